From an optimization exercise on the open Yosys and OpenROAD flow, aimed at small area and few clock cycles; shortcuts taken in it are not production practice.
The RTL was checked by simulation tests, not by an equivalence proof against the original design.
Order is by start time. A run may have started before the one above it ended, and the first run may already hold edits.
The series may have gaps, and a smaller design here may also do less where the tests do not look.
Power and IR drop assume default switching activity.

$ cat design/flow/config.mk
export PLATFORM = sky130hd
export DESIGN_NAME = rv_exec_core
export DESIGN_NICKNAME = rv_exec_core
export VERILOG_FILES = /design/flow/design.v
export SDC_FILE = /design/flow/constraint.sdc
export NUM_CORES = 4
export LEC_CHECK = 0
export CAP_MARGIN = 20
export CELL_PAD_IN_SITES_DETAIL_PLACEMENT = 1
export CELL_PAD_IN_SITES_GLOBAL_PLACEMENT = 2
export CORE_MARGIN = 2
export CORE_UTILIZATION = 40
export PLACE_DENSITY = 0.45
export SLEW_MARGIN = 20
$ cat design/flow/constraint.sdc
create_clock -name core_clock -period 10.0 [get_ports {clk}]
set_input_delay 2.0000 -clock core_clock [delete_from_list [all_inputs] [get_ports {clk}]]
set_output_delay 2.0000 -clock core_clock [all_outputs]
set_load 0.01 [all_outputs]
$ cat design/flow/design.v
package rv_exec_pkg;
   localparam int XLEN   = 32;
   localparam int REG_AW = 5;
   localparam logic [6:0] OPC_R   = 7'b0110011;
   localparam logic [6:0] OPC_I   = 7'b0010011;
   localparam logic [6:0] OPC_LUI = 7'b0110111;
   localparam logic [2:0] F3_ADD  = 3'b000;
   localparam logic [2:0] F3_SLL  = 3'b001;
   localparam logic [2:0] F3_SLT  = 3'b010;
   localparam logic [2:0] F3_SLTU = 3'b011;
   localparam logic [2:0] F3_XOR  = 3'b100;
   localparam logic [2:0] F3_SRX  = 3'b101;
   localparam logic [2:0] F3_OR   = 3'b110;
   localparam logic [2:0] F3_AND  = 3'b111;
   typedef enum logic [3:0] {
      ALU_ADD    = 4'b0000,
      ALU_SLL    = 4'b0001,
      ALU_SLT    = 4'b0010,
      ALU_SLTU   = 4'b0011,
      ALU_XOR    = 4'b0100,
      ALU_SRL    = 4'b0101,
      ALU_OR     = 4'b0110,
      ALU_AND    = 4'b0111,
      ALU_SUB    = 4'b1100,
      ALU_SRA    = 4'b1101,
      ALU_PASS_B = 4'b1111
   } alu_op_e;
   typedef struct packed {
      logic [6:0]        funct7;
      logic [REG_AW-1:0] rs2;
      logic [REG_AW-1:0] rs1;
      logic [2:0]        funct3;
      logic [REG_AW-1:0] rd;
      logic [6:0]        opcode;
   } inst_r_t;
   typedef struct packed {
      logic [11:0]       imm12;
      logic [REG_AW-1:0] rs1;
      logic [2:0]        funct3;
      logic [REG_AW-1:0] rd;
      logic [6:0]        opcode;
   } inst_i_t;
   typedef union packed {
      inst_r_t r;
      inst_i_t i;
   } inst_u;
   typedef struct packed {
      alu_op_e           alu_op;
      logic [REG_AW-1:0] rs1;
      logic [REG_AW-1:0] rs2;
      logic [REG_AW-1:0] rd;
      logic              use_imm;
      logic [XLEN-1:0]   imm;
      logic              illegal;
   } dec_op_t;
   typedef struct packed {
      logic [REG_AW-1:0] rd;
      logic [XLEN-1:0]   value;
      logic              illegal;
   } result_t;
endpackage
`timescale 1ns/1ps
module inst_decoder (
   input  logic    clk,
   input  logic    arst_n,
   input  logic    inst_valid,
   input  rv_exec_pkg::inst_u   inst,
   output logic    inst_ready,
   output logic    dec_valid,
   output rv_exec_pkg::dec_op_t dec_op,
   input  logic    dec_ready
);
   rv_exec_pkg::dec_op_t dec_next;
   logic    accept;
   assign inst_ready = !dec_valid || dec_ready;
   assign accept     = inst_valid && inst_ready;
   always_comb begin
      dec_next = '0;
      case (inst.r.opcode)
         rv_exec_pkg::OPC_R: begin
            dec_next.rs1 = inst.r.rs1;
            dec_next.rs2 = inst.r.rs2;
            dec_next.rd  = inst.r.rd;
            case (inst.r.funct3)
               rv_exec_pkg::F3_ADD:  dec_next.alu_op = inst.r.funct7[5] ? rv_exec_pkg::ALU_SUB : rv_exec_pkg::ALU_ADD;
               rv_exec_pkg::F3_SLL:  dec_next.alu_op = rv_exec_pkg::ALU_SLL;
               rv_exec_pkg::F3_SLT:  dec_next.alu_op = rv_exec_pkg::ALU_SLT;
               rv_exec_pkg::F3_SLTU: dec_next.alu_op = rv_exec_pkg::ALU_SLTU;
               rv_exec_pkg::F3_XOR:  dec_next.alu_op = rv_exec_pkg::ALU_XOR;
               rv_exec_pkg::F3_SRX:  dec_next.alu_op = inst.r.funct7[5] ? rv_exec_pkg::ALU_SRA : rv_exec_pkg::ALU_SRL;
               rv_exec_pkg::F3_OR:   dec_next.alu_op = rv_exec_pkg::ALU_OR;
               default: dec_next.alu_op = rv_exec_pkg::ALU_AND;
            endcase
         end
         rv_exec_pkg::OPC_I: begin
            dec_next.rs1     = inst.i.rs1;
            dec_next.rd      = inst.i.rd;
            dec_next.use_imm = 1'b1;
            dec_next.imm     = {{(rv_exec_pkg::XLEN-12){inst.i.imm12[11]}}, inst.i.imm12};
            case (inst.i.funct3)
               rv_exec_pkg::F3_ADD:  dec_next.alu_op = rv_exec_pkg::ALU_ADD;
               rv_exec_pkg::F3_SLT:  dec_next.alu_op = rv_exec_pkg::ALU_SLT;
               rv_exec_pkg::F3_SLTU: dec_next.alu_op = rv_exec_pkg::ALU_SLTU;
               rv_exec_pkg::F3_XOR:  dec_next.alu_op = rv_exec_pkg::ALU_XOR;
               rv_exec_pkg::F3_OR:   dec_next.alu_op = rv_exec_pkg::ALU_OR;
               rv_exec_pkg::F3_AND:  dec_next.alu_op = rv_exec_pkg::ALU_AND;
               rv_exec_pkg::F3_SLL: begin
                  dec_next.alu_op = rv_exec_pkg::ALU_SLL;
                  dec_next.imm    = {{(rv_exec_pkg::XLEN-5){1'b0}}, inst.i.imm12[4:0]};
               end
               default: begin
                  dec_next.alu_op = inst.i.imm12[10] ? rv_exec_pkg::ALU_SRA : rv_exec_pkg::ALU_SRL;
                  dec_next.imm    = {{(rv_exec_pkg::XLEN-5){1'b0}}, inst.i.imm12[4:0]};
               end
            endcase
         end
         rv_exec_pkg::OPC_LUI: begin
            dec_next.rd      = inst.i.rd;
            dec_next.use_imm = 1'b1;
            dec_next.alu_op  = rv_exec_pkg::ALU_PASS_B;
            dec_next.imm     = {inst.i.imm12, inst.i.rs1, inst.i.funct3, 12'b0};
         end
         default: begin
            dec_next.illegal = 1'b1;
         end
      endcase
   end
   always_ff @(posedge clk or negedge arst_n) begin
      if (!arst_n) begin
         dec_valid <= 1'b0;
      end else if (inst_ready) begin
         dec_valid <= inst_valid;
      end
   end
   always_ff @(posedge clk) begin
      if (accept) begin
         dec_op <= dec_next;
      end
   end
endmodule
`timescale 1ns/1ps
module op_fifo #(
   parameter int DEPTH = 4
) (
   input  logic    clk,
   input  logic    arst_n,
   input  logic    in_valid,
   output logic    in_ready,
   input  rv_exec_pkg::dec_op_t in_op,
   output logic    out_valid,
   input  logic    out_ready,
   output rv_exec_pkg::dec_op_t out_op
);
   localparam int AW = $clog2(DEPTH);
   localparam logic [AW:0] FULL_CNT = (AW+1)'(DEPTH);
   if (DEPTH < 2 || (DEPTH & (DEPTH - 1)) != 0) begin : g_depth_check
      $error("op_fifo DEPTH must be a power of two, 2 or more");
   end
   localparam int OP_W = 4 + 3*rv_exec_pkg::REG_AW + 1 + rv_exec_pkg::XLEN + 1;
   logic [OP_W-1:0] mem [DEPTH];
   logic [AW-1:0] wr_ptr;
   logic [AW-1:0] rd_ptr;
   logic [AW:0]   count;
   logic          push;
   logic          pop;
   assign in_ready  = (count != FULL_CNT) || out_ready;
   assign out_valid = (count != '0);
   assign out_op    = mem[rd_ptr];
   assign push = in_valid && in_ready;
   assign pop  = out_valid && out_ready;
   always_ff @(posedge clk or negedge arst_n) begin
      if (!arst_n) begin
         wr_ptr <= '0;
         rd_ptr <= '0;
         count  <= '0;
      end else begin
         if (push) wr_ptr <= wr_ptr + 1'b1;
         if (pop) rd_ptr <= rd_ptr + 1'b1;
         case ({push, pop})
            2'b10:   count <= count + 1'b1;
            2'b01:   count <= count - 1'b1;
            default: count <= count;
         endcase
      end
   end
   always_ff @(posedge clk) begin
      if (push) begin
         mem[wr_ptr] <= in_op;
      end
   end
endmodule
`timescale 1ns/1ps
module exec_unit (
   input  logic    clk,
   input  logic    arst_n,
   input  logic    op_valid,
   output logic    op_ready,
   input  rv_exec_pkg::dec_op_t op,
   output logic    res_valid,
   input  logic    res_ready,
   output rv_exec_pkg::result_t res
);
   logic [rv_exec_pkg::XLEN-1:0] rf [2**rv_exec_pkg::REG_AW];
   logic [rv_exec_pkg::XLEN-1:0] a;
   logic [rv_exec_pkg::XLEN-1:0] rs2_val;
   logic [rv_exec_pkg::XLEN-1:0] b;
   logic [4:0]      shamt;
   logic [rv_exec_pkg::XLEN-1:0] alu_out;
   logic            accept;
   logic            wr_en;
   assign op_ready = !res_valid || res_ready;
   assign accept   = op_valid && op_ready;
   assign wr_en    = accept && !op.illegal && (op.rd != '0);
   assign a       = rf[op.rs1];
   assign rs2_val = rf[op.rs2];
   assign b       = op.use_imm ? op.imm : rs2_val;
   assign shamt   = b[4:0];
   always_comb begin
      case (op.alu_op)
         rv_exec_pkg::ALU_ADD:    alu_out = a + b;
         rv_exec_pkg::ALU_SUB:    alu_out = a - b;
         rv_exec_pkg::ALU_SLL:    alu_out = a << shamt;
         rv_exec_pkg::ALU_SLT:    alu_out = {{(rv_exec_pkg::XLEN-1){1'b0}}, $signed(a) < $signed(b)};
         rv_exec_pkg::ALU_SLTU:   alu_out = {{(rv_exec_pkg::XLEN-1){1'b0}}, a < b};
         rv_exec_pkg::ALU_XOR:    alu_out = a ^ b;
         rv_exec_pkg::ALU_SRL:    alu_out = a >> shamt;
         rv_exec_pkg::ALU_SRA:    alu_out = $unsigned($signed(a) >>> shamt);
         rv_exec_pkg::ALU_OR:     alu_out = a | b;
         rv_exec_pkg::ALU_AND:    alu_out = a & b;
         rv_exec_pkg::ALU_PASS_B: alu_out = b;
         default:    alu_out = '0;
      endcase
   end
   always_ff @(posedge clk or negedge arst_n) begin
      if (!arst_n) begin
         res_valid <= 1'b0;
         for (int i = 0; i < 2**rv_exec_pkg::REG_AW; i++) begin
            rf[i] <= '0;
         end
      end else begin
         if (accept) begin
            res_valid <= 1'b1;
         end else if (res_ready) begin
            res_valid <= 1'b0;
         end
         if (wr_en) begin
            rf[op.rd] <= alu_out;
         end
      end
   end
   always_ff @(posedge clk) begin
      if (accept) begin
         res.rd      <= op.rd;
         res.value   <= op.illegal ? '0 : alu_out;
         res.illegal <= op.illegal;
      end
   end
endmodule
`timescale 1ns/1ps
module rv_exec_core #(
   parameter int FIFO_DEPTH = 4
) (
   input  logic        clk,
   input  logic        arst_n,
   input  logic        inst_valid,
   output logic        inst_ready,
   input  logic [31:0] inst,
   output logic        res_valid,
   input  logic        res_ready,
   output logic [4:0]  res_rd,
   output logic [31:0] res_value,
   output logic        res_illegal
);
   rv_exec_pkg::result_t res;
   assign res_rd      = res.rd;
   assign res_value   = res.value;
   assign res_illegal = res.illegal;
   logic    dec_valid;
   logic    dec_ready;
   rv_exec_pkg::dec_op_t dec_op;
   logic    fifo_valid;
   logic    fifo_ready;
   rv_exec_pkg::dec_op_t fifo_op;
   inst_decoder u_inst_decoder (
      .clk        (clk),
      .arst_n     (arst_n),
      .inst_valid (inst_valid),
      .inst       (inst),
      .inst_ready (inst_ready),
      .dec_valid  (dec_valid),
      .dec_op     (dec_op),
      .dec_ready  (dec_ready)
   );
   op_fifo #(
      .DEPTH (FIFO_DEPTH)
   ) u_op_fifo (
      .clk       (clk),
      .arst_n    (arst_n),
      .in_valid  (dec_valid),
      .in_ready  (dec_ready),
      .in_op     (dec_op),
      .out_valid (fifo_valid),
      .out_ready (fifo_ready),
      .out_op    (fifo_op)
   );
   exec_unit u_exec_unit (
      .clk       (clk),
      .arst_n    (arst_n),
      .op_valid  (fifo_valid),
      .op_ready  (fifo_ready),
      .op        (fifo_op),
      .res_valid (res_valid),
      .res_ready (res_ready),
      .res       (res)
   );
endmodule
$ cat design/flow/run.sh
#!/bin/bash
# synth_recipe.tcl (not shown) runs the flow's synth.tcl, then flattens the netlist and writes it again
# the make line also repeats each setting of config.mk as NAME=value (left out here)
make -C /OpenROAD-flow-scripts/flow DESIGN_CONFIG=/design/flow/config.mk WORK_HOME=/design/flow/orfs CLKGATE_MAP_FILE= SYNTH_SCRIPT=/design/flow/synth_recipe.tcl finish
==> flow_metrics.tcl, run 1 <==
set metrics [dict create \
    drv_cap 0 \
    clk_pin_slew_worst_paths_ns 0.06 \
    max_stage_delay_ns 0.92 \
    slew_viol_final 0 \
    area_delta_synth_final_pct 15.1 \
    synth.cells.most_frequent "dfrtp_1 (1033), nand2_1 (847), nor2_1 (743), clkbuf_1 (625), a22oi_1 (507)" \
    cts_made_buffers 153 \
    drc 0 \
    final_cell_area_mm2 0.0873 \
    synth_most_common_cell "dfrtp_1" \
    place_area_mm2 0.0818 \
    synth.avg_cell_area_um2 9.10 \
    core_mm2 0.188 \
    wl_per_cell_um 46.3 \
    grt_util_all_layers 0.509 \
    drt_iter0_markers 15529 \
    clk_path_buf_depth 3 \
    cpLargestDelayFamily "simple AND/OR/NAND/NOR gates" \
    holdWs_ns 0.396 \
    layout-drive-gt1-share 0.136 \
    slowest_stage "nor2b_4" \
    postRouteAntennaNets 0 \
    worstMarginPinSlew_ns 1.32 \
    rsz0062_at_grt "no" \
    yosysUniqueCellTypes 110 \
    top_level_ports 76 \
    cts.repair.resized 0 \
    max_freq_mhz 104 \
    synth_edf_count 303 \
    yosys.area.top_type "dfrtp_1" \
    hold_violations 0 \
    die_w_um 440 \
    startpoint_type "register" \
    syn-cell-area_mm2 0.0759 \
    yosysSeqAreaShare 0.461 \
    dpl_worst_slack_ns 0.766 \
    ys_async_sr_fraction 0.773 \
    post-route-period-util 0.961 \
    cts-root-buf "clkbuf_16" \
    n_fill_cell 21094 \
    grt_pass1_wl_um 677000 \
    cts_hold_buf 0 \
    cp_max_fo 28 \
    vias 82595 \
    slew_headroom 0.121 \
    clkLatencyLatePin_ns 0.91 \
    critPathKind "register to register" \
    hold_class "register to register" \
    cp.required_ns 10.70 \
    cts_setup_buffers 0 \
    setup_viol 0 \
    synthTopCellsByArea "dfrtp_1 (34%), edfxtp_1 (12%), a22oi_1 (5.0%)" \
    cts_sinks 1336 \
    finalCriticalPeriod_ns 9.61 \
    synth_top_area_frac 0.341 \
    outcome "finished clean" \
    synth_warnings 4 \
    routabilityCongestion 1.09 \
    ys_seq_elements 1336 \
    clock_skew_ns 0.109 \
    fin_ws_ns 0.386 \
    grt_max_degree 154 \
    ys.flop_type "dfrtp_1" \
    grt_overflow 0 \
    start_util 0.403 \
    cp_num_buf_inv 4 \
    antenna_found_initial 69 \
    crit_path_end_kind "register" \
    layout.nets 8345 \
    hpwl_um 343000 \
    io_buffers 75 \
    wl_um 503000 \
    drt-pass1-iter-count 9 \
    vias_per_cell 7.60 \
    arrival_ns 10.31 \
    die_area_mm2 0.193 \
    htreeDepth 4 \
    cts_tree "done" \
    syn_inst 8334 \
    die_y_um 440 \
    fp-row-count 159 \
    grt_pass1_vias 78185 \
]
==> worst reg2reg max path, delay by kind of cell, from the launching register on <==
kind,cells,cell delay (ns)
adder cells (fa/ha/maj),1,0.33
AO/OA/AOI/OAI,9,2.85
flip-flops,1,0.78
buffers and inverters,4,1.20
multiplexers,1,0.73
XOR/XNOR,1,0.14
AND/OR/NAND/NOR,9,3.50
==> sequential cells by signal (all words and copies together), names as in the netlist <==
| register | count |
|---|---|
| u_exec_unit.res | 38 |
| u_exec_unit.res_valid | 1 |
| u_exec_unit.rf | 1024 |
| u_inst_decoder.dec_op | 53 |
| u_inst_decoder.dec_valid | 1 |
| u_op_fifo.count | 3 |
| u_op_fifo.mem | 212 |
| u_op_fifo.rd_ptr | 2 |
| u_op_fifo.wr_ptr | 2 |
==> cells in the final DEF (no fill, tap or decap), types with 41 or more instances in the layout <==
cell type and instances:
clkdlybuf4s50_1 74, o21ai_1 56, o31ai_1 75, a22o_1 56, a31oi_1 459, nand4_1 205, a22oi_1 506, diode_2 46
o21ai_0 485, dfrtp_1 1031, a21oi_1 226, nor3_1 116, inv_1 106, nor2_4 63, clkbuf_16 153, ha_1 105
nand2b_1 56, and3_1 362, o32ai_1 68, buf_4 455, and2_1 46, a21o_1 47, a221oi_1 48, nand2_1 819
edfxtp_1 303, nor4_1 76, clkbuf_1 51, nor2_1 665, nand3_1 451, a2111oi_0 116, a211oi_1 41, o211ai_1 88
mux4_2 56, buf_12 50
==> layer usage <==
| metal | up-vias | global-route usage | part of all wire |
|---|---|---|---|
| met1 | 41745 | 0.653 | 0.37 |
| li1 | 31292 | - | - |
| met3 | 2160 | 0.228 | 0.15 |
| met4 | 44 | 0.365 | 0.091 |
| met2 | 7354 | 0.670 | 0.38 |
| met5 | - | 0.00149 | 0.00070 |
==> cell type report <==
class	count	area [um^2]	area share
Multi-Input combinational cell	6007	38100	0.437
Sequential cell	1336	35000	0.400
Clock inverter	52	847	0.00970
Clock buffer	230	4380	0.0501
Tap cell	2495	3120	0.0358
Inverter	116	435	0.00499
Timing Repair Buffer	587	5320	0.0610
Antenna cell	46	115	0.00132
==> cell families after synthesis <==
logic type | synth area share
compound gates | 0.239
flops | 0.461
fa+ha+maj | 0.0181
buf+inv | 0.0548
simple gates | 0.202
mux | 0.0241
xor+xnor | 0.00208
==> stage by stage <==
| stage | cells | util | setup TNS (ns) |
|---|---|---|---|
| 6_report | 10869 | 0.464 | 0 |
| 5_1_grt | 10827 | 0.463 | 0 |
| 4_1_cts | 10818 | 0.463 | 0 |
| 3_5_place_dp | 10536 | 0.435 | 0 |
| 3_3_place_gp | 10530 | 0.434 | -26.45 |
| 2_1_floorplan | 8334 | - | 0 |
==> worst paths after layout <==
check / start / slack (ns) / end / cells past startpoint
max in group asynchronous: arst_n / 6.67 / u_op_fifo.rd_ptr[1] / 3
setup reg to reg: u_op_fifo.rd_ptr[0] / 0.39 / u_exec_unit.rf[20][28] / 25
setup / recovery: u_op_fifo.rd_ptr[0] / 0.39 / u_exec_unit.rf[20][28] / 25
hold reg to reg: u_exec_unit.rf[0][25] / 0.40 / u_exec_unit.rf[0][25] / 0
min in group asynchronous: arst_n / 1.11 / u_exec_unit.rf[24][1] / 1
hold / removal: u_exec_unit.rf[0][25] / 0.40 / u_exec_unit.rf[0][25] / 0
Testbench counts, summed over its fixed seeds: cycles 18,388.
Power of run 1 is left out: the tool's default activity adds up to more than one toggle a clock period on the data nets, which glitch-free logic cannot reach.
==> run 2, diff against run 1 <==
==> design/flow/design.v (replaced) <==
package rv_exec_pkg;
   localparam int XLEN   = 32;
   localparam int REG_AW = 5;
   localparam logic [6:0] OPC_R   = 7'b0110011;
   localparam logic [6:0] OPC_I   = 7'b0010011;
   localparam logic [6:0] OPC_LUI = 7'b0110111;
   localparam logic [1:0] CLS_ILL = 2'd0;
   localparam logic [1:0] CLS_R   = 2'd1;
   localparam logic [1:0] CLS_I   = 2'd2;
   localparam logic [1:0] CLS_LUI = 2'd3;
   localparam int QW = 27;
endpackage
`timescale 1ns/1ps
module inst_decoder (
   input  logic [31:0]                inst,
   output logic [rv_exec_pkg::QW-1:0] entry
);
   logic [1:0] cls;
   always_comb begin
      case (inst[6:0])
         rv_exec_pkg::OPC_R:   cls = rv_exec_pkg::CLS_R;
         rv_exec_pkg::OPC_I:   cls = rv_exec_pkg::CLS_I;
         rv_exec_pkg::OPC_LUI: cls = rv_exec_pkg::CLS_LUI;
         default:              cls = rv_exec_pkg::CLS_ILL;
      endcase
   end
   assign entry = {cls, inst[31:7]};
endmodule
module reg_dec (
   input  logic [4:0]  r,
   input  logic        en,
   input  logic [31:1] v,
   output logic [31:1] sel
);
   logic [3:0] lo;
   logic [7:0] hi;
   for (genvar k = 0; k < 4; k++) begin : g_lo
      assign lo[k] = (r[1:0] == 2'(k));
   end
   for (genvar k = 0; k < 8; k++) begin : g_hi
      assign hi[k] = en && (r[4:2] == 3'(k));
   end
   for (genvar i = 1; i < 32; i++) begin : g_sel
      assign sel[i] = v[i] && hi[i/4] && lo[i%4];
   end
endmodule
`timescale 1ns/1ps
module ao222n (
   input  logic [2:0] d,
   input  logic [2:0] s,
   output logic       y_n
);
   assign y_n = !(|(d & s));
endmodule
module q_rd_bit (
   input  logic [5:0] d,
   input  logic [5:0] s,
   output logic       q
);
   logic [1:0] y_n;
   ao222n u0 (.d(d[2:0]), .s(s[2:0]), .y_n(y_n[0]));
   ao222n u1 (.d(d[5:3]), .s(s[5:3]), .y_n(y_n[1]));
   assign q = !(&y_n);
endmodule
module q_rd #(
   parameter int W = rv_exec_pkg::QW
) (
   input  logic [6*W-1:0] d,
   input  logic [5:0]     s,
   output logic [W-1:0]   q
);
   for (genvar j = 0; j < W; j++) begin : g_b
      logic [5:0] col;
      for (genvar i = 0; i < 6; i++) begin : g_c
         assign col[i] = d[W*i + j];
      end
      q_rd_bit u_b (.d(col), .s(s), .q(q[j]));
   end
endmodule
`timescale 1ns/1ps
module or11n (
   input  logic [10:0] y_n,
   output logic        q
);
   assign q = !(&y_n);
endmodule
module rf_rd_bit (
   input  logic [31:1] d,
   input  logic [31:1] s,
   input  logic        xd,
   input  logic        xs,
   output logic        q
);
   logic [10:0] y_n;
   for (genvar g = 0; g < 10; g++) begin : g_grp
      ao222n u_g (.d(d[3*g+3:3*g+1]), .s(s[3*g+3:3*g+1]), .y_n(y_n[g]));
   end
   ao222n u_last (.d({d[31], xd, 1'b0}), .s({s[31], xs, 1'b0}), .y_n(y_n[10]));
   or11n u_or (.y_n(y_n), .q(q));
endmodule
module rf_rd (
   input  logic [32*31-1:0] d,
   input  logic [31:1]      s,
   input  logic [31:0]      xd,
   input  logic             xs,
   output logic [31:0]      q
);
   for (genvar j = 0; j < 32; j++) begin : g_b
      logic [31:1] col;
      for (genvar i = 1; i < 32; i++) begin : g_c
         assign col[i] = d[32*(i-1) + j];
      end
      rf_rd_bit u_b (.d(col), .s(s), .xd(xd[j]), .xs(xs), .q(q[j]));
   end
endmodule
module bk_carry (
   input  logic [31:0] g,
   input  logic [31:0] p,
   input  logic        cin,
   output logic [32:0] c
);
   logic [31:0] gg, pp;
   always_comb begin
      gg = g;
      pp = p;
      gg[0] = g[0] | (p[0] & cin);
      for (int d = 1; d < 32; d = d * 2) begin
         for (int i = 0; i < 32; i++) begin
            if ((i + 1) % (2 * d) == 0) begin
               gg[i] = gg[i] | (pp[i] & gg[i-d]);
               pp[i] = pp[i] & pp[i-d];
            end
         end
      end
      for (int d = 8; d >= 1; d = d / 2) begin
         for (int i = 0; i < 32; i++) begin
            if ((i + 1) % (2 * d) == d && i >= 3 * d - 1) begin
               gg[i] = gg[i] | (pp[i] & gg[i-d]);
               pp[i] = pp[i] & pp[i-d];
            end
         end
      end
   end
   assign c = {gg, cin};
endmodule
module shr32 (
   input  logic [31:0] x,
   input  logic [4:0]  shamt,
   input  logic        fill,
   output logic [31:0] y
);
   assign y = $unsigned($signed({fill, x}) >>> shamt);
endmodule
module bitrev_mux (
   input  logic [31:0] x,
   input  logic        rev,
   output logic [31:0] y
);
   for (genvar i = 0; i < 32; i++) begin : g_r
      assign y[i] = rev ? x[31-i] : x[i];
   end
endmodule
module alu (
   input  logic [31:0] a,
   input  logic [31:0] b,
   input  logic [2:0]  f3,
   input  logic        alt,
   input  logic        is_r,
   input  logic        is_lui,
   input  logic        legal,
   input  logic [19:0] imm20,
   output logic [31:0] value
);
   logic        sub;
   logic [31:0] bx, p, g, sum;
   logic [32:0] c;
   logic        lt;
   logic        left, fill;
   logic [31:0] sh_in, sh_out, shr;
   logic [31:0] alu_v;
   assign sub = (f3 == 3'd2) || (f3 == 3'd3) || (is_r && alt && f3 == 3'd0);
   assign bx  = b ^ {32{sub}};
   assign p   = a ^ bx;
   assign g   = a & bx;
   bk_carry u_carry (.g(g), .p(p), .cin(sub), .c(c));
   assign sum = p ^ c[31:0];
   assign lt  = f3[0] ? !c[32] : ((a[31] ^ b[31]) ? a[31] : sum[31]);
   assign left = !f3[2];
   assign fill = f3[2] && alt && a[31];
   bitrev_mux u_rev_in  (.x(a), .rev(left), .y(sh_in));
   shr32      u_shr     (.x(sh_in), .shamt(b[4:0]), .fill(fill), .y(sh_out));
   bitrev_mux u_rev_out (.x(sh_out), .rev(left), .y(shr));
   always_comb begin
      case (f3)
         3'd0:    alu_v = sum;
         3'd1:    alu_v = shr;
         3'd2:    alu_v = {31'd0, lt};
         3'd3:    alu_v = {31'd0, lt};
         3'd4:    alu_v = p;
         3'd5:    alu_v = shr;
         3'd6:    alu_v = p | g;
         default: alu_v = g;
      endcase
   end
   assign value = is_lui ? {imm20, 12'd0} : (legal ? alu_v : 32'd0);
endmodule
module exec_unit (
   input  logic [rv_exec_pkg::QW-1:0] entry,
   input  logic [32*31-1:0]           rf,
   input  logic [31:1]                rf_v,
   output logic [4:0]                 rd,
   output logic [31:0]                value,
   output logic                       illegal,
   output logic                       legal
);
   logic [1:0]  cls;
   logic [4:0]  rs1, rs2;
   logic [2:0]  f3;
   logic        alt;
   logic [11:0] imm12;
   logic [19:0] imm20;
   logic        is_r, is_i, is_lui;
   logic [31:1] sel1, sel2;
   logic [31:0] a, b;
   assign cls   = entry[26:25];
   assign imm20 = entry[24:5];      
   assign imm12 = entry[24:13];     
   assign alt   = entry[23];        
   assign rs2   = entry[17:13];     
   assign rs1   = entry[12:8];      
   assign f3    = entry[7:5];       
   assign is_r    = (cls == rv_exec_pkg::CLS_R);
   assign is_i    = (cls == rv_exec_pkg::CLS_I);
   assign is_lui  = (cls == rv_exec_pkg::CLS_LUI);
   assign legal   = (cls != rv_exec_pkg::CLS_ILL);
   assign illegal = !legal;
   assign rd      = legal ? entry[4:0] : 5'd0;
   reg_dec u_dec1 (.r(rs1), .en(1'b1), .v(rf_v), .sel(sel1));
   reg_dec u_dec2 (.r(rs2), .en(is_r), .v(rf_v), .sel(sel2));
   rf_rd u_rd1 (.d(rf), .s(sel1), .xd(32'd0), .xs(1'b0), .q(a));
   rf_rd u_rd2 (.d(rf), .s(sel2), .xd({{20{imm12[11]}}, imm12}), .xs(is_i), .q(b));
   alu u_alu (
      .a      (a),
      .b      (b),
      .f3     (f3),
      .alt    (alt),
      .is_r   (is_r),
      .is_lui (is_lui),
      .legal  (legal),
      .imm20  (imm20),
      .value  (value)
   );
endmodule
`timescale 1ns/1ps
module rv_exec_core (
   input  logic        clk,
   input  logic        arst_n,
   input  logic        inst_valid,
   output logic        inst_ready,
   input  logic [31:0] inst,
   output logic        res_valid,
   input  logic        res_ready,
   output logic [4:0]  res_rd,
   output logic [31:0] res_value,
   output logic        res_illegal
);
   localparam int QW    = rv_exec_pkg::QW;
   localparam int DEPTH = 6;
   logic [QW-1:0]   q_mem [DEPTH];
   logic [DEPTH*QW-1:0] q_flat;
   logic [DEPTH-1:0] wp, rp;
   logic [2:0]       count;
   logic [QW-1:0]    in_entry, head;
   logic             full, push, take;
   logic [31:0]      rf [1:31];
   logic [32*31-1:0] rf_flat;
   logic [31:1]      rf_v;
   logic [31:1]      we;
   logic             legal;
   assign full       = (count == 3'(DEPTH));
   assign inst_ready = !full;
   assign res_valid  = (count != 3'd0);
   assign push       = inst_valid && !full;
   assign take       = res_valid && res_ready;
   inst_decoder u_inst_decoder (.inst(inst), .entry(in_entry));
   for (genvar k = 0; k < DEPTH; k++) begin : g_q
      assign q_flat[QW*k +: QW] = q_mem[k];
      always_ff @(posedge clk) begin
         if (push && wp[k]) q_mem[k] <= in_entry;
      end
   end
   q_rd u_q_rd (.d(q_flat), .s(rp), .q(head));
   always_ff @(posedge clk or negedge arst_n) begin
      if (!arst_n) begin
         wp    <= DEPTH'(1);
         rp    <= DEPTH'(1);
         count <= '0;
      end else begin
         if (push) wp <= {wp[DEPTH-2:0], wp[DEPTH-1]};
         if (take) rp <= {rp[DEPTH-2:0], rp[DEPTH-1]};
         if (push && !take) count <= count + 1'b1;
         else if (take && !push) count <= count - 1'b1;
      end
   end
   exec_unit u_exec_unit (
      .entry   (head),
      .rf      (rf_flat),
      .rf_v    (rf_v),
      .rd      (res_rd),
      .value   (res_value),
      .illegal (res_illegal),
      .legal   (legal)
   );
   reg_dec u_wdec (.r(head[4:0]), .en(take && legal), .v('1), .sel(we));
   for (genvar i = 1; i < 32; i++) begin : g_rf
      assign rf_flat[32*(i-1) +: 32] = rf[i];
      always_ff @(posedge clk) begin
         if (we[i]) rf[i] <= res_value;
      end
   end
   always_ff @(posedge clk or negedge arst_n) begin
      if (!arst_n) begin
         rf_v <= '0;
      end else begin
         rf_v <= rf_v | we;
      end
   end
endmodule
--- a/design/flow/config.mk
+++ b/design/flow/config.mk
@@ -14 +14,3 @@
 export SLEW_MARGIN = 20
+export SYNTH_HIERARCHICAL = 1
+export SYNTH_MINIMUM_KEEP_SIZE = 0
==> flow_metrics.tcl, run 2 <==
set metrics [dict create \
    ys_seq_elements 1200 \
    drt-pass1-iter-count 13 \
    leakage_uw 0.0220 \
    area_delta_synth_final_pct 21.9 \
    clk_pin_slew_worst_paths_ns 0.06 \
    clk_path_buf_depth 3 \
    yosysSeqAreaShare 0.663 \
    met1_length_um 94000 \
    setup_viol 1 \
    slew_headroom 0.357 \
    top_register "rf" \
    largest_reg_flops 992 \
    startpoint "rp[3]" \
    ys.flop_type "edfxtp_1" \
    wl_um 240000 \
    worstMarginPinSlew_ns 0.962 \
    ir_drop_mv 0.154 \
    post-route-period-util 1.01 \
    cts_sinks 1200 \
    syn_inst 3353 \
    htreeDepth 4 \
    hpwl_um 162000 \
    ys_async_sr_fraction 0.0383 \
    cp_max_fo 27 \
    route.met2.wl_um 110000 \
    crit_path_end_kind "output pin" \
    p_per_area_mw_per_mm2 169 \
    grt_util_all_layers 0.339 \
    syn-cell-area_mm2 0.0540 \
    grt_overflow 0 \
    die_y_um 371 \
    start_util 0.404 \
    core_mm2 0.134 \
    layout-drive-gt1-share 0.227 \
    synth_warnings 14 \
    synth_edf_count 1154 \
    setup_tns_ns -0.0576 \
    cts_tree "done" \
    drv_cap 0 \
    crit_path_cell_trace "a222oi_1 > nand2_2 > and4bb_2 > and3_4 > buf_4 > a222oi_1 > nand4_1 > buf_4 > or3_1 > mux2_4 > mux4_2 > mux2i_1 > o221ai_1 > mux2_4 > a221o_1 > a32o_2 > buf_12 > clkdlybuf4s50_1" \
    cts-root-buf "clkbuf_16" \
    vias_per_cell 7.06 \
    slew_viol_final 0 \
    clkLatencyLatePin_ns 0.79 \
    layout_commonest_cell "edfxtp_1" \
    layout.nets 4142 \
    outcome "complete, but fails checks" \
    worstHoldStart "wp[1]" \
    arrival_ns 8.06 \
    so_faults "negative setup slack" \
    hold_class "register to register" \
    max_freq_mhz 99.4 \
    io_buffers 75 \
    grt_pass1_vias 41763 \
    rr_startpoint "rp[3]" \
    grt_max_degree 67 \
    yosys.area.top_type "edfxtp_1" \
    drt_iter0_markers 8962 \
    cpLargestDelayFamily "compound AO/OA/AOI/OAI gates" \
    slowest_stage "a222oi_1" \
    yosysUniqueCellTypes 90 \
    wl_per_cell_um 40.4 \
    drc 0 \
    startpoint_type "register" \
    die_area_mm2 0.138 \
    finalCriticalPeriod_ns 10.06 \
    hold_violations 0 \
    synth_top_area_frac 0.641 \
    cp.required_ns 8.00 \
    antenna_found_initial 9 \
    n_fill_cell 12949 \
    final_cell_mix "edfxtp_1 (1154), a222oi_1 (760), buf_4 (332)" \
    routed.top_layer "met5" \
    rsz0062_at_grt "yes" \
    vias 41850 \
    top_level_ports 76 \
    cts_hold_buf 0 \
    synth.cells.most_frequent "edfxtp_1 (1154), a222oi_1 (760), nand4_1 (129), and3_1 (100), nand2_1 (68)" \
    clock_skew_ns 0.0477 \
    die_w_um 371 \
    synthTopCellsByArea "edfxtp_1 (64%), a222oi_1 (14%), dfrtp_1 (2.0%)" \
    synth.avg_cell_area_um2 16.1 \
    fp-row-count 134 \
    routabilityCongestion 0.938 \
    cts_made_buffers 136 \
    dr_wl_met3_um 22700 \
    postRouteAntennaNets 0 \
    grt_pass1_wl_um 328000 \
    total_power_uw 11100 \
    synth_most_common_cell "edfxtp_1" \
    fin_ws_ns -0.0576 \
    max_stage_delay_ns 0.62 \
    cp_num_buf_inv 4 \
    critPathKind "register to output pin" \
]
==> run 2: metrics by stage <==
stage / cells / instance area [um^2] / util / worst slack [ns] / hold slack, ns
6_report: 5929 / 65900 / 0.492 / -0.0576 / 0.477
5_1_grt: 5924 / 65900 / 0.492 / -0.118 / 0.494
4_1_cts: 5909 / 65600 / 0.490 / 0.00973 / 0.478
3_5_place_dp: 5642 / 60700 / 0.454 / 0.129 / 0.464
3_3_place_gp: 5641 / 60700 / 0.454 / 0.0885 / 0.451
2_1_floorplan: 3517 / 54600 / - / 1.28 / 0.442
==> run 2: where the power goes <==
group          switching, uW  internal (uW)
Sequential              8.80           5440
Clock                   2100           2900
Combinational            379            279
==> run 2: final cells by class <==
cell class                 count  area [um^2]  share of cell area
tap                         1768         2210              0.0336
inverter                      46          178             0.00270
multi-input combinational   2180        18600               0.283
antenna                       10         25.0            0.000380
timing repair buffer         476         4570              0.0694
clock inverter                75          746              0.0113
clock buffer                 174         3710              0.0564
sequential                  1200        35800               0.544
==> run 2: worst reg2reg max path: stages (launching register included) <==
cell	delay (ns)
dfrtp_2	0.48
a222oi_1	0.62
nand2_2	0.27
and4bb_2	0.40
and3_4	0.42
buf_4	0.25
a222oi_1	0.44
nand4_1	0.17
buf_4	0.22
or3_1	0.58
mux2_4	0.41
mux4_2	0.56
mux2i_1	0.30
o221ai_1	0.39
mux2_4	0.45
a221o_1	0.37
a32o_2	0.32
buf_12	0.15
buf_4	0.24
==> run 2: timing repair <==
action | CTS | global route
setup buffers | 17 | 6
gates cloned | 1 | 4
setup endpoints to repair | 32 | 23
resized for setup | 75 | 49
pin swaps | 39 | 41
==> run 2: Yosys stat by module (local to each module, per instance), excerpt <==
| module | copies in the design | flip-flops and latches |
|---|---|---|
| bitrev_mux | 2 | 0 |
| alu | 1 | 0 |
| shr32 | 1 | 0 |
| bk_carry | 1 | 0 |
| reg_dec | 3 | 0 |
| inst_decoder | 1 | 0 |
| ao222n | 758 | 0 |
| rv_exec_core | 1 | 1200 |
| q_rd_bit | 27 | 0 |
| rf_rd_bit | 64 | 0 |
| or11n | 64 | 0 |
| exec_unit | 1 | 0 |
==> run 2: final timing paths <==
path / endpoint / slack [ns] / cells after the start
worst max register to register: rf[22][19] / 2.64 / 18
min in group asynchronous: rf_v[23] / 1.38 / 2
max in group asynchronous: rp[3] / 8.04 / 2
worst min register to register: wp[1] / 0.48 / 1
worst max-delay path: res_value[19] / -0.06 / 18
worst min-delay path: wp[1] / 0.48 / 1
==> run 2: routing by layer <==
layer	GRT usage	up-vias
li1	-	16670
met1	0.464	21986
met2	0.534	2780
met3	0.0460	408
met4	0.164	6
met5	0	-
==> run 2: kinds of logic (layout without fill, tap and decap cells) <==
family | count (synthesis) | in the layout | synth area share
DFF | 1200 | 1200 | 0.663
AOI/OAI and AO/OA | 1024 | 1024 | 0.176
and+or+nand+nor | 603 | 608 | 0.0669
muxes | 157 | 157 | 0.0428
buffers and inverters | 142 | 771 | 0.0166
xor gates and xnor gates | 94 | 94 | 0.0152
other | 67 | 241 | 0.00466
adders and majority gates | 66 | 66 | 0.0154
Testbench counts for the RTL of run 2, summed over its fixed seeds: cycles 18,348.
==> run 3, diff against run 2 <==
--- a/design/flow/design.v
+++ b/design/flow/design.v
@@ -28,3 +28,20 @@
 endmodule
-module reg_dec (
+module reg_dec_e (
+   input  logic [4:0]  r,
+   input  logic        en,
+   output logic [31:1] sel
+);
+   logic [3:0] lo;
+   logic [7:0] hi;
+   for (genvar k = 0; k < 4; k++) begin : g_lo
+      assign lo[k] = (r[1:0] == 2'(k));
+   end
+   for (genvar k = 0; k < 8; k++) begin : g_hi
+      assign hi[k] = en && (r[4:2] == 3'(k));
+   end
+   for (genvar i = 1; i < 32; i++) begin : g_sel
+      assign sel[i] = hi[i/4] && lo[i%4];
+   end
+endmodule
+module reg_dec_ve (
    input  logic [4:0]  r,
@@ -46,3 +63,42 @@
 endmodule
+module reg_dec_v (
+   input  logic [4:0]  r,
+   input  logic [31:1] v,
+   output logic [31:1] sel
+);
+   logic [3:0] lo;
+   logic [7:0] hi;
+   for (genvar k = 0; k < 4; k++) begin : g_lo
+      assign lo[k] = (r[1:0] == 2'(k));
+   end
+   for (genvar k = 0; k < 8; k++) begin : g_hi
+      assign hi[k] = (r[4:2] == 3'(k));
+   end
+   for (genvar i = 1; i < 32; i++) begin : g_sel
+      assign sel[i] = v[i] && hi[i/4] && lo[i%4];
+   end
+endmodule
 `timescale 1ns/1ps
+module hold_bit (
+   input  logic q,
+   input  logic d,
+   input  logic en,
+   input  logic en_n,
+   output logic y
+);
+   assign y = (q & en_n) | (d & en);
+endmodule
+module hold_word #(
+   parameter int W = 32
+) (
+   input  logic [W-1:0] q,
+   input  logic [W-1:0] d,
+   input  logic         en,
+   input  logic         en_n,
+   output logic [W-1:0] y
+);
+   for (genvar j = 0; j < W; j++) begin : g_b
+      hold_bit u_b (.q(q[j]), .d(d[j]), .en(en), .en_n(en_n), .y(y[j]));
+   end
+endmodule
 module ao222n (
@@ -54,5 +110,12 @@
 endmodule
+module ao22n (
+   input  logic [1:0] d,
+   input  logic [1:0] s,
+   output logic       y_n
+);
+   assign y_n = !(|(d & s));
+endmodule
 module q_rd_bit (
-   input  logic [5:0] d,
-   input  logic [5:0] s,
+   input  logic [4:0] d,
+   input  logic [4:0] s,
    output logic       q
@@ -61,3 +124,3 @@
    ao222n u0 (.d(d[2:0]), .s(s[2:0]), .y_n(y_n[0]));
-   ao222n u1 (.d(d[5:3]), .s(s[5:3]), .y_n(y_n[1]));
+   ao22n  u1 (.d(d[4:3]), .s(s[4:3]), .y_n(y_n[1]));
    assign q = !(&y_n);
@@ -67,4 +130,4 @@
 ) (
-   input  logic [6*W-1:0] d,
-   input  logic [5:0]     s,
+   input  logic [5*W-1:0] d,
+   input  logic [4:0]     s,
    output logic [W-1:0]   q
@@ -72,4 +135,4 @@
    for (genvar j = 0; j < W; j++) begin : g_b
-      logic [5:0] col;
-      for (genvar i = 0; i < 6; i++) begin : g_c
+      logic [4:0] col;
+      for (genvar i = 0; i < 5; i++) begin : g_c
          assign col[i] = d[W*i + j];
@@ -89,2 +152,14 @@
    input  logic [31:1] s,
+   output logic        q
+);
+   logic [10:0] y_n;
+   for (genvar g = 0; g < 10; g++) begin : g_grp
+      ao222n u_g (.d(d[3*g+3:3*g+1]), .s(s[3*g+3:3*g+1]), .y_n(y_n[g]));
+   end
+   assign y_n[10] = !(d[31] && s[31]);
+   or11n u_or (.y_n(y_n), .q(q));
+endmodule
+module rf_rd_bit_x (
+   input  logic [31:1] d,
+   input  logic [31:1] s,
    input  logic        xd,
@@ -97,3 +172,3 @@
    end
-   ao222n u_last (.d({d[31], xd, 1'b0}), .s({s[31], xs, 1'b0}), .y_n(y_n[10]));
+   ao22n u_last (.d({d[31], xd}), .s({s[31], xs}), .y_n(y_n[10]));
    or11n u_or (.y_n(y_n), .q(q));
@@ -103,2 +178,15 @@
    input  logic [31:1]      s,
+   output logic [31:0]      q
+);
+   for (genvar j = 0; j < 32; j++) begin : g_b
+      logic [31:1] col;
+      for (genvar i = 1; i < 32; i++) begin : g_c
+         assign col[i] = d[32*(i-1) + j];
+      end
+      rf_rd_bit u_b (.d(col), .s(s), .q(q[j]));
+   end
+endmodule
+module rf_rd_x (
+   input  logic [32*31-1:0] d,
+   input  logic [31:1]      s,
    input  logic [31:0]      xd,
@@ -112,3 +200,3 @@
       end
-      rf_rd_bit u_b (.d(col), .s(s), .xd(xd[j]), .xs(xs), .q(q[j]));
+      rf_rd_bit_x u_b (.d(col), .s(s), .xd(xd[j]), .xs(xs), .q(q[j]));
    end
@@ -145,18 +233,64 @@
 endmodule
-module shr32 (
-   input  logic [31:0] x,
-   input  logic [4:0]  shamt,
-   input  logic        fill,
-   output logic [31:0] y
+module mux2n (
+   input  logic a,
+   input  logic b,
+   input  logic s,
+   output logic y_n
 );
-   assign y = $unsigned($signed({fill, x}) >>> shamt);
+   assign y_n = !(s ? b : a);
 endmodule
-module bitrev_mux (
+module shr32 (
    input  logic [31:0] x,
    input  logic        rev,
+   input  logic [4:0]  shamt,
+   input  logic        fill,
    output logic [31:0] y
 );
-   for (genvar i = 0; i < 32; i++) begin : g_r
-      assign y[i] = rev ? x[31-i] : x[i];
+   logic [31:0] lv [6];
+   logic [5:0]  f;    
+   for (genvar j = 0; j < 32; j++) begin : g_rev
+      mux2n u_m (.a(x[j]), .b(x[31-j]), .s(rev), .y_n(lv[0][j]));
+   end
+   assign f[0] = !fill;
+   for (genvar k = 0; k < 5; k++) begin : g_lvl
+      assign f[k+1] = !f[k];
+      for (genvar j = 0; j < 32; j++) begin : g_b
+         if (j + (1 << (4-k)) < 32) begin : g_in
+            mux2n u_m (.a(lv[k][j]), .b(lv[k][j + (1 << (4-k))]), .s(shamt[4-k]), .y_n(lv[k+1][j]));
+         end else begin : g_fill
+            mux2n u_m (.a(lv[k][j]), .b(f[k]), .s(shamt[4-k]), .y_n(lv[k+1][j]));
+         end
+      end
    end
+   assign y = lv[5];
+endmodule
+module pg_bit (
+   input  logic a,
+   input  logic b,
+   input  logic sub,
+   output logic p,
+   output logic g
+);
+   logic bx;
+   assign bx = b ^ sub;
+   assign p  = a ^ bx;
+   assign g  = a & bx;
+endmodule
+module alu_bit_x (
+   input  logic p, g, c, sr, sl, x,
+   input  logic en_p, s_c, s_g, s_r, s_l, s_x,
+   output logic y
+);
+   logic al;
+   assign al = (p & en_p) ^ ((c & s_c) | (g & s_g));
+   assign y  = al | (sr & s_r) | (sl & s_l) | (x & s_x);
+endmodule
+module alu_bit (
+   input  logic p, g, c, sr, sl,
+   input  logic en_p, s_c, s_g, s_r, s_l,
+   output logic y
+);
+   logic al;
+   assign al = (p & en_p) ^ ((c & s_c) | (g & s_g));
+   assign y  = al | (sr & s_r) | (sl & s_l);
 endmodule
@@ -173,34 +307,41 @@
 );
-   logic        sub;
-   logic [31:0] bx, p, g, sum;
+   logic        sub, op;
+   logic [31:0] p, g;
    logic [32:0] c;
    logic        lt;
-   logic        left, fill;
-   logic [31:0] sh_in, sh_out, shr;
-   logic [31:0] alu_v;
+   logic [31:0] sh;
+   logic        en_p, s_c, s_g, s_r, s_l, s_lt;
    assign sub = (f3 == 3'd2) || (f3 == 3'd3) || (is_r && alt && f3 == 3'd0);
-   assign bx  = b ^ {32{sub}};
-   assign p   = a ^ bx;
-   assign g   = a & bx;
+   for (genvar j = 0; j < 32; j++) begin : g_pg
+      pg_bit u_pg (.a(a[j]), .b(b[j]), .sub(sub), .p(p[j]), .g(g[j]));
+   end
    bk_carry u_carry (.g(g), .p(p), .cin(sub), .c(c));
-   assign sum = p ^ c[31:0];
-   assign lt  = f3[0] ? !c[32] : ((a[31] ^ b[31]) ? a[31] : sum[31]);
-   assign left = !f3[2];
-   assign fill = f3[2] && alt && a[31];
-   bitrev_mux u_rev_in  (.x(a), .rev(left), .y(sh_in));
-   shr32      u_shr     (.x(sh_in), .shamt(b[4:0]), .fill(fill), .y(sh_out));
-   bitrev_mux u_rev_out (.x(sh_out), .rev(left), .y(shr));
-   always_comb begin
-      case (f3)
-         3'd0:    alu_v = sum;
-         3'd1:    alu_v = shr;
-         3'd2:    alu_v = {31'd0, lt};
-         3'd3:    alu_v = {31'd0, lt};
-         3'd4:    alu_v = p;
-         3'd5:    alu_v = shr;
-         3'd6:    alu_v = p | g;
-         default: alu_v = g;
-      endcase
+   assign lt = f3[0] ? !c[32] : (p[31] ? !c[31] : a[31]);
+   shr32 u_shr (.x(a), .rev(!f3[2]), .shamt(b[4:0]), .fill(f3[2] && alt && a[31]), .y(sh));
+   assign op   = legal && !is_lui;
+   assign en_p = op && (f3 == 3'd0 || f3 == 3'd4 || f3 == 3'd6);
+   assign s_c  = op && (f3 == 3'd0);
+   assign s_g  = op && (f3 == 3'd6 || f3 == 3'd7);
+   assign s_r  = op && (f3 == 3'd5);
+   assign s_l  = op && (f3 == 3'd1);
+   assign s_lt = op && (f3 == 3'd2 || f3 == 3'd3);
+   alu_bit_x u_b0 (
+      .p(p[0]), .g(g[0]), .c(c[0]), .sr(sh[0]), .sl(sh[31]), .x(lt),
+      .en_p(en_p), .s_c(s_c), .s_g(s_g), .s_r(s_r), .s_l(s_l), .s_x(s_lt),
+      .y(value[0])
+   );
+   for (genvar j = 1; j < 12; j++) begin : g_lo
+      alu_bit u_b (
+         .p(p[j]), .g(g[j]), .c(c[j]), .sr(sh[j]), .sl(sh[31-j]),
+         .en_p(en_p), .s_c(s_c), .s_g(s_g), .s_r(s_r), .s_l(s_l),
+         .y(value[j])
+      );
+   end
+   for (genvar j = 12; j < 32; j++) begin : g_hi
+      alu_bit_x u_b (
+         .p(p[j]), .g(g[j]), .c(c[j]), .sr(sh[j]), .sl(sh[31-j]), .x(imm20[j-12]),
+         .en_p(en_p), .s_c(s_c), .s_g(s_g), .s_r(s_r), .s_l(s_l), .s_x(is_lui),
+         .y(value[j])
+      );
    end
-   assign value = is_lui ? {imm20, 12'd0} : (legal ? alu_v : 32'd0);
 endmodule
@@ -237,6 +378,6 @@
    assign rd      = legal ? entry[4:0] : 5'd0;
-   reg_dec u_dec1 (.r(rs1), .en(1'b1), .v(rf_v), .sel(sel1));
-   reg_dec u_dec2 (.r(rs2), .en(is_r), .v(rf_v), .sel(sel2));
-   rf_rd u_rd1 (.d(rf), .s(sel1), .xd(32'd0), .xs(1'b0), .q(a));
-   rf_rd u_rd2 (.d(rf), .s(sel2), .xd({{20{imm12[11]}}, imm12}), .xs(is_i), .q(b));
+   reg_dec_v  u_dec1 (.r(rs1), .v(rf_v), .sel(sel1));
+   reg_dec_ve u_dec2 (.r(rs2), .en(is_r), .v(rf_v), .sel(sel2));
+   rf_rd   u_rd1 (.d(rf), .s(sel1), .q(a));
+   rf_rd_x u_rd2 (.d(rf), .s(sel2), .xd({{20{imm12[11]}}, imm12}), .xs(is_i), .q(b));
    alu u_alu (
@@ -267,9 +408,9 @@
    localparam int QW    = rv_exec_pkg::QW;
-   localparam int DEPTH = 6;
-   logic [QW-1:0]   q_mem [DEPTH];
+   localparam int DEPTH = 5;
+   logic [QW-1:0]       q_mem [DEPTH];
    logic [DEPTH*QW-1:0] q_flat;
-   logic [DEPTH-1:0] wp, rp;
-   logic [2:0]       count;
-   logic [QW-1:0]    in_entry, head;
-   logic             full, push, take;
+   logic [DEPTH-1:0]    wp, rp;
+   logic [2:0]          count;
+   logic [QW-1:0]       in_entry, head;
+   logic                full, q_valid, push, exec;
    logic [31:0]      rf [1:31];
@@ -278,8 +419,10 @@
    logic [31:1]      we;
-   logic             legal;
+   logic [4:0]       x_rd;
+   logic [31:0]      x_value;
+   logic             x_illegal, x_legal;
    assign full       = (count == 3'(DEPTH));
+   assign q_valid    = (count != 3'd0);
    assign inst_ready = !full;
-   assign res_valid  = (count != 3'd0);
    assign push       = inst_valid && !full;
-   assign take       = res_valid && res_ready;
+   assign exec       = q_valid && (!res_valid || res_ready);
    inst_decoder u_inst_decoder (.inst(inst), .entry(in_entry));
@@ -287,5 +430,7 @@
       assign q_flat[QW*k +: QW] = q_mem[k];
-      always_ff @(posedge clk) begin
-         if (push && wp[k]) q_mem[k] <= in_entry;
-      end
+      logic [QW-1:0] nxt;
+      logic          en;
+      assign en = push && wp[k];
+      hold_word #(.W(QW)) u_h (.q(q_mem[k]), .d(in_entry), .en(en), .en_n(!en), .y(nxt));
+      always_ff @(posedge clk) q_mem[k] <= nxt;
    end
@@ -299,5 +444,5 @@
          if (push) wp <= {wp[DEPTH-2:0], wp[DEPTH-1]};
-         if (take) rp <= {rp[DEPTH-2:0], rp[DEPTH-1]};
-         if (push && !take) count <= count + 1'b1;
-         else if (take && !push) count <= count - 1'b1;
+         if (exec) rp <= {rp[DEPTH-2:0], rp[DEPTH-1]};
+         if (push && !exec) count <= count + 1'b1;
+         else if (exec && !push) count <= count - 1'b1;
       end
@@ -308,13 +453,13 @@
       .rf_v    (rf_v),
-      .rd      (res_rd),
-      .value   (res_value),
-      .illegal (res_illegal),
-      .legal   (legal)
+      .rd      (x_rd),
+      .value   (x_value),
+      .illegal (x_illegal),
+      .legal   (x_legal)
    );
-   reg_dec u_wdec (.r(head[4:0]), .en(take && legal), .v('1), .sel(we));
+   reg_dec_e u_wdec (.r(head[4:0]), .en(exec && x_legal), .sel(we));
    for (genvar i = 1; i < 32; i++) begin : g_rf
       assign rf_flat[32*(i-1) +: 32] = rf[i];
-      always_ff @(posedge clk) begin
-         if (we[i]) rf[i] <= res_value;
-      end
+      logic [31:0] nxt;
+      hold_word #(.W(32)) u_h (.q(rf[i]), .d(x_value), .en(we[i]), .en_n(!we[i]), .y(nxt));
+      always_ff @(posedge clk) rf[i] <= nxt;
    end
@@ -322,7 +467,19 @@
       if (!arst_n) begin
-         rf_v <= '0;
+         rf_v      <= '0;
+         res_valid <= 1'b0;
       end else begin
          rf_v <= rf_v | we;
+         if (exec) res_valid <= 1'b1;
+         else if (res_ready) res_valid <= 1'b0;
       end
    end
+   logic [37:0] res_nxt;
+   hold_word #(.W(38)) u_h_res (
+      .q    ({res_rd, res_value, res_illegal}),
+      .d    ({x_rd, x_value, x_illegal}),
+      .en   (exec),
+      .en_n (!exec),
+      .y    (res_nxt)
+   );
+   always_ff @(posedge clk) {res_rd, res_value, res_illegal} <= res_nxt;
 endmodule
==> design/flow/config.mk (replaced) <==
export PLATFORM = sky130hd
export DESIGN_NAME = rv_exec_core
export DESIGN_NICKNAME = rv_exec_core
export VERILOG_FILES = /design/flow/design.v
export SDC_FILE = /design/flow/constraint.sdc
export NUM_CORES = 4
export LEC_CHECK = 0
export CAP_MARGIN = 0
export CELL_PAD_IN_SITES_DETAIL_PLACEMENT = 0
export CELL_PAD_IN_SITES_GLOBAL_PLACEMENT = 0
export CORE_MARGIN = 2
export CORE_UTILIZATION = 55
export CTS_BUF_LIST = sky130_fd_sc_hd__clkbuf_16
export CTS_CLUSTER_DIAMETER = 100
export CTS_CLUSTER_SIZE = 30
export GPL_TIMING_DRIVEN = 0
export PLACE_DENSITY = 0.65
export SLEW_MARGIN = 0
export SYNTH_HIERARCHICAL = 1
export SYNTH_MINIMUM_KEEP_SIZE = 0
==> flow_metrics.tcl, run 3 <==
set metrics [dict create \
    cp.required_ns 10.60 \
    layout-drive-gt1-share 0.106 \
    ys_async_sr_fraction 0.0372 \
    synthTopCellsByArea "dfxtp_1 (47%), a22o_1 (20%), a222oi_1 (14%)" \
    area_delta_synth_final_pct 9.93 \
    startpoint_type "register" \
    syn_inst 4200 \
    final_cell_mix "a22o_1 (1165), dfxtp_1 (1165), a222oi_1 (688)" \
    final_util 0.610 \
    synth-adder-area-share 0.00865 \
    clk_path_buf_depth 3 \
    outcome "complete, but fails checks" \
    crit_path_end_kind "register" \
    synth.cells.most_frequent "a22o_1 (1165), dfxtp_1 (1165), a222oi_1 (688), mux2i_1 (192), nand4_1 (130)" \
    yosysSeqAreaShare 0.489 \
    die_y_um 306 \
    clkLatencyLatePin_ns 0.72 \
    syn-cell-area_mm2 0.0500 \
    ys_seq_elements 1210 \
    ys.flop_type "dfxtp_1" \
    crit_path_cell_trace "a222oi_1 > nand2_1 > buf_6 > and2b_1 > nor4b_2 > and3_2 > a222oi_1 > nand4_1 > or3_2 > xor2_1 > ha_1 > a21o_1 > a31o_1 > a211o_2 > nand4_2 > a21oi_2 > a221o_1 > a31oi_4 > o21bai_1 > and2_1 > o31ai_1 > a222oi_1 > nand2_2 > a22o_1" \
    drt_iter0_markers 10187 \
    rsz0062_at_grt "no" \
    cpMostUsedCell "a222oi_1" \
    max_stage_delay_ns 1.21 \
    cts-root-buf "clkbuf_16" \
    grt_max_degree 36 \
    cts_tree "done" \
    drt-pass1-iter-count 14 \
    cpLargestDelayFamily "simple AND/OR/NAND/NOR gates" \
    synthSimpleGateAreaFrac 0.0664 \
    antenna_found_initial 21 \
    synth_compound_area_frac 0.375 \
    layout.nets 4427 \
    yosys.area.top_type "dfxtp_1" \
    core_mm2 0.0901 \
    grt_pass1_vias 44056 \
    slew_headroom -0.00596 \
    htreeDepth 2 \
    worstMarginPinSlew_ns 1.51 \
    clock_skew_ns 0.0383 \
    cts_hold_buf 0 \
    drc 0 \
    synth_edf_count 0 \
    fp-row-count 110 \
    synth_top_area_frac 0.466 \
    die_w_um 306 \
    largest_reg_flops 992 \
    cts_setup_buffers 0 \
    top_level_ports 76 \
    cp_max_fo 33 \
    so_faults "max-capacitance violations, max-slew violations" \
    cts_made_buffers 47 \
    grt_overflow 0 \
    vias 46693 \
    grt_pass1_wl_um 308000 \
    clk_pin_slew_worst_paths_ns 0.11 \
    cts.repair.resized 0 \
    setup_viol 0 \
    hpwl_um 130000 \
    slew_viol_final 33 \
    slowest_stage "dfrtp_1" \
    vias_per_cell 8.40 \
    hold_violations 0 \
    top_register "rf" \
    synth.avg_cell_area_um2 11.9 \
    routabilityCongestion 0.991 \
    yosysUniqueCellTypes 68 \
    io_buffers 50 \
    start_util 0.555 \
    die_area_mm2 0.0934 \
    postRouteAntennaNets 0 \
    wl_per_cell_um 39.0 \
    hold_class "register to register" \
    arrival_ns 10.09 \
    drv_cap 2 \
    cts_sinks 1210 \
    finalCriticalPeriod_ns 9.50 \
    post-route-period-util 0.950 \
    grt_util_all_layers 0.443 \
    cp_num_buf_inv 1 \
    synth_comb_area_leader "compound AO/OA/AOI/OAI gates" \
    max_freq_mhz 105 \
    synth_warnings 15 \
    wl_um 217000 \
    critPathKind "register to register" \
    synth_xor_xnor_area_share 0.0119 \
    yosys-mux-area-fraction 0.0412 \
]
## run 3: final cells by class
cell class,count,area [um^2]
diodes,14,35.0
plain buffers,32,236
clock inverters,14,118
well taps,1176,1470
inverters,47,176
flip-flops and latches,1210,24500
clock buffers,48,1200
fillers,7408,35100
repair buffers,108,1710
multi-input cells,2911,25600
## run 3: path summary, 6_finish.rpt
kind	startpoint	endpoint	slack, ns	cells after the start
hold / removal	res_value[11]	res_value[11]	0.49	1
max in group asynchronous	arst_n	rf_v[31]	8.18	2
setup / recovery	rp[2]	rf[26][0]	0.50	24
setup reg to reg	rp[2]	rf[26][0]	0.50	24
min in group asynchronous	arst_n	count[0]	1.24	1
hold reg to reg	res_value[11]	res_value[11]	0.49	1
## run 3: per-layer routing
metal,vias to the layer above,track usage,part of all wire
li1,19128,-,-
met1,22886,0.562,0.37
met2,3781,0.630,0.41
met3,874,0.166,0.15
met4,24,0.284,0.073
met5,-,0,0.00072
## run 3: modules after synthesis, one instance, submodules excluded, excerpt
module	cell area, um^2	times used	cells	flip-flops and latches
q_rd_bit	3.75	27	1	0
mux2n	10.0	192	1	0
alu	120	1	17	0
bk_carry	539	1	82	0
rv_exec_core	25100	1	1310	1210
reg_dec_ve	308	1	43	0
reg_dec_e	226	1	46	0
rf_rd_bit	3.75	32	1	0
exec_unit	86.3	1	12	0
shr32	3.75	1	1	0
## run 3: cell families (layout without fill, tap and decap cells)
family / count (synthesis) / in the layout
AO/OA/AOI/OAI: 2021 / 2021
buffers and inverters: 79 / 249
adder cells (fa/ha/maj): 34 / 34
flip-flops: 1210 / 1210
multiplexers: 203 / 203
AND/OR/NAND/NOR: 585 / 585
XOR/XNOR: 68 / 68
other: 0 / 14
## run 3: worst reg2reg max path, stage by stage, from the launching register on
cell      delay (ns)
dfrtp_1         1.21
a222oi_1        0.26
nand2_1         0.18
buf_6           0.17
and2b_1         0.39
nor4b_2         0.29
and3_2          0.65
a222oi_1        0.65
nand4_1         0.44
or3_2           1.02
xor2_1          0.30
ha_1            0.35
a21o_1          0.16
a31o_1          0.22
a211o_2         0.28
nand4_2         0.15
a21oi_2         0.38
a221o_1         0.36
a31oi_4         0.15
o21bai_1        0.21
and2_1          0.16
o31ai_1         0.06
a222oi_1        0.31
nand2_2         0.61
a22o_1          0.43
## run 3: through the flow
stage | worst slack, ns | std cells | hold slack, ns | instance area (um^2) | TNS [ns]
after floorplan | 1.73 | 4200 | 0.443 | 50000 | 0
after global placement | -1.97 | 5426 | 0.458 | 52000 | -1206.65
after global routing | 0.399 | 5546 | 0.508 | 55000 | 0
after CTS | 0.951 | 5544 | 0.490 | 54900 | 0
after detailed placement | 0.981 | 5482 | 0.460 | 53600 | 0
final | 0.502 | 5560 | 0.491 | 55000 | 0
Testbench counts for the RTL of run 3, summed over its fixed seeds: cycles 18,370.
Power of run 3 is not shown: the default activity estimate is doubtful for this run.
==> run 4, diff against run 3 <==
--- a/design/flow/config.mk
+++ b/design/flow/config.mk
@@ -7,3 +7,3 @@
 export LEC_CHECK = 0
-export CAP_MARGIN = 0
+export CAP_MARGIN = 10
 export CELL_PAD_IN_SITES_DETAIL_PLACEMENT = 0
@@ -17,3 +17,3 @@
 export PLACE_DENSITY = 0.65
-export SLEW_MARGIN = 0
+export SLEW_MARGIN = 10
 export SYNTH_HIERARCHICAL = 1
==> flow_metrics.tcl, run 4 <==
set metrics [dict create \
    start_util 0.555 \
    area_delta_synth_final_pct 14.0 \
    place_area_mm2 0.0557 \
    synthTopCellsByArea "dfxtp_1 (47%), a22o_1 (20%), a222oi_1 (14%)" \
    drt_iter0_markers 10235 \
    setup_tns_ns 0 \
    post-route-period-util 0.900 \
    max_freq_mhz 111 \
    routabilityCongestion 0.991 \
    synth_edf_count 0 \
    die_w_um 306 \
    holdWs_ns 0.493 \
    clk_path_buf_depth 3 \
    slew_headroom 0.133 \
    cp_max_fo 32 \
    fp-row-count 110 \
    final_cell_area_mm2 0.0571 \
    layout-drive-gt1-share 0.125 \
    setup_viol 0 \
    ys_async_sr_fraction 0.0372 \
    grt_overflow 0 \
    die_y_um 306 \
    syn_inst 4200 \
    cts_made_buffers 47 \
    hpwl_um 139000 \
    yosys.area.top_type "dfxtp_1" \
    cpLargestDelayFamily "compound AO/OA/AOI/OAI gates" \
    die_area_mm2 0.0934 \
    rsz0062_at_grt "no" \
    slew_viol_final 0 \
    ys_seq_elements 1210 \
    layout.nets 4516 \
    critPathKind "register to register" \
    clkLatencyLatePin_ns 0.69 \
    wl_per_cell_um 38.5 \
    syn-cell-area_mm2 0.0500 \
    crit_path_end_kind "register" \
    largest_reg_flops 992 \
    n_fill_cell 7129 \
    top_register "rf" \
    grt_pass1_vias 44506 \
    max_stage_delay_ns 1.22 \
    io_buffers 50 \
    ys.flop_type "dfxtp_1" \
    core_mm2 0.0901 \
    cp_num_buf_inv 2 \
    outcome "finished clean" \
    cts-root-buf "clkbuf_16" \
    slowest_stage "dfrtp_1" \
    drv_cap 0 \
    startpoint_type "register" \
    drc 0 \
    synth.avg_cell_area_um2 11.9 \
    cts_hold_buf 0 \
    cts_setup_buffers 0 \
    synth.cells.most_frequent "a22o_1 (1165), dfxtp_1 (1165), a222oi_1 (688), mux2i_1 (192), nand4_1 (130)" \
    yosysUniqueCellTypes 68 \
    antenna_found_initial 19 \
    yosysSeqAreaShare 0.489 \
    clock_skew_ns 0.0337 \
    wl_um 217000 \
    arrival_ns 9.57 \
    vias 46855 \
    top_level_ports 76 \
    postRouteAntennaNets 0 \
    htreeDepth 2 \
    synth_top_area_frac 0.466 \
    final_cell_mix "a22o_1 (1165), dfxtp_1 (1165), a222oi_1 (688)" \
    drt-pass1-iter-count 14 \
    crit_path_cell_trace "a222oi_1 > nand2_1 > buf_6 > and2b_1 > nor4b_2 > and3_2 > buf_16 > a222oi_1 > nand4_1 > or3_2 > xor2_1 > ha_1 > a21o_1 > a31o_1 > a211o_2 > nand4_2 > a21oi_2 > a221o_1 > a31oi_4 > o21bai_1 > a22oi_2 > xnor2_1 > nand2_2 > a22o_1" \
    cts_sinks 1210 \
    cp.required_ns 10.57 \
    grt_util_all_layers 0.445 \
    cts_tree "done" \
    synth_warnings 15 \
    hold_class "register to register" \
    clk_pin_slew_worst_paths_ns 0.12 \
    cpMostUsedCell "a222oi_1" \
    hold_violations 0 \
    finalCriticalPeriod_ns 9.00 \
    cts.repair.resized 0 \
    vias_per_cell 8.30 \
    grt_max_degree 46 \
    worstMarginPinSlew_ns 1.30 \
    grt_pass1_wl_um 311000 \
]
run 4: cell counts after synthesis:
Identical to the previous run, type by type.
run 4: layout make-up:
cell class              count  area (um^2)  share of cell area
multi-input cells        2911        25600               0.449
flip-flops and latches   1210        24500               0.429
repair buffers            197         3760              0.0659
well taps                1176         1470              0.0258
clock buffers              47         1180              0.0206
plain buffers              32          236             0.00414
inverters                  47          176             0.00309
clock inverters            14          119             0.00208
diodes                     14         35.0            0.000614
run 4: modules after synthesis (local to each module, per instance), excerpt:
module | times used | area [um^2] | flops+latches
inst_decoder | 1 | 223 | 0
alu_bit | 11 | 30.0 | 0
reg_dec_v | 1 | 327 | 0
ao22n | 59 | 12.5 | 0
q_rd_bit | 27 | 3.75 | 0
reg_dec_e | 1 | 226 | 0
rf_rd_bit | 32 | 3.75 | 0
bk_carry | 1 | 539 | 0
rv_exec_core | 1 | 25100 | 1210
reg_dec_ve | 1 | 308 | 0
hold_bit | 1165 | 8.76 | 0
shr32 | 1 | 3.75 | 0
exec_unit | 1 | 86.3 | 0
or11n | 64 | 23.8 | 0
ao222n | 667 | 10.0 | 0
alu | 1 | 120 | 0
run 4: worst paths after layout:
| check | from | depth (start not counted) | endpoint | slack, ns |
|---|---|---|---|---|
| hold reg to reg | rf_v[11] | 1 | rf_v[11] | 0.49 |
| setup reg to reg | rp[2] | 24 | rf[30][31] | 1.00 |
| hold / removal | rf_v[11] | 1 | rf_v[11] | 0.49 |
| max in group asynchronous | arst_n | 1 | rp[4] | 8.07 |
| setup / recovery | rp[2] | 24 | rf[30][31] | 1.00 |
| min in group asynchronous | arst_n | 1 | count[1] | 1.39 |
run 4: per-stage QoR:
stage / worst slack, ns / cells / util
6_report: 1.00 / 5648 / 0.633
3_3_place_gp: -1.97 / 5426 / 0.577
4_1_cts: 1.34 / 5634 / 0.632
5_1_grt: 0.950 / 5634 / 0.632
3_5_place_dp: 1.37 / 5573 / 0.618
2_1_floorplan: 1.73 / 4200 / -
run 4: kinds of logic (layout without fill, tap and decap cells):
kind of cell | count (synthesis) | after routing | share of synthesized area
buffers and inverters | 79 | 337 | 0.00825
other | 0 | 14 | 0
adders and majority gates | 34 | 34 | 0.00865
muxes | 203 | 203 | 0.0412
AOI/OAI and AO/OA | 2021 | 2021 | 0.375
xor gates and xnor gates | 68 | 68 | 0.0119
and+or+nand+nor | 585 | 585 | 0.0664
DFF | 1210 | 1210 | 0.489
run 4: per-layer routing:
layer  wire length, um  vias to the layer above  GRT usage
met5                92                        -          0
met4             16000                       14      0.295
met3             31200                      820      0.161
met2             89000                     3648      0.631
met1             81000                    23067      0.568
li1                  -                    19306          -
Power of run 4 is not shown: the default activity estimate is doubtful for this run.
==> run 5, diff against run 4 <==
--- a/design/flow/config.mk
+++ b/design/flow/config.mk
@@ -7,3 +7,3 @@
 export LEC_CHECK = 0
-export CAP_MARGIN = 10
+export CAP_MARGIN = 20
 export CELL_PAD_IN_SITES_DETAIL_PLACEMENT = 0
@@ -17,3 +17,3 @@
 export PLACE_DENSITY = 0.65
-export SLEW_MARGIN = 10
+export SLEW_MARGIN = 20
 export SYNTH_HIERARCHICAL = 1
==> flow_metrics.tcl, run 5 <==
set metrics [dict create \
    area_delta_synth_final_pct 15.4 \
    synthTopCellsByArea "dfxtp_1 (47%), a22o_1 (20%), a222oi_1 (14%)" \
    yosys-mux-area-fraction 0.0412 \
    yosysSeqAreaShare 0.489 \
    wl_um 219000 \
    crit_path_end_kind "register" \
    largest_reg_flops 992 \
    layout.nets 4546 \
    grt_pass1_wl_um 313000 \
    clk_pin_slew_worst_paths_ns 0.12 \
    fp-row-count 110 \
    synth_warnings 15 \
    cp_max_fo 29 \
    postRouteAntennaNets 0 \
    cts_setup_buffers 0 \
    htreeDepth 2 \
    reg2reg_to "rf[26][0]" \
    clkLatencyLatePin_ns 0.71 \
    hold_violations 0 \
    startpoint_type "register" \
    hold_depth 1 \
    antenna_found_initial 14 \
    die_y_um 306 \
    top_register "rf" \
    syn-cell-area_mm2 0.0500 \
    grt_util_all_layers 0.449 \
    rsz0062_at_grt "no" \
    met1_length_um 80500 \
    routed.top_layer "met5" \
    hold_class "register to register" \
    start_util 0.555 \
    startpoint "rp[0]" \
    synth.avg_cell_area_um2 11.9 \
    grt_overflow 0 \
    outcome "finished clean" \
    cts_sinks 1210 \
    dr_wl_met3_um 32100 \
    ys_seq_elements 1210 \
    clock_skew_ns 0.0498 \
    worstHoldStart "rf_v[8]" \
    cts.repair.resized 0 \
    synth-adder-area-share 0.00865 \
    drc 0 \
    drt_iter0_markers 10584 \
    synth.cells.most_frequent "a22o_1 (1165), dfxtp_1 (1165), a222oi_1 (688), mux2i_1 (192), nand4_1 (130)" \
    yosysUniqueCellTypes 68 \
    cts-root-buf "clkbuf_16" \
    io_buffers 50 \
    route.met2.wl_um 89700 \
    ys_async_sr_fraction 0.0372 \
    clk_path_buf_depth 3 \
    syn_inst 4200 \
    synth_edf_count 0 \
    yosys.area.top_type "dfxtp_1" \
    rrSetupSlack_ns 1.27 \
    grt_pass1_vias 45161 \
    cts_made_buffers 47 \
    worstMarginPinSlew_ns 1.15 \
    crit_end "rf[26][0]" \
    multi_input_area_mm2 0.0256 \
    synth_compound_area_frac 0.375 \
    final_util 0.641 \
    slew_viol_final 0 \
    vias 47382 \
    final_cell_mix "a22o_1 (1165), dfxtp_1 (1165), a222oi_1 (688)" \
    cts_tree "done" \
    routabilityCongestion 0.991 \
    wl_per_cell_um 38.6 \
    critPathKind "register to register" \
    grt_max_degree 36 \
    max_freq_mhz 115 \
    seqCellArea_mm2 0.0245 \
    finalCriticalPeriod_ns 8.73 \
    drv_cap 0 \
    post-route-period-util 0.873 \
    layout-drive-gt1-share 0.131 \
    slew_headroom 0.230 \
    synth_comb_area_leader "compound AO/OA/AOI/OAI gates" \
    setup_viol 0 \
    synthSimpleGateAreaFrac 0.0664 \
    reg2regPathDepth 26 \
    synth_top_area_frac 0.466 \
    die_area_mm2 0.0934 \
    hpwl_um 143000 \
    cp.required_ns 10.57 \
    die_w_um 306 \
    core_mm2 0.0901 \
    ys.flop_type "dfxtp_1" \
    synth_xor_xnor_area_share 0.0119 \
    drt-pass1-iter-count 13 \
    n_fill_cell 7133 \
    arrival_ns 9.30 \
    rr_startpoint "rp[0]" \
    cts_hold_buf 0 \
    vias_per_cell 8.36 \
    top_level_ports 76 \
]
-- run 5: final cells by class --
cell class | count | area share
Antenna cell | 5 | 0.000217
Buffer | 32 | 0.00409
Timing Repair Buffer | 227 | 0.0782
Tap cell | 1176 | 0.0255
Sequential cell | 1210 | 0.423
Clock inverter | 13 | 0.00154
Clock buffer | 47 | 0.0204
Inverter | 47 | 0.00305
Multi-Input combinational cell | 2911 | 0.444
-- run 5: worst min-delay path by stage --
stage	endpoint	slack, ns
after CTS	rf_v[8]	0.49
after detailed placement	rf_v[8]	0.46
after floorplan	rf_v[10]	0.44
final	rf_v[8]	0.49
after global routing	res_value[22]	0.51
after global placement	rf_v[28]	0.46
-- run 5: critical path, cell delays in order, from the launching register on --
cell	delay (ns)
dfstp_2	1.04
a222oi_1	0.25
nand2_1	0.14
buf_6	0.17
and2b_1	0.41
nor4b_2	0.29
and3_2	0.42
buf_16	0.24
a222oi_1	0.52
nand4_1	0.39
or3_2	0.86
xor2_1	0.24
ha_1	0.34
a21o_1	0.17
a31o_1	0.22
a211o_2	0.28
nand4_2	0.15
a21oi_2	0.36
a221o_1	0.35
a31oi_4	0.15
o21bai_1	0.23
and2_1	0.16
o31ai_1	0.06
a222oi_1	0.31
nand2_2	0.33
buf_16	0.28
a22o_1	0.20
-- run 5: cell families after synthesis --
kind of cell,after synthesis
simple gates,585
compound gates,2021
mux,203
flops,1210
fa+ha+maj,34
xor+xnor,68
buf+inv,79
-- run 5: per-layer routing --
layer | global-route usage | vias up
met5 | 0.00207 | -
met4 | 0.295 | 12
met3 | 0.167 | 898
met2 | 0.638 | 3814
met1 | 0.569 | 23290
li1 | - | 19368
-- run 5: Yosys stat by module (local to each module, per instance), a selection --
module,area (um^2),copies in the design
alu,120,1
alu_bit_x,38.8,21
ao222n,10.0,667
ao22n,12.5,59
exec_unit,86.3,1
hold_bit,8.76,1165
inst_decoder,223,1
mux2n,10.0,192
q_rd_bit,3.75,27
reg_dec_e,226,1
reg_dec_v,327,1
reg_dec_ve,308,1
rf_rd_bit,3.75,32
rv_exec_core,25100,1
shr32,3.75,1
-- run 5: per-stage QoR --
stage          setup WS (ns)  TNS [ns]  hold slack (ns)  area (um^2)  instances
2_1_floorplan           1.73         0            0.443        50000       4200
3_3_place_gp           -1.97  -1206.65            0.458        52000       5426
3_5_place_dp            1.64         0            0.460        56500       5603
4_1_cts                 1.60         0            0.487        57800       5663
5_1_grt                 1.12         0            0.514        57800       5663
6_report                1.27         0            0.490        57800       5668
Power of run 5 is not shown: the default activity estimate is doubtful for this run.
==> run 6, diff against run 5 <==
--- a/design/flow/design.v
+++ b/design/flow/design.v
@@ -110,9 +110,2 @@
 endmodule
-module ao22n (
-   input  logic [1:0] d,
-   input  logic [1:0] s,
-   output logic       y_n
-);
-   assign y_n = !(|(d & s));
-endmodule
 module q_rd_bit (
@@ -122,6 +115,5 @@
 );
-   logic [1:0] y_n;
-   ao222n u0 (.d(d[2:0]), .s(s[2:0]), .y_n(y_n[0]));
-   ao22n  u1 (.d(d[4:3]), .s(s[4:3]), .y_n(y_n[1]));
-   assign q = !(&y_n);
+   logic y_n;
+   ao222n u0 (.d(d[2:0]), .s(s[2:0]), .y_n(y_n));
+   assign q = !y_n || (d[3] && s[3]) || (d[4] && s[4]);
 endmodule
@@ -143,2 +135,9 @@
 `timescale 1ns/1ps
+module or10x (
+   input  logic [9:0] y_n,
+   input  logic       d0, s0, d1, s1,
+   output logic       q
+);
+   assign q = !(&y_n) || (d0 && s0) || (d1 && s1);
+endmodule
 module or11n (
@@ -168,3 +167,3 @@
 );
-   logic [10:0] y_n;
+   logic [9:0] y_n;
    for (genvar g = 0; g < 10; g++) begin : g_grp
@@ -172,4 +171,3 @@
    end
-   ao22n u_last (.d({d[31], xd}), .s({s[31], xs}), .y_n(y_n[10]));
-   or11n u_or (.y_n(y_n), .q(q));
+   or10x u_or (.y_n(y_n), .d0(d[31]), .s0(s[31]), .d1(xd), .s1(xs), .q(q));
 endmodule
@@ -283,5 +281,3 @@
 );
-   logic al;
-   assign al = (p & en_p) ^ ((c & s_c) | (g & s_g));
-   assign y  = al | (sr & s_r) | (sl & s_l) | (x & s_x);
+   assign y = ((p & en_p) ^ (c & s_c)) | (g & s_g) | (sr & s_r) | (sl & s_l) | (x & s_x);
 endmodule
@@ -292,5 +288,3 @@
 );
-   logic al;
-   assign al = (p & en_p) ^ ((c & s_c) | (g & s_g));
-   assign y  = al | (sr & s_r) | (sl & s_l);
+   assign y = ((p & en_p) ^ (c & s_c)) | (g & s_g) | (sr & s_r) | (sl & s_l);
 endmodule
--- a/design/flow/config.mk
+++ b/design/flow/config.mk
@@ -7,3 +7,3 @@
 export LEC_CHECK = 0
-export CAP_MARGIN = 20
+export CAP_MARGIN = 10
 export CELL_PAD_IN_SITES_DETAIL_PLACEMENT = 0
@@ -13,7 +13,7 @@
 export CTS_BUF_LIST = sky130_fd_sc_hd__clkbuf_16
-export CTS_CLUSTER_DIAMETER = 100
-export CTS_CLUSTER_SIZE = 30
+export CTS_CLUSTER_DIAMETER = 90
+export CTS_CLUSTER_SIZE = 26
 export GPL_TIMING_DRIVEN = 0
 export PLACE_DENSITY = 0.65
-export SLEW_MARGIN = 20
+export SLEW_MARGIN = 10
 export SYNTH_HIERARCHICAL = 1
==> flow_metrics.tcl, run 6 <==
set metrics [dict create \
    outcome "complete, but fails checks" \
    so_faults "max-slew violations" \
    synthTopCellsByArea "dfxtp_1 (47%), a22o_1 (21%), a222oi_1 (14%)" \
    syn_inst 4232 \
    postRouteAntennaNets 0 \
    antenna_found_initial 23 \
    drt-pass1-iter-count 14 \
    hpwl_um 156000 \
    layout.nets 4505 \
    final_util 0.624 \
    drt_iter0_markers 11520 \
    synth.cells.most_frequent "a22o_1 (1197), dfxtp_1 (1165), a222oi_1 (678), mux2i_1 (192), nand2_1 (179)" \
    yosys.area.top_type "dfxtp_1" \
    cts.repair.resized 0 \
    fp-row-count 110 \
    final_cell_mix "a22o_1 (1197), dfxtp_1 (1165), a222oi_1 (678)" \
    grt_overflow 0 \
    synth_edf_count 0 \
    synth_top_area_frac 0.468 \
    clk_pin_slew_worst_paths_ns 0.11 \
    largest_reg_flops 992 \
    yosysSeqAreaShare 0.490 \
    startpoint_type "register" \
    slew_viol_final 1 \
    n_fill_cell 7369 \
    seqCellArea_mm2 0.0245 \
    worstMarginPinSlew_ns 1.54 \
    arrival_ns 10.01 \
    yosysUniqueCellTypes 68 \
    die_area_mm2 0.0931 \
    routed.top_layer "met5" \
    ys_seq_elements 1210 \
    multi_input_area_mm2 0.0255 \
    top_register "rf" \
    hold_violations 0 \
    core_mm2 0.0899 \
    met1_length_um 87100 \
    rsz0062_at_grt "no" \
    syn-cell-area_mm2 0.0499 \
    cts_hold_buf 0 \
    synth_most_common_cell "a22o_1" \
    layout-drive-gt1-share 0.103 \
    cts-root-buf "clkbuf_16" \
    cts_sinks 1210 \
    synth.avg_cell_area_um2 11.8 \
    grt_pass1_vias 43218 \
    vias 48070 \
    synth_warnings 15 \
    wl_um 237000 \
    grt_pass1_wl_um 330000 \
    drv_cap 0 \
    cts_setup_buffers 0 \
    die_w_um 305 \
    io_buffers 50 \
    ys.flop_type "dfxtp_1" \
    dpl_worst_slack_ns 1.08 \
    rrSetupSlack_ns 0.61 \
    drc 0 \
    cp_max_fo 32 \
    cp.required_ns 10.62 \
    start_util 0.555 \
    vias_per_cell 8.53 \
    route.met2.wl_um 93500 \
    area_delta_synth_final_pct 12.5 \
    clock_skew_ns 0.0638 \
    post-route-period-util 0.939 \
    slew_headroom -0.0272 \
    clk_path_buf_depth 3 \
    critPathKind "register to register" \
    ys_async_sr_fraction 0.0372 \
    layout_commonest_cell "a22o_1" \
    setup_viol 0 \
    crit_path_end_kind "register" \
    grt_util_all_layers 0.487 \
    wl_per_cell_um 42.1 \
    dr_wl_met3_um 36600 \
    finalCriticalPeriod_ns 9.39 \
    die_y_um 305 \
    fin_ws_ns 0.609 \
    top_level_ports 76 \
    max_freq_mhz 106 \
    clkLatencyLatePin_ns 0.74 \
    routabilityCongestion 1.03 \
    cts_made_buffers 54 \
    grt_max_degree 40 \
    hold_class "register to register" \
    cts_tree "done" \
    htreeDepth 2 \
]
run 6: worst paths after layout:
| check | cells past startpoint | start | end |
|---|---|---|---|
| max reg2reg | 21 | rp[3] | rf[16][0] |
| min | 1 | q_mem[4][2] | q_mem[4][2] |
| min in group asynchronous | 1 | arst_n | res_valid |
| min reg2reg | 1 | q_mem[4][2] | q_mem[4][2] |
| max | 21 | rp[3] | rf[16][0] |
| max in group asynchronous | 2 | arst_n | rf_v[1] |
run 6: modules after synthesis (local to each module, per instance), a selection:
module	times used	cell area [um^2]	flip-flops and latches	cells inside
reg_dec_e	1	226	0	46
mux2n	192	10.0	0	1
rf_rd_bit	32	3.75	0	1
reg_dec_v	1	327	0	47
alu_bit_x	21	36.3	0	6
hold_bit	1165	8.76	0	1
inst_decoder	1	223	0	31
shr32	1	3.75	0	1
alu_bit	11	30.0	0	5
exec_unit	1	86.3	0	12
ao222n	667	10.0	0	1
reg_dec_ve	1	308	0	43
q_rd_bit	27	11.3	0	2
or10x	32	36.3	0	5
bk_carry	1	539	0	82
run 6: per-stage QoR:
step | cells | setup TNS, ns | instance area (um^2) | hold slack, ns
floorplan | 4232 | 0 | 49900 | 0.443
global placement | 5458 | -185.51 | 51800 | 0.454
detailed placement | 5552 | 0 | 54500 | 0.461
CTS | 5623 | 0 | 56000 | 0.486
global route | 5627 | 0 | 56100 | 0.505
finish | 5633 | 0 | 56100 | 0.493
run 6: metal layers:
layer  vias up  GRT usage
met1     23870      0.634
li1      19295          -
met4        28      0.325
met5         -          0
met2      4103      0.668
met3       774      0.183
run 6: cell type report:
class | count | share of cell area
diodes | 7 | 0.000312
plain buffers | 32 | 0.00422
clock buffers | 54 | 0.0241
clock inverters | 17 | 0.00257
inverters | 47 | 0.00315
multi-input cells | 2943 | 0.455
flip-flops and latches | 1210 | 0.436
well taps | 1176 | 0.0262
repair buffers | 147 | 0.0487
run 6: critical path: stages, from the launching register on:
cell,delay (ns)
dfrtp_1,1.21
a22oi_1,0.22
nand2_1,0.66
and3b_2,0.36
and3_2,0.54
a222oi_1,1.32
nand4_1,0.54
or3_1,0.84
ha_1,0.50
nand4_1,0.15
o21ai_0,0.26
a211oi_1,0.13
a21oi_2,0.31
a221o_1,0.34
a31oi_4,0.12
o21bai_1,0.18
and2_1,0.15
o31ai_1,0.07
a22oi_1,0.21
nand3_2,0.49
buf_16,0.37
a22o_1,0.22
run 6: kinds of logic after synthesis:
kind of cell | Yosys count | synth area share
fa+ha+maj | 34 | 0.00868
xor+xnor | 68 | 0.0119
compound gates | 2010 | 0.366
buf+inv | 79 | 0.00828
mux | 203 | 0.0414
flops | 1210 | 0.490
simple gates | 628 | 0.0728
Testbench counts for the RTL of run 6, summed over its fixed seeds: cycles 18,370.
Power of run 6 is not shown: the default activity estimate is doubtful for this run.
==> run 7, diff against run 6 <==
--- a/design/flow/design.v
+++ b/design/flow/design.v
@@ -176,2 +176,3 @@
    input  logic [31:1]      s,
+   input  logic [31:1]      sh,
    output logic [31:0]      q
@@ -183,3 +184,3 @@
       end
-      rf_rd_bit u_b (.d(col), .s(s), .q(q[j]));
+      rf_rd_bit u_b (.d(col), .s(j < 16 ? s : sh), .q(q[j]));
    end
@@ -189,2 +190,3 @@
    input  logic [31:1]      s,
+   input  logic [31:1]      sh,
    input  logic [31:0]      xd,
@@ -198,3 +200,3 @@
       end
-      rf_rd_bit_x u_b (.d(col), .s(s), .xd(xd[j]), .xs(xs), .q(q[j]));
+      rf_rd_bit_x u_b (.d(col), .s(j < 16 ? s : sh), .xd(xd[j]), .xs(xs), .q(q[j]));
    end
@@ -357,3 +359,3 @@
    logic        is_r, is_i, is_lui;
-   logic [31:1] sel1, sel2;
+   logic [31:1] sel1, sel2, sel1h, sel2h;
    logic [31:0] a, b;
@@ -372,6 +374,8 @@
    assign rd      = legal ? entry[4:0] : 5'd0;
-   reg_dec_v  u_dec1 (.r(rs1), .v(rf_v), .sel(sel1));
-   reg_dec_ve u_dec2 (.r(rs2), .en(is_r), .v(rf_v), .sel(sel2));
-   rf_rd   u_rd1 (.d(rf), .s(sel1), .q(a));
-   rf_rd_x u_rd2 (.d(rf), .s(sel2), .xd({{20{imm12[11]}}, imm12}), .xs(is_i), .q(b));
+   reg_dec_v  u_dec1  (.r(rs1), .v(rf_v), .sel(sel1));
+   reg_dec_v  u_dec1h (.r(rs1), .v(rf_v), .sel(sel1h));
+   reg_dec_ve u_dec2  (.r(rs2), .en(is_r), .v(rf_v), .sel(sel2));
+   reg_dec_ve u_dec2h (.r(rs2), .en(is_r), .v(rf_v), .sel(sel2h));
+   rf_rd   u_rd1 (.d(rf), .s(sel1), .sh(sel1h), .q(a));
+   rf_rd_x u_rd2 (.d(rf), .s(sel2), .sh(sel2h), .xd({{20{imm12[11]}}, imm12}), .xs(is_i), .q(b));
    alu u_alu (
@@ -412,3 +416,3 @@
    logic [31:1]      rf_v;
-   logic [31:1]      we;
+   logic [31:1]      we, weh;
    logic [4:0]       x_rd;
@@ -452,3 +456,4 @@
    );
-   reg_dec_e u_wdec (.r(head[4:0]), .en(exec && x_legal), .sel(we));
+   reg_dec_e u_wdec  (.r(head[4:0]), .en(exec && x_legal), .sel(we));
+   reg_dec_e u_wdech (.r(head[4:0]), .en(exec && x_legal), .sel(weh));
    for (genvar i = 1; i < 32; i++) begin : g_rf
@@ -456,3 +461,4 @@
       logic [31:0] nxt;
-      hold_word #(.W(32)) u_h (.q(rf[i]), .d(x_value), .en(we[i]), .en_n(!we[i]), .y(nxt));
+      hold_word #(.W(16)) u_h  (.q(rf[i][15:0]), .d(x_value[15:0]), .en(we[i]), .en_n(!we[i]), .y(nxt[15:0]));
+      hold_word #(.W(16)) u_hh (.q(rf[i][31:16]), .d(x_value[31:16]), .en(weh[i]), .en_n(!weh[i]), .y(nxt[31:16]));
       always_ff @(posedge clk) rf[i] <= nxt;
==> flow_metrics.tcl, run 7 <==
set metrics [dict create \
    clk_path_buf_depth 3 \
    clkLatencyLatePin_ns 0.73 \
    core_mm2 0.0917 \
    synth_xor_xnor_area_share 0.0117 \
    clk_pin_slew_worst_paths_ns 0.10 \
    clock_skew_ns 0.0382 \
    layout.nets 4629 \
    htreeDepth 2 \
    cts.repair.resized 0 \
    yosysSeqAreaShare 0.481 \
    yosys-mux-area-fraction 0.0406 \
    fin_cells 5776 \
    synth_compound_area_frac 0.359 \
    vias_per_cell 8.35 \
    wl_um 218000 \
    top_register "rf" \
    finalCriticalPeriod_ns 10.06 \
    postRouteAntennaNets 0 \
    yosysUniqueCellTypes 68 \
    so_faults "max-capacitance violations, max-slew violations, negative setup slack" \
    cp.required_ns 10.60 \
    vias 48224 \
    hold_class "register to register" \
    rsz0062_at_grt "no" \
    critPathKind "register to register" \
    ys_seq_elements 1210 \
    drt-pass1-iter-count 17 \
    dp.cells 5689 \
    hold_violations 0 \
    grt_util_all_layers 0.434 \
    io_buffers 50 \
    cts_setup_buffers 0 \
    largest_reg_flops 992 \
    final_cell_mix "a22o_1 (1197), dfxtp_1 (1165), a222oi_1 (678)" \
    cpMostUsedCell "a222oi_1" \
    cts_tree "done" \
    cts_hold_buf 0 \
    cts_made_buffers 53 \
    synth_most_common_cell "a22o_1" \
    cts_sinks 1210 \
    post-route-period-util 1.01 \
    wl_per_cell_um 37.7 \
    cts-root-buf "clkbuf_16" \
    ys.flop_type "dfxtp_1" \
    fin_ws_ns -0.0574 \
    die_w_um 308 \
    fp-row-count 111 \
    drt_iter0_markers 11701 \
    cp_max_fo 33 \
    startpoint_type "register" \
    synth_edf_count 0 \
    ys_async_sr_fraction 0.0372 \
    antenna_found_initial 18 \
    drc 0 \
    drv_cap 2 \
    grt_overflow 0 \
    max_stage_delay_ns 1.18 \
    dpl_worst_slack_ns 0.725 \
    max_freq_mhz 99.4 \
    routabilityCongestion 1.03 \
    synthTopCellsByArea "dfxtp_1 (46%), a22o_1 (21%), a222oi_1 (13%)" \
    crit_path_end_kind "register" \
    slew_viol_final 19 \
    synthSimpleGateAreaFrac 0.0882 \
    synth-adder-area-share 0.00852 \
    top_level_ports 76 \
    yosys.area.top_type "dfxtp_1" \
    synth.avg_cell_area_um2 11.6 \
    area_delta_synth_final_pct 9.56 \
    die_y_um 308 \
    worstMarginPinSlew_ns 1.58 \
    setup_viol 16 \
    arrival_ns 10.65 \
    hpwl_um 148000 \
    synth_comb_area_leader "compound AO/OA/AOI/OAI gates" \
    slowest_stage "dfrtp_1" \
    synth_warnings 15 \
    outcome "complete, but fails checks" \
    grt_pass1_wl_um 304000 \
    grt_max_degree 40 \
    grt_pass1_vias 42777 \
    syn-cell-area_mm2 0.0508 \
    layout-drive-gt1-share 0.0795 \
    die_area_mm2 0.0949 \
    slew_headroom -0.0574 \
    syn_inst 4399 \
    synth_top_area_frac 0.459 \
    synth.cells.most_frequent "a22o_1 (1197), dfxtp_1 (1165), a222oi_1 (678), mux2i_1 (192), nand2_1 (180)" \
    layout_commonest_cell "a22o_1" \
    start_util 0.555 \
]
==> run 7: cell types whose count changed after synthesis, moves of 5 or more <==
| cell | previous run | this run |
|---|---|---|
| and3_1 | 61 | 122 |
| inv_1 | 45 | 76 |
| nor2_1 | 40 | 74 |
| nor2b_1 | 6 | 11 |
==> run 7: cell families after synthesis <==
logic type / Yosys count
buf+inv: 113
flops: 1210
simple gates: 761
compound gates: 2010
fa+ha+maj: 34
mux: 203
xor+xnor: 68
==> run 7: final cells by class <==
| class | instances | area (um^2) |
|---|---|---|
| antenna | 13 | 32.5 |
| buffer | 35 | 248 |
| clock buffer | 53 | 1330 |
| clock inverter | 20 | 131 |
| fill | 7771 | 36000 |
| inverter | 78 | 293 |
| multi-input combinational | 3076 | 26200 |
| sequential | 1210 | 24500 |
| tap | 1186 | 1480 |
| timing repair buffer | 105 | 1550 |
==> run 7: path summary, 6_finish.rpt <==
kind | startpoint | end | slack (ns) | cells past startpoint
max | rp[2] | rf[16][0] | -0.06 | 25
min | q_mem[4][19] | q_mem[4][19] | 0.49 | 1
max reg2reg | rp[2] | rf[16][0] | -0.06 | 25
min reg2reg | q_mem[4][19] | q_mem[4][19] | 0.49 | 1
max in group asynchronous | arst_n | rf_v[1] | 8.16 | 2
min in group asynchronous | arst_n | rf_v[11] | 1.23 | 1
==> run 7: critical path: cells and delay by family (launching register included) <==
family,cells,cell delay (ns)
xor gates and xnor gates,1,0.24
adders and majority gates,1,0.33
buffers and inverters,2,0.59
DFF,1,1.18
AOI/OAI and AO/OA,12,3.00
and+or+nand+nor,9,4.45
==> run 7: modules after synthesis (local to each module, per instance), excerpt <==
module	cell area (um^2)	copies in the design
or11n	23.8	32
shr32	3.75	1
exec_unit	86.3	1
q_rd_bit	11.3	27
reg_dec_ve	308	2
mux2n	10.0	192
rf_rd_bit	3.75	32
alu_bit	30.0	11
reg_dec_e	226	2
alu	120	1
hold_bit	8.76	1165
bk_carry	539	1
inst_decoder	223	1
or10x	36.3	32
pg_bit	21.3	32
==> run 7: routing by layer <==
layer / global-route usage / routed length (um) / vias to the layer above
met5: 0.00620 / 381 / -
met4: 0.169 / 10200 / 20
met3: 0.188 / 34500 / 591
met2: 0.598 / 87400 / 3809
met1: 0.591 / 85000 / 24036
li1: - / - / 19768
==> run 7: metrics by stage <==
step	TNS, ns	utilization	area [um^2]	hold WS, ns
after CTS	0	0.606	55600	0.496
after global routing	0	0.607	55700	0.508
after global placement	-352.43	0.576	52800	0.465
after floorplan	0	-	50800	0.455
final	-0.632	0.608	55700	0.493
after detailed placement	0	0.590	54100	0.470
Testbench counts for the RTL of run 7, summed over its fixed seeds: cycles 18,370.
Power of run 7 is not shown: the default activity estimate is doubtful for this run.
==> run 8, diff against run 7 <==
--- a/design/flow/design.v
+++ b/design/flow/design.v
@@ -176,3 +176,2 @@
    input  logic [31:1]      s,
-   input  logic [31:1]      sh,
    output logic [31:0]      q
@@ -184,3 +183,3 @@
       end
-      rf_rd_bit u_b (.d(col), .s(j < 16 ? s : sh), .q(q[j]));
+      rf_rd_bit u_b (.d(col), .s(s), .q(q[j]));
    end
@@ -190,3 +189,2 @@
    input  logic [31:1]      s,
-   input  logic [31:1]      sh,
    input  logic [31:0]      xd,
@@ -200,3 +198,3 @@
       end
-      rf_rd_bit_x u_b (.d(col), .s(j < 16 ? s : sh), .xd(xd[j]), .xs(xs), .q(q[j]));
+      rf_rd_bit_x u_b (.d(col), .s(s), .xd(xd[j]), .xs(xs), .q(q[j]));
    end
@@ -359,3 +357,3 @@
    logic        is_r, is_i, is_lui;
-   logic [31:1] sel1, sel2, sel1h, sel2h;
+   logic [31:1] sel1, sel2;
    logic [31:0] a, b;
@@ -374,8 +372,6 @@
    assign rd      = legal ? entry[4:0] : 5'd0;
-   reg_dec_v  u_dec1  (.r(rs1), .v(rf_v), .sel(sel1));
-   reg_dec_v  u_dec1h (.r(rs1), .v(rf_v), .sel(sel1h));
-   reg_dec_ve u_dec2  (.r(rs2), .en(is_r), .v(rf_v), .sel(sel2));
-   reg_dec_ve u_dec2h (.r(rs2), .en(is_r), .v(rf_v), .sel(sel2h));
-   rf_rd   u_rd1 (.d(rf), .s(sel1), .sh(sel1h), .q(a));
-   rf_rd_x u_rd2 (.d(rf), .s(sel2), .sh(sel2h), .xd({{20{imm12[11]}}, imm12}), .xs(is_i), .q(b));
+   reg_dec_v  u_dec1 (.r(rs1), .v(rf_v), .sel(sel1));
+   reg_dec_ve u_dec2 (.r(rs2), .en(is_r), .v(rf_v), .sel(sel2));
+   rf_rd   u_rd1 (.d(rf), .s(sel1), .q(a));
+   rf_rd_x u_rd2 (.d(rf), .s(sel2), .xd({{20{imm12[11]}}, imm12}), .xs(is_i), .q(b));
    alu u_alu (
@@ -416,3 +412,3 @@
    logic [31:1]      rf_v;
-   logic [31:1]      we, weh;
+   logic [31:1]      we;
    logic [4:0]       x_rd;
@@ -456,4 +452,3 @@
    );
-   reg_dec_e u_wdec  (.r(head[4:0]), .en(exec && x_legal), .sel(we));
-   reg_dec_e u_wdech (.r(head[4:0]), .en(exec && x_legal), .sel(weh));
+   reg_dec_e u_wdec (.r(head[4:0]), .en(exec && x_legal), .sel(we));
    for (genvar i = 1; i < 32; i++) begin : g_rf
@@ -461,4 +456,3 @@
       logic [31:0] nxt;
-      hold_word #(.W(16)) u_h  (.q(rf[i][15:0]), .d(x_value[15:0]), .en(we[i]), .en_n(!we[i]), .y(nxt[15:0]));
-      hold_word #(.W(16)) u_hh (.q(rf[i][31:16]), .d(x_value[31:16]), .en(weh[i]), .en_n(!weh[i]), .y(nxt[31:16]));
+      hold_word #(.W(32)) u_h (.q(rf[i]), .d(x_value), .en(we[i]), .en_n(!we[i]), .y(nxt));
       always_ff @(posedge clk) rf[i] <= nxt;
--- a/design/flow/config.mk
+++ b/design/flow/config.mk
@@ -7,3 +7,3 @@
 export LEC_CHECK = 0
-export CAP_MARGIN = 10
+export CAP_MARGIN = 15
 export CELL_PAD_IN_SITES_DETAIL_PLACEMENT = 0
@@ -17,3 +17,3 @@
 export PLACE_DENSITY = 0.65
-export SLEW_MARGIN = 10
+export SLEW_MARGIN = 15
 export SYNTH_HIERARCHICAL = 1
==> flow_metrics.tcl, run 8 <==
set metrics [dict create \
    synth_most_common_cell "a22o_1" \
    grt_pass1_wl_um 333000 \
    ys.flop_type "dfxtp_1" \
    post-route-period-util 0.926 \
    clk_path_buf_depth 3 \
    rsz0062_at_grt "no" \
    grt_max_degree 46 \
    cts_tree "done" \
    ys_async_sr_fraction 0.0372 \
    postRouteAntennaNets 0 \
    drc 0 \
    cts-root-buf "clkbuf_16" \
    hold_class "register to register" \
    io_buffers 50 \
    synth.avg_cell_area_um2 11.8 \
    clkLatencyLatePin_ns 0.71 \
    outcome "finished clean" \
    syn_inst 4232 \
    die_area_mm2 0.0931 \
    worstMarginPinSlew_ns 1.45 \
    holdWs_ns 0.488 \
    vias_per_cell 8.53 \
    cts_setup_buffers 0 \
    top_level_ports 76 \
    grt_overflow 0 \
    final_cell_mix "a22o_1 (1197), dfxtp_1 (1165), a222oi_1 (678)" \
    fp-row-count 110 \
    slew_viol_final 0 \
    cts_made_buffers 54 \
    slew_headroom 0.0362 \
    synth_warnings 15 \
    layout_commonest_cell "a22o_1" \
    clock_skew_ns 0.0348 \
    clk_pin_slew_worst_paths_ns 0.11 \
    hold_violations 0 \
    arrival_ns 9.87 \
    synth_edf_count 0 \
    crit_path_end_kind "register" \
    ys_seq_elements 1210 \
    max_freq_mhz 108 \
    largest_reg_flops 992 \
    synth_top_area_frac 0.468 \
    grt_util_all_layers 0.491 \
    critPathKind "register to register" \
    finalCriticalPeriod_ns 9.26 \
    drv_cap 0 \
    cts_sinks 1210 \
    cp.required_ns 10.61 \
    start_util 0.555 \
    yosysSeqAreaShare 0.490 \
    antenna_found_initial 12 \
    syn-cell-area_mm2 0.0499 \
    area_delta_synth_final_pct 14.3 \
    yosysUniqueCellTypes 68 \
    top_register "rf" \
    routabilityCongestion 1.03 \
    startpoint_type "register" \
    grt_pass1_vias 43717 \
    cts.repair.resized 0 \
    htreeDepth 2 \
    die_w_um 305 \
    vias 48300 \
    drt-pass1-iter-count 13 \
    layout.nets 4540 \
    layout-drive-gt1-share 0.111 \
    hpwl_um 162000 \
    cts_hold_buf 0 \
    synthTopCellsByArea "dfxtp_1 (47%), a22o_1 (21%), a222oi_1 (14%)" \
    setup_viol 0 \
    yosys.area.top_type "dfxtp_1" \
    die_y_um 305 \
    cp_max_fo 33 \
    drt_iter0_markers 11086 \
    wl_per_cell_um 42.3 \
    core_mm2 0.0899 \
    wl_um 240000 \
    synth.cells.most_frequent "a22o_1 (1197), dfxtp_1 (1165), a222oi_1 (678), mux2i_1 (192), nand2_1 (179)" \
]
## run 8: cell count changes after synthesis, moves of 2 or more
cell	before	now
and3_1	122	61
and3b_2	6	3
and4b_1	6	3
and4bb_2	6	3
clkbuf_1	6	3
inv_1	76	45
nand2b_1	7	5
nand4b_1	6	3
nand4bb_1	6	3
nor2_1	74	40
nor2b_1	11	6
nor3b_2	6	3
## run 8: per-module statistics from Yosys, one instance, submodules excluded, excerpt
module,copies in the design,area [um^2],cells
or11n,32,23.8,4
alu_bit_x,21,36.3,6
reg_dec_ve,1,308,43
ao222n,667,10.0,1
mux2n,192,10.0,1
reg_dec_v,1,327,47
exec_unit,1,86.3,12
bk_carry,1,539,82
reg_dec_e,1,226,46
or10x,32,36.3,5
q_rd_bit,27,11.3,2
## run 8: layout make-up
cell class / instances / area, um^2
Antenna cell: 2 / 5.00
Buffer: 32 / 236
Clock buffer: 55 / 1380
Clock inverter: 16 / 140
Fill cell: 7298 / 32900
Inverter: 47 / 176
Multi-Input combinational cell: 2943 / 25500
Sequential cell: 1210 / 24500
Tap cell: 1176 / 1470
Timing Repair Buffer: 182 / 3600
## run 8: layer usage
| metal | share of wire | track usage | vias to the layer above |
|---|---|---|---|
| met5 | 0.00033 | 0 | - |
| met4 | 0.082 | 0.308 | 12 |
| met3 | 0.16 | 0.197 | 801 |
| met2 | 0.40 | 0.684 | 4092 |
| met1 | 0.36 | 0.629 | 24035 |
| li1 | - | - | 19360 |
## run 8: critical path: stages (launching register included)
cell and delay (ns):
dfstp_2 1.01, a222oi_1 0.25, nand2_1 0.80, and4bb_2 0.38
and3_2 0.44, buf_16 0.26, a222oi_1 0.46, nand4_1 0.59
or4_4 0.98, xor2_1 0.25, ha_1 0.36, a21o_1 0.16
a31o_1 0.22, a211o_2 0.23, nand4_2 0.14, a21oi_2 0.32
a221o_1 0.34, a31oi_4 0.12, o21bai_1 0.20, and2_1 0.16
o31ai_1 0.06, a22oi_1 0.21, nand3_2 0.49, buf_16 0.37
a22o_1 0.23
## run 8: per-stage QoR
step | worst slack (ns) | std cells | cell area, um^2 | util | setup TNS (ns)
final | 0.740 | 5663 | 57000 | 0.634 | 0
after CTS | 1.04 | 5656 | 56900 | 0.633 | 0
after detailed placement | 1.06 | 5585 | 55400 | 0.616 | 0
after global placement | -0.820 | 5458 | 51800 | 0.577 | -185.51
after global routing | 0.938 | 5661 | 57000 | 0.634 | 0
after floorplan | 2.80 | 4232 | 49900 | - | 0
## run 8: worst paths after layout
path,startpoint,to,slack (ns),cells after the start
min in group asynchronous,arst_n,res_valid,1.34,1
hold / removal,rf_v[14],rf_v[14],0.49,1
max in group asynchronous,arst_n,rp[3],8.13,1
setup reg to reg,rp[0],rf[16][0],0.74,24
hold reg to reg,rf_v[14],rf_v[14],0.49,1
setup / recovery,rp[0],rf[16][0],0.74,24
## run 8: kinds of logic (layout without fill, tap and decap cells)
logic type,Yosys count,in the layout,synth area share
compound gates,2010,2010,0.366
xor+xnor,68,68,0.0119
fa+ha+maj,34,34,0.00868
buf+inv,79,332,0.00828
flops,1210,1210,0.490
mux,203,203,0.0414
other cells,0,2,0
simple gates,628,628,0.0728
Testbench counts for the RTL of run 8, summed over its fixed seeds: cycles 18,370.
Power of run 8 is not shown: the default activity estimate is doubtful for this run.
==> run 9, diff against run 8 <==
--- a/design/flow/config.mk
+++ b/design/flow/config.mk
@@ -7,3 +7,3 @@
 export LEC_CHECK = 0
-export CAP_MARGIN = 15
+export CAP_MARGIN = 12
 export CELL_PAD_IN_SITES_DETAIL_PLACEMENT = 0
@@ -11,3 +11,3 @@
 export CORE_MARGIN = 2
-export CORE_UTILIZATION = 55
+export CORE_UTILIZATION = 58
 export CTS_BUF_LIST = sky130_fd_sc_hd__clkbuf_16
@@ -16,4 +16,4 @@
 export GPL_TIMING_DRIVEN = 0
-export PLACE_DENSITY = 0.65
-export SLEW_MARGIN = 15
+export PLACE_DENSITY = 0.68
+export SLEW_MARGIN = 12
 export SYNTH_HIERARCHICAL = 1
==> flow_metrics.tcl, run 9 <==
set metrics [dict create \
    die_w_um 297 \
    drc 0 \
    yosys.area.top_type "dfxtp_1" \
    wl_per_cell_um 41.5 \
    syn-cell-area_mm2 0.0499 \
    clk_pin_slew_worst_paths_ns 0.11 \
    synth_most_common_cell "a22o_1" \
    die_y_um 297 \
    top_register "rf" \
    startpoint_type "register" \
    cp.required_ns 10.58 \
    wl_um 233000 \
    synth_top_area_frac 0.468 \
    rsz0062_at_grt "no" \
    fin_ws_ns 0.493 \
    clock_skew_ns 0.0516 \
    synth_edf_count 0 \
    clkLatencyLatePin_ns 0.72 \
    cts_tree "done" \
    grt_overflow 0 \
    cp_max_fo 32 \
    setup_viol 0 \
    syn_inst 4232 \
    layout-drive-gt1-share 0.104 \
    yosysSeqAreaShare 0.490 \
    die_area_mm2 0.0883 \
    grt_pass1_vias 43545 \
    reg2regPathDepth 22 \
    final_cell_mix "a22o_1 (1197), dfxtp_1 (1165), a222oi_1 (678)" \
    drv_cap 0 \
    dpl_worst_slack_ns 1.43 \
    yosysUniqueCellTypes 68 \
    area_delta_synth_final_pct 12.5 \
    cts-root-buf "clkbuf_16" \
    n_fill_cell 6809 \
    slew_headroom -0.0239 \
    finalCriticalPeriod_ns 9.51 \
    holdWs_ns 0.487 \
    clk_path_buf_depth 3 \
    largest_reg_flops 992 \
    grt_pass1_wl_um 326000 \
    max_stage_delay_ns 1.39 \
    seqCellArea_mm2 0.0245 \
    cts_setup_buffers 0 \
    synthTopCellsByArea "dfxtp_1 (47%), a22o_1 (21%), a222oi_1 (14%)" \
    cts_hold_buf 0 \
    start_util 0.586 \
    hold_depth 1 \
    final_cell_area_mm2 0.0561 \
    synth.cells.most_frequent "a22o_1 (1197), dfxtp_1 (1165), a222oi_1 (678), mux2i_1 (192), nand2_1 (179)" \
    slew_viol_final 3 \
    hold_violations 0 \
    vias 48311 \
    hold_class "register to register" \
    crit_path_cell_trace "a222oi_1 > nand2_1 > nor3_1 > and3_2 > a222oi_1 > nand4_1 > or3_1 > ha_1 > nand2_1 > o21a_1 > o21ai_0 > a211oi_1 > a21oi_2 > a221o_1 > a31oi_4 > o21bai_1 > and2_1 > o31ai_1 > a22oi_1 > nand3_2 > buf_16 > a22o_1" \
    arrival_ns 10.09 \
    crit_path_end_kind "register" \
    drt_iter0_markers 11035 \
    place_area_mm2 0.0546 \
    synth.avg_cell_area_um2 11.8 \
    synth_warnings 15 \
    routabilityCongestion 1.03 \
    critPathKind "register to register" \
    cp_num_buf_inv 1 \
    layout_commonest_cell "a22o_1" \
    drt-pass1-iter-count 15 \
    top_level_ports 76 \
    postRouteAntennaNets 0 \
    multi_input_area_mm2 0.0255 \
    ys_seq_elements 1210 \
    worstMarginPinSlew_ns 1.54 \
    cpLargestDelayFamily "compound AO/OA/AOI/OAI gates" \
    hpwl_um 152000 \
    io_buffers 50 \
    ys.flop_type "dfxtp_1" \
    cts_sinks 1210 \
    outcome "complete, but fails checks" \
    antenna_found_initial 27 \
    layout.nets 4509 \
    grt_util_all_layers 0.501 \
    so_faults "max-slew violations" \
    cts_made_buffers 54 \
    vias_per_cell 8.62 \
    grt_max_degree 40 \
    fp-row-count 107 \
    htreeDepth 2 \
    cts.repair.resized 0 \
    slowest_stage "a222oi_1" \
    ys_async_sr_fraction 0.0372 \
    max_freq_mhz 105 \
    crit_cells 22 \
    setup_tns_ns 0 \
    core_mm2 0.0851 \
    post-route-period-util 0.951 \
]
==> run 9: cell types whose count changed in the layout (fill, tap and decap cells not counted), moves of 2 or more <==
cell / delta
buf_2: -2
buf_12: +6
dfrtp_1: +3
buf_16: -34
diode_2: +9
dfrtp_2: -3
==> run 9: layout make-up <==
class | count | area share
inverters | 47 | 0.00315
diodes | 11 | 0.000491
flip-flops and latches | 1210 | 0.436
well taps | 1144 | 0.0255
repair buffers | 151 | 0.0494
plain buffers | 32 | 0.00422
clock buffers | 55 | 0.0245
clock inverters | 14 | 0.00194
multi-input cells | 2943 | 0.455
==> run 9: metrics by stage <==
stage,util,std cells
final,0.659,5607
after global routing,0.658,5598
after CTS,0.658,5594
after detailed placement,0.641,5525
after global placement,0.608,5426
after floorplan,-,4232
==> run 9: final timing paths <==
check | start | to | slack [ns]
max | rp[2] | rf[3][0] | 0.49
min | rf_v[3] | rf_v[3] | 0.49
max reg2reg | rp[2] | rf[3][0] | 0.49
min reg2reg | rf_v[3] | rf_v[3] | 0.49
max in group asynchronous | arst_n | rf_v[2] | 8.18
min in group asynchronous | arst_n | count[2] | 1.25
==> run 9: routing by layer <==
metal	GRT usage	routed length [um]
met1	0.630	81800
met2	0.682	90600
met3	0.216	38300
met4	0.356	21800
met5	0.0130	323
==> run 9: cells by family (layout without fill, tap and decap cells) <==
family                   count (synthesis)  count (layout)  synth area share
adder cells (fa/ha/maj)                 34              34           0.00868
flip-flops                            1210            1210             0.490
XOR/XNOR                                68              68            0.0119
multiplexers                           203             203            0.0414
buffers and inverters                   79             299           0.00828
AO/OA/AOI/OAI                         2010            2010             0.366
other                                    0              11                 0
AND/OR/NAND/NOR                        628             628            0.0728
==> run 9: modules after synthesis (local to each module, per instance), excerpt <==
module | copies in the design | cell area (um^2) | flip-flops and latches
bk_carry | 1 | 539 | 0
reg_dec_v | 1 | 327 | 0
reg_dec_ve | 1 | 308 | 0
reg_dec_e | 1 | 226 | 0
inst_decoder | 1 | 223 | 0
alu | 1 | 120 | 0
or10x | 32 | 36.3 | 0
alu_bit_x | 21 | 36.3 | 0
alu_bit | 11 | 30.0 | 0
or11n | 32 | 23.8 | 0
pg_bit | 32 | 21.3 | 0
q_rd_bit | 27 | 11.3 | 0
ao222n | 667 | 10.0 | 0
mux2n | 192 | 10.0 | 0
hold_bit | 1165 | 8.76 | 0
rf_rd_bit | 32 | 3.75 | 0
Power of run 9 is not shown: the default activity estimate is doubtful for this run.
==> run 10, diff against run 9 <==
--- a/design/flow/config.mk
+++ b/design/flow/config.mk
@@ -7,3 +7,3 @@
 export LEC_CHECK = 0
-export CAP_MARGIN = 12
+export CAP_MARGIN = 15
 export CELL_PAD_IN_SITES_DETAIL_PLACEMENT = 0
@@ -11,3 +11,3 @@
 export CORE_MARGIN = 2
-export CORE_UTILIZATION = 58
+export CORE_UTILIZATION = 55
 export CTS_BUF_LIST = sky130_fd_sc_hd__clkbuf_16
@@ -16,3 +16,3 @@
 export GPL_TIMING_DRIVEN = 0
-export PLACE_DENSITY = 0.68
+export PLACE_DENSITY = 0.65
 export SLEW_MARGIN = 12
==> flow_metrics.tcl, run 10 <==
set metrics [dict create \
    outcome "complete, but fails checks" \
    so_faults "max-slew violations" \
    arrival_ns 10.03 \
    postRouteAntennaNets 0 \
    ys_seq_elements 1210 \
    ys.flop_type "dfxtp_1" \
    synthTopCellsByArea "dfxtp_1 (47%), a22o_1 (21%), a222oi_1 (14%)" \
    cpMostUsedCell "mux2i_1" \
    yosys.area.top_type "dfxtp_1" \
    final_cell_mix "a22o_1 (1197), dfxtp_1 (1165), a222oi_1 (678)" \
    wl_um 238000 \
    yosysUniqueCellTypes 68 \
    cts_setup_buffers 0 \
    cts_tree "done" \
    grt_pass1_vias 43403 \
    rsz0062_at_grt "no" \
    clkLatencyLatePin_ns 0.72 \
    setup_viol 0 \
    layout-drive-gt1-share 0.107 \
    holdWs_ns 0.489 \
    io_buffers 50 \
    layout.nets 4524 \
    core_mm2 0.0899 \
    fp-row-count 110 \
    cts_sinks 1210 \
    start_util 0.555 \
    antenna_found_initial 23 \
    syn-cell-area_mm2 0.0499 \
    post-route-period-util 0.945 \
    top_register "rf" \
    cts_made_buffers 54 \
    drv_cap 0 \
    grt_overflow 0 \
    wl_per_cell_um 42.1 \
    layout_commonest_cell "a22o_1" \
    clk_pin_slew_worst_paths_ns 0.10 \
    routabilityCongestion 1.03 \
    drt-pass1-iter-count 15 \
    vias 48419 \
    hold_class "register to register" \
    worstMarginPinSlew_ns 1.64 \
    clock_skew_ns 0.0537 \
    hold_violations 0 \
    largest_reg_flops 992 \
    seqCellArea_mm2 0.0245 \
    grt_pass1_wl_um 332000 \
    multi_input_area_mm2 0.0255 \
    die_y_um 305 \
    cts.repair.resized 0 \
    die_area_mm2 0.0931 \
    cts-root-buf "clkbuf_16" \
    ys_async_sr_fraction 0.0372 \
    synth_most_common_cell "a22o_1" \
    synth.avg_cell_area_um2 11.8 \
    slew_headroom -0.0919 \
    drt_iter0_markers 11563 \
    final_util 0.630 \
    top_level_ports 76 \
    syn_inst 4232 \
    drc 0 \
    area_delta_synth_final_pct 13.5 \
    vias_per_cell 8.56 \
    crit_path_end_kind "register" \
    cp_max_fo 32 \
    yosysSeqAreaShare 0.490 \
    critPathKind "register to register" \
    synth_edf_count 0 \
    clk_path_buf_depth 3 \
    die_w_um 305 \
    startpoint_type "register" \
    hold_depth 1 \
    max_freq_mhz 106 \
    slew_viol_final 3 \
    hpwl_um 158000 \
    reg2regPathDepth 19 \
    synth.cells.most_frequent "a22o_1 (1197), dfxtp_1 (1165), a222oi_1 (678), mux2i_1 (192), nand2_1 (179)" \
    cts_hold_buf 0 \
    cp.required_ns 10.58 \
    synth_top_area_frac 0.468 \
    htreeDepth 2 \
    crit_path_cell_trace "buf_8 > a222oi_1 > nand2_1 > nor2b_1 > and3_2 > a222oi_1 > nand4_1 > or3_1 > and3_2 > inv_1 > mux2i_1 > mux2i_1 > mux2i_1 > mux2i_1 > mux2i_1 > a22oi_1 > nand3_2 > buf_16 > a22o_1" \
    n_fill_cell 7368 \
    slowest_stage "a222oi_1" \
    synth_warnings 15 \
    grt_max_degree 46 \
    max_stage_delay_ns 1.37 \
    grt_util_all_layers 0.489 \
    finalCriticalPeriod_ns 9.45 \
]
-- run 10: cell counts after synthesis --
Identical to the previous run, type by type.
-- run 10: modules after synthesis, one instance, submodules excluded, a selection --
module,cells,flip-flops and latches,times used
alu,17,0,1
alu_bit,5,0,11
alu_bit_x,6,0,21
exec_unit,12,0,1
hold_bit,1,0,1165
inst_decoder,31,0,1
mux2n,1,0,192
or10x,5,0,32
or11n,4,0,32
q_rd_bit,2,0,27
reg_dec_v,47,0,1
reg_dec_ve,43,0,1
rf_rd_bit,1,0,32
rv_exec_core,1310,1210,1
-- run 10: final cells by class --
cell class / instances / share of cell area
multi-input cells: 2943 / 0.451
flip-flops and latches: 1210 / 0.432
repair buffers: 166 / 0.0566
well taps: 1176 / 0.0260
clock buffers: 55 / 0.0243
plain buffers: 32 / 0.00418
inverters: 47 / 0.00312
clock inverters: 15 / 0.00239
diodes: 13 / 0.000575
-- run 10: logic make-up after synthesis --
logic type               Yosys count  synth area share
multiplexers                     203            0.0414
AND/OR/NAND/NOR                  628            0.0728
flip-flops                      1210             0.490
AO/OA/AOI/OAI                   2010             0.366
adder cells (fa/ha/maj)           34           0.00868
buffers and inverters             79           0.00828
XOR/XNOR                          68            0.0119
-- run 10: worst paths after layout --
path                          start        end  slack [ns]
min in group asynchronous    arst_n  res_valid        1.34
setup reg to reg              rp[2]  rf[3][18]        0.55
setup / recovery              rp[2]  rf[3][18]        0.55
max in group asynchronous    arst_n    rf_v[2]        8.11
hold / removal             rf_v[20]   rf_v[20]        0.49
hold reg to reg            rf_v[20]   rf_v[20]        0.49
-- run 10: per-layer routing --
layer	track usage	part of all wire	vias up	wire length (um)
li1	-	-	19350	-
met1	0.629	0.36	24033	86100
met2	0.670	0.39	4173	93200
met3	0.193	0.16	845	37800
met4	0.327	0.087	18	20800
met5	0.0134	0.0011	-	267
-- run 10: worst max-delay path: cells and delay by family (launching register included) --
kind,cells,cell delay [ns]
multiplexers,5,1.04
flip-flops,1,0.64
AND/OR/NAND/NOR,7,4.03
buffers and inverters,3,1.26
AO/OA/AOI/OAI,4,2.28
-- run 10: through the flow --
step / TNS [ns] / area, um^2 / setup slack (ns) / cells
floorplan: 0 / 49900 / 2.80 / 4232
global placement: -185.51 / 51800 / -0.820 / 5458
detailed placement: 0 / 54900 / 1.06 / 5566
CTS: 0 / 56400 / 1.04 / 5636
global route: 0 / 56600 / 0.772 / 5650
finish: 0 / 56600 / 0.548 / 5657
Power of run 10 is not shown: the default activity estimate is doubtful for this run.

port drivers added, routing unchanged:
Ports are ideal in the flow. The routed layouts listed here were re-timed in OpenROAD.
Step 1 (the two cells are an assumption about what drives the block):
set clk [get_ports {clk}]
set_driving_cell -lib_cell sky130_fd_sc_hd__clkbuf_16 $clk
set_driving_cell -lib_cell sky130_fd_sc_hd__buf_2 [delete_from_list [all_inputs] $clk]
Step 2 moves the port delays by t, midway between the first and last clock arrival at a register: inputs arrive t later, outputs are due t later. That takes back most of the time a late clock gives input paths.
Three values: no drivers, after step 1, after step 2; two values: the first two.
run	t (ns)	setup slack, ns	hold WS [ns]	worst register clock-pin slew, ns	cell pins on the clock port's net
run 1	0.952	0.386 / 0.386 / 0.386	0.396 / 0.396 / 0.396	0.07 / 0.07	1
run 2	0.853	-0.058 / -0.144 / 0.709	0.477 / 0.477 / 0.477	0.07 / 0.07	1
run 3	0.780	0.502 / 0.502 / 0.502	0.491 / 0.491 / 0.491	0.12 / 0.12	1
run 4	0.752	1.001 / 1.001 / 1.001	0.493 / 0.493 / 0.493	0.12 / 0.12	1
run 5	0.765	1.272 / 1.272 / 1.272	0.490 / 0.490 / 0.490	0.12 / 0.12	1
run 6	0.784	0.609 / 0.609 / 0.609	0.493 / 0.493 / 0.493	0.12 / 0.12	1
run 7	0.789	-0.057 / -0.057 / -0.057	0.493 / 0.493 / 0.493	0.12 / 0.12	1
run 8	0.774	0.740 / 0.740 / 0.740	0.488 / 0.488 / 0.488	0.11 / 0.11	1
run 9	0.766	0.493 / 0.493 / 0.493	0.487 / 0.487 / 0.487	0.12 / 0.12	1
run 10	0.765	0.548 / 0.548 / 0.548	0.489 / 0.489 / 0.489	0.12 / 0.12	1
